This is an optimization exercise on Yosys and OpenROAD, whose aim is small area, a short achievable clock period and few clock cycles per item, not a production implementation. Where RTL was checked, it was by simulation tests only, not by an equivalence proof against the original. Runs are listed by start time; runs that overlapped did not see each other's results, and the first one shown may already differ from the original design. Not every run is shown, and edits may drop behaviour that the tests do not exercise. No functional check of the RTL was part of run 1. No activity file was given, so power comes from the tool's default toggle rates.

==> flow/design.v <==
module col_pe (
  input  logic       i_clk,
  input  logic       i_rst,
  input  logic       i_vld,
  input  logic       i_eor,
  input  logic       i_eof,
  input  logic [7:0] i_data,
  output logic       o_rdy,
  input  logic       i_rdy,
  output logic       o_vld,
  output logic       o_eor,
  output logic       o_eof,
  output logic [7:0] o_data,
  output logic       o_err
);
  localparam int NCOL = 64;
  localparam int NROW = 6;
  localparam int QDEP = 4;    
  localparam int CAP  = QDEP + 1;
  logic [5:0] col_q;
  logic [2:0] rows_q;
  logic [6:0] width_q;
  logic       err_q;
  logic       rdy_q;
  logic       accept_s, col63_s, row_end_s, forced_s, eof_s, mismatch_s, stream_s;
  logic [6:0] col_plus1_s;
  assign accept_s    = i_vld && rdy_q && !i_rst;
  assign col63_s     = (col_q == 6'd63);
  assign row_end_s   = i_eor || col63_s;
  assign forced_s    = !i_eor && col63_s;
  assign eof_s       = i_eor && i_eof;
  assign col_plus1_s = {1'b0, col_q} + 7'd1;
  assign mismatch_s  = (width_q != 7'd0) && (col_plus1_s != width_q);
  assign stream_s    = (rows_q == 3'd6);
  always_ff @(posedge i_clk) begin
    if (i_rst) begin
      col_q   <= '0;
      rows_q  <= 3'd0;
      width_q <= '0;
      err_q   <= 1'b0;
    end else if (accept_s) begin
      if (row_end_s) begin
        col_q <= '0;
        if (forced_s || mismatch_s) err_q <= 1'b1;
        if (eof_s) begin
          rows_q  <= 3'd0;
          width_q <= '0;
        end else begin
          if (rows_q != 3'd6) rows_q <= rows_q + 3'd1;
          if (width_q == '0) width_q <= col_plus1_s;
        end
      end else begin
        col_q <= col_q + 6'd1;
      end
    end
  end
  logic       a_wr_q, a_res_q, a_eor_q, a_eof_q;
  logic [5:0] a_col_q;
  logic [7:0] a_data_q;
  always_ff @(posedge i_clk) begin
    a_wr_q   <= accept_s;
    a_res_q  <= accept_s && stream_s;
    a_eor_q  <= row_end_s;
    a_eof_q  <= eof_s;
    a_col_q  <= col_q;
    a_data_q <= i_data;
  end
  logic [7:0] lb_q [NROW][NCOL];
  logic [NCOL-1:0] sel_s;
  logic [7:0] rd_s [NROW];
  always_comb begin
    for (int c = 0; c < NCOL; c++) sel_s[c] = (a_col_q == 6'(c));
  end
  always_ff @(posedge i_clk) begin
    for (int c = 0; c < NCOL; c++) begin
      if (a_wr_q && sel_s[c]) begin
        lb_q[0][c] <= a_data_q;
        for (int k = 1; k < NROW; k++) lb_q[k][c] <= lb_q[k-1][c];
      end
    end
  end
  always_comb begin
    for (int k = 0; k < NROW; k++) begin
      rd_s[k] = '0;
      for (int c = 0; c < NCOL; c++) rd_s[k] = rd_s[k] | (lb_q[k][c] & {8{sel_s[c]}});
    end
  end
  logic [7:0] b_d_q;
  logic [7:0] b_h_q [NROW];
  logic       b_res_q, b_eor_q, b_eof_q;
  always_ff @(posedge i_clk) begin
    b_d_q   <= a_data_q;
    for (int k = 0; k < NROW; k++) b_h_q[k] <= rd_s[k];
    b_res_q <= a_res_q && !i_rst;
    b_eor_q <= a_eor_q;
    b_eof_q <= a_eof_q;
  end
  logic [11:0] p_s, n_s;
  assign p_s = {4'd0, b_d_q}
             + {4'd0, b_h_q[1]} + {3'd0, b_h_q[1], 1'b0}
             + {4'd0, b_h_q[3]} + {2'd0, b_h_q[3], 2'b0}
             + {1'b0, b_h_q[5], 3'b0} - {4'd0, b_h_q[5]};
  assign n_s = {3'd0, b_h_q[0], 1'b0}
             + {2'd0, b_h_q[2], 2'b0}
             + {2'd0, b_h_q[4], 2'b0} + {3'd0, b_h_q[4], 1'b0};
  logic [11:0] c_p_q, c_n_q;
  logic        c_res_q, c_eor_q, c_eof_q;
  always_ff @(posedge i_clk) begin
    c_p_q   <= p_s;
    c_n_q   <= n_s;
    c_res_q <= b_res_q && !i_rst;
    c_eor_q <= b_eor_q;
    c_eof_q <= b_eof_q;
  end
  logic [12:0] sum_s;
  logic [7:0]  clamp_s;
  assign sum_s = {1'b0, c_p_q} - {1'b0, c_n_q};
  always_comb begin
    if (sum_s[12])              clamp_s = 8'd0;
    else if (sum_s[11:10] != 0) clamp_s = 8'd255;
    else                        clamp_s = sum_s[9:2];
  end
  logic [9:0] in_s;
  logic       in_vld_s, pop_s, out_free_s;
  logic [9:0] out_q;
  logic       out_vld_q;
  logic [9:0] q_mem [QDEP];
  logic [1:0] q_rd_q, q_wr_q;
  logic [2:0] q_cnt_q;
  logic [2:0] cnt_q;      
  logic [2:0] cnt_s;
  assign in_s       = {clamp_s, c_eor_q, c_eof_q};
  assign in_vld_s   = c_res_q;
  assign pop_s      = out_vld_q && i_rdy;
  assign out_free_s = !out_vld_q || i_rdy;
  always_ff @(posedge i_clk) begin
    if (i_rst) begin
      out_vld_q <= 1'b0;
      q_rd_q    <= '0;
      q_wr_q    <= '0;
      q_cnt_q   <= '0;
    end else if (out_free_s) begin
      if (q_cnt_q != 0) begin
        out_vld_q <= 1'b1;
        q_rd_q    <= q_rd_q + 2'd1;
        if (in_vld_s) q_wr_q <= q_wr_q + 2'd1;
        else          q_cnt_q <= q_cnt_q - 3'd1;
      end else begin
        out_vld_q <= in_vld_s;
      end
    end else if (in_vld_s) begin
      q_wr_q  <= q_wr_q + 2'd1;
      q_cnt_q <= q_cnt_q + 3'd1;
    end
  end
  always_ff @(posedge i_clk) begin
    if (out_free_s) out_q <= (q_cnt_q != 0) ? q_mem[q_rd_q] : in_s;
  end
  always_ff @(posedge i_clk) begin
    for (int e = 0; e < QDEP; e++) begin
      if (in_vld_s && (q_cnt_q != 0 || !out_free_s) && q_wr_q == 2'(e)) q_mem[e] <= in_s;
    end
  end
  always_comb begin
    cnt_s = cnt_q;
    if (accept_s && stream_s) cnt_s = cnt_s + 3'd1;
    if (pop_s)                cnt_s = cnt_s - 3'd1;
  end
  always_ff @(posedge i_clk) begin
    if (i_rst) begin
      cnt_q <= '0;
      rdy_q <= 1'b1;
    end else begin
      cnt_q <= cnt_s;
      rdy_q <= (cnt_s < 3'(CAP));
    end
  end
  assign o_rdy  = rdy_q;
  assign o_vld  = out_vld_q;
  assign o_data = out_q[9:2];
  assign o_eor  = out_q[1];
  assign o_eof  = out_q[0];
  assign o_err  = err_q;
endmodule
==> flow/run.sh <==
#!/bin/bash
# synth_recipe.tcl (not shown) runs the flow's synth.tcl, then flattens the netlist and writes it again
# the make line also repeats each setting of config.mk as NAME=value (left out here)
make -C /OpenROAD-flow-scripts/flow DESIGN_CONFIG=/design/flow/config.mk WORK_HOME=/design/flow/orfs CLKGATE_MAP_FILE= SYNTH_SCRIPT=/design/flow/synth_recipe.tcl finish
==> flow/config.mk <==
export PLATFORM = sky130hd
export DESIGN_NAME = col_pe
export DESIGN_NICKNAME = col_pe
export VERILOG_FILES = /design/flow/design.v
export SDC_FILE = /design/flow/constraint.sdc
export NUM_CORES = 4
export LEC_CHECK = 0
export CAP_MARGIN = 20
export CORE_MARGIN = 2
export CORE_UTILIZATION = 40
export SLEW_MARGIN = 20
==> flow/constraint.sdc <==
create_clock -name core_clock -period 6.5 [get_ports {i_clk}]
set_input_delay 1.3000 -clock core_clock [delete_from_list [all_inputs] [get_ports {i_clk}]]
set_output_delay 1.3000 -clock core_clock [all_outputs]
set_load 0.01 [all_outputs]
==> impl_results.md, run 1 <==
- Outcome: no timing/DRC/antenna violations
- CTS tree: built
- Cell variety after synth: slightly above 60
- Skew final: 0.0686 ns
- DPL Wire Length: 323 mm
- Most area-consuming cells after synthesis: edfxtp_1 (79%), a22oi_1 (9.7%), dfxtp_1 (2.2%), nand2_1 (1.6%), nand4_1 (0.98%)
- Die ar.: ~0.3 mm^2
- Crit path max fanout: 2
- Setup Fix Bufs, Post-CTS: 0
- Internal power: 35.5 mW
- Max Cap Viol: 0
- Wire per inst: ~44 um
- Initial detailed-routing violation count: roughly 16k
- Slew Limit Headroom: 0.208
- DRT Pass-1 Iters: 7
- Max H-tree Level: 5
- Global-route wire length before repair: 644 mm
- DRC violation count after routing: 0
- Mapped Avg Cell Area: about 18 um^2
- CP arrival: just over 5 ns
- Worst-margin pin slew: 1.19 ns
- Final setup fails: 0
- CTS buffer count: 327
- Commonest cells post-synth: edfxtp_1 (3122), a22oi_1 (1526), nand2_1 (495)
- Pins Over Slew Limit: 0
- Seq/Total Area, Yosys: 0.815
- Final period utilization: 0.664
- Worst Hold Class: reg -> reg
- Largest net degree at the start of global routing: 66
- Synthesized instance count: 6638
- Crit end category: flop
- Synth-to-layout area growth: 14.6%
- Setup tns final: 0 ns
- Max Freq: 232 MHz
- Initial antenna violation count: 23
- Synth Warn #: 5
- Inst Count DP: 10.5k
- Share of cells above drive strength 1: 0.121
- Congestion Overflow GR: 0
- Cts repair resizes: 0
- Ys async rst share: 0
- CTS sink count: 3253
- Top cell type's share of synthesized area: 0.793
- Syn Std Cell Area: about 0.12 mm^2
- CP Class: reg -> reg
- PD cells: ~340 mW/mm^2
- Sequential power share: 0.507
- Vias: 75.0k
- Post-Layout Cell Count: 11.1k
- IO Port Bufs: 26
- Clock latency (worst-skew pair): 0.92 ns
- Hold Vio Cnt, Final: 0
- Core Util, Final: 0.460
- Die Ht: 548 um
- Startpoint Class: flop
- DR vias/cell: 6.77
- CP required: between 7 and 8 ns
- Clk pwr share: 0.419
- Clk slew on worst S/H paths: roughly 0.060 ns
- Net Sw Power: 10.5 mW
- RSZ-0062 raised after global routing: false
- Gpl congestion: 1.03
- GR Util All Layers: 0.318
- Combinational power share: 0.074
- Nets: 7013
- DRT antenna net count: 0
- Final WL: 487 mm
- Maximum VDD drop: 0.000218 V
- Synthesized net count: 6761
- Yosys reg bits: 3253
- Clk root buf: clkbuf_16
- Post-synth EDFFs: 3122
- Fillers: around 25k
- Total power: 45.9 mW
- Number of global-route vias before repair: 71.5k
- CTS Hold Bufs: 0
- Initial Util: 0.402
- Sw frac: 0.228
- Die Wd: 548 um
- Row count: 199
- # IOs: 27
- Post-layout minimum cycle time: 4.32 ns
- Top FF cell, synth: edfxtp_1
- Count leader, synth: edfxtp_1
- Top cell type by total area after synthesis: edfxtp_1
- CTS Buffer Depth: 4
- Core Box Area: 0.294 mm^2
- Pleak: 43.8 nW
kinds of logic (layout without fill, tap and decap cells):
| kind of cell | Yosys count | count (layout) | synth area share |
|---|---|---|---|
| simple gates | 1142 | 1142 | 0.0465 |
| buf+inv | 449 | 960 | 0.0159 |
| other cells | 0 | 12 | 0 |
| mux | 10 | 10 | 0.000847 |
| xor+xnor | 42 | 42 | 0.00311 |
| flops | 3253 | 3253 | 0.815 |
| fa+ha+maj | 109 | 109 | 0.0148 |
| compound gates | 1633 | 1633 | 0.103 |
state kept, by name, indices dropped and copies added, names as in the netlist, 2 cells and up:
signal    count
a_col_q       6
a_data_q      8
b_d_q         8
b_h_q        48
c_n_q        11
c_p_q        11
cnt_q         3
col_q         6
lb_q       3072
out_q        10
q_cnt_q       3
q_mem        40
q_rd_q        2
q_wr_q        2
rows_q        3
width_q       7
through the flow:
| stage | setup WS [ns] | area (um^2) | hold WS [ns] |
|---|---|---|---|
| after floorplan | 2.65 | 118000 | 0.310 |
| after global placement | 1.97 | 125000 | 0.316 |
| after detailed placement | 2.26 | 125000 | 0.314 |
| after CTS | 2.24 | 135000 | 0.328 |
| after global routing | 2.01 | 135000 | 0.330 |
| final | 2.18 | 135000 | 0.324 |
critical path, stage by stage, from the launching register on:
cell and delay (ns):
dfxtp_1 0.35, fa_1 0.54, inv_1 0.07, fa_1 0.51, fa_1 0.50, inv_1 0.06
fa_1 0.49, ha_1 0.19, inv_1 0.07, fa_1 0.46, inv_1 0.09, a21o_1 0.12
a21oi_1 0.09, o21bai_1 0.15, a21oi_1 0.12, o21ai_0 0.26, xnor2_1 0.13
cells in the final DEF (no fill, tap or decap), types with 55 or more instances in the layout:
master / synthesis / layout
buf_4: 8 / 227
clkinv_1: 0 / 55
edfxtp_1: 3122 / 3122
ha_1: 57 / 57
nor2_4: 0 / 64
inv_1: 94 / 94
nand4_1: 185 / 185
dfxtp_1: 131 / 122
nor3_1: 93 / 92
nand2_1: 495 / 495
clkbuf_16: 0 / 336
nor2_1: 144 / 87
nor4_1: 90 / 90
clkbuf_1: 187 / 71
and2_4: 0 / 64
a22oi_1: 1526 / 1526
power by group through the flow:
stage               clock [mW]  sequential, mW  combinational (mW)
floorplan                    0            23.6                2.22
global placement             0            23.7                3.30
detailed placement           0            23.7                3.29
CTS                       19.2            23.3                3.31
global route              20.0            23.3                3.70
finish                    19.3            23.3                3.38
final cells by class:
| class | instances | area, um^2 | area share |
|---|---|---|---|
| sequential | 3253 | 96400 | 0.712 |
| multi-input combinational | 2936 | 20600 | 0.152 |
| clock buffer | 415 | 8760 | 0.0647 |
| tap | 3919 | 4900 | 0.0362 |
| timing repair buffer | 277 | 2440 | 0.0181 |
| clock inverter | 173 | 1940 | 0.0143 |
| inverter | 95 | 357 | 0.00263 |
| antenna | 12 | 30.0 | 0.000222 |
routing by layer:
layer  global-route usage  vias to the layer above  routed length, um
met5                    0                        -                133
met4                0.210                       20              40200
met3                0.108                     1842              79600
met2                0.448                     8212             200000
met1                0.418                    37302             167000
li1                     -                    27583                  -
path summary, 6_finish.rpt:
path | from | to | slack [ns] | cells past startpoint
setup / recovery | b_h_q[3][1] | c_p_q[11] | 2.18 | 16
hold / removal | b_eof_q | c_eof_q | 0.32 | 0
setup reg to reg | b_h_q[3][1] | c_p_q[11] | 2.18 | 16
hold reg to reg | b_eof_q | c_eof_q | 0.32 | 0
==> inputs of run 2 (changes only) <==
--- a/flow/design.v
+++ b/flow/design.v
@@ -17,9 +17,10 @@
   localparam int NROW = 6;
-  localparam int QDEP = 4;    
+  localparam int QDEP = 3;    
   localparam int CAP  = QDEP + 1;
-  logic [5:0] col_q;
-  logic [2:0] rows_q;
-  logic [6:0] width_q;
-  logic       err_q;
-  logic       rdy_q;
+  logic [5:0]      col_q;
+  logic [NCOL-1:0] csel_q;    
+  logic [2:0]      rows_q;
+  logic [6:0]      width_q;
+  logic            err_q;
+  logic            rdy_q;
   logic       accept_s, col63_s, row_end_s, forced_s, eof_s, mismatch_s, stream_s;
@@ -37,2 +38,3 @@
       col_q   <= '0;
+      csel_q  <= NCOL'(1);
       rows_q  <= 3'd0;
@@ -42,3 +44,4 @@
       if (row_end_s) begin
-        col_q <= '0;
+        col_q  <= '0;
+        csel_q <= NCOL'(1);
         if (forced_s || mismatch_s) err_q <= 1'b1;
@@ -52,3 +55,4 @@
       end else begin
-        col_q <= col_q + 6'd1;
+        col_q  <= col_q + 6'd1;
+        csel_q <= {csel_q[NCOL-2:0], 1'b0};
       end
@@ -56,23 +60,8 @@
   end
-  logic       a_wr_q, a_res_q, a_eor_q, a_eof_q;
-  logic [5:0] a_col_q;
-  logic [7:0] a_data_q;
-  always_ff @(posedge i_clk) begin
-    a_wr_q   <= accept_s;
-    a_res_q  <= accept_s && stream_s;
-    a_eor_q  <= row_end_s;
-    a_eof_q  <= eof_s;
-    a_col_q  <= col_q;
-    a_data_q <= i_data;
-  end
   logic [7:0] lb_q [NROW][NCOL];
-  logic [NCOL-1:0] sel_s;
   logic [7:0] rd_s [NROW];
-  always_comb begin
-    for (int c = 0; c < NCOL; c++) sel_s[c] = (a_col_q == 6'(c));
-  end
   always_ff @(posedge i_clk) begin
     for (int c = 0; c < NCOL; c++) begin
-      if (a_wr_q && sel_s[c]) begin
-        lb_q[0][c] <= a_data_q;
+      if (accept_s && csel_q[c]) begin
+        lb_q[0][c] <= i_data;
         for (int k = 1; k < NROW; k++) lb_q[k][c] <= lb_q[k-1][c];
@@ -84,3 +73,3 @@
       rd_s[k] = '0;
-      for (int c = 0; c < NCOL; c++) rd_s[k] = rd_s[k] | (lb_q[k][c] & {8{sel_s[c]}});
+      for (int c = 0; c < NCOL; c++) rd_s[k] = rd_s[k] | (lb_q[k][c] & {8{csel_q[c]}});
     end
@@ -91,21 +80,501 @@
   always_ff @(posedge i_clk) begin
-    b_d_q   <= a_data_q;
+    b_d_q   <= i_data;
     for (int k = 0; k < NROW; k++) b_h_q[k] <= rd_s[k];
-    b_res_q <= a_res_q && !i_rst;
-    b_eor_q <= a_eor_q;
-    b_eof_q <= a_eof_q;
-  end
-  logic [11:0] p_s, n_s;
-  assign p_s = {4'd0, b_d_q}
-             + {4'd0, b_h_q[1]} + {3'd0, b_h_q[1], 1'b0}
-             + {4'd0, b_h_q[3]} + {2'd0, b_h_q[3], 2'b0}
-             + {1'b0, b_h_q[5], 3'b0} - {4'd0, b_h_q[5]};
-  assign n_s = {3'd0, b_h_q[0], 1'b0}
-             + {2'd0, b_h_q[2], 2'b0}
-             + {2'd0, b_h_q[4], 2'b0} + {3'd0, b_h_q[4], 1'b0};
-  logic [11:0] c_p_q, c_n_q;
-  logic        c_res_q, c_eor_q, c_eof_q;
+    b_res_q <= accept_s && stream_s;
+    b_eor_q <= row_end_s;
+    b_eof_q <= eof_s;
+  end
+  logic t1_s;
+  logic t2_s;
+  assign t1_s = b_d_q[2] ^ b_h_q[1][1] ^ b_h_q[1][2];
+  assign t2_s = (b_d_q[2] & b_h_q[1][1]) | (b_d_q[2] & b_h_q[1][2]) | (b_h_q[1][1] & b_h_q[1][2]);
+  logic t3_s;
+  logic t4_s;
+  assign t3_s = b_d_q[3] ^ b_h_q[1][2] ^ b_h_q[1][3];
+  assign t4_s = (b_d_q[3] & b_h_q[1][2]) | (b_d_q[3] & b_h_q[1][3]) | (b_h_q[1][2] & b_h_q[1][3]);
+  logic t5_s;
+  logic t6_s;
+  assign t5_s = b_h_q[3][1] ^ b_h_q[3][3] ^ b_h_q[5][0];
+  assign t6_s = (b_h_q[3][1] & b_h_q[3][3]) | (b_h_q[3][1] & b_h_q[5][0]) | (b_h_q[3][3] & b_h_q[5][0]);
+  logic t7_s;
+  logic t8_s;
+  assign t7_s = b_d_q[4] ^ b_h_q[1][3] ^ b_h_q[1][4];
+  assign t8_s = (b_d_q[4] & b_h_q[1][3]) | (b_d_q[4] & b_h_q[1][4]) | (b_h_q[1][3] & b_h_q[1][4]);
+  logic t9_s;
+  logic t10_s;
+  assign t9_s = b_h_q[3][2] ^ b_h_q[3][4] ^ b_h_q[5][1];
+  assign t10_s = (b_h_q[3][2] & b_h_q[3][4]) | (b_h_q[3][2] & b_h_q[5][1]) | (b_h_q[3][4] & b_h_q[5][1]);
+  logic t11_s;
+  logic t12_s;
+  assign t11_s = b_d_q[5] ^ b_h_q[1][4] ^ b_h_q[1][5];
+  assign t12_s = (b_d_q[5] & b_h_q[1][4]) | (b_d_q[5] & b_h_q[1][5]) | (b_h_q[1][4] & b_h_q[1][5]);
+  logic t13_s;
+  logic t14_s;
+  assign t13_s = b_h_q[3][3] ^ b_h_q[3][5] ^ b_h_q[5][2];
+  assign t14_s = (b_h_q[3][3] & b_h_q[3][5]) | (b_h_q[3][3] & b_h_q[5][2]) | (b_h_q[3][5] & b_h_q[5][2]);
+  logic t15_s;
+  logic t16_s;
+  assign t15_s = b_d_q[6] ^ b_h_q[1][5] ^ b_h_q[1][6];
+  assign t16_s = (b_d_q[6] & b_h_q[1][5]) | (b_d_q[6] & b_h_q[1][6]) | (b_h_q[1][5] & b_h_q[1][6]);
+  logic t17_s;
+  logic t18_s;
+  assign t17_s = b_h_q[3][4] ^ b_h_q[3][6] ^ b_h_q[5][3];
+  assign t18_s = (b_h_q[3][4] & b_h_q[3][6]) | (b_h_q[3][4] & b_h_q[5][3]) | (b_h_q[3][6] & b_h_q[5][3]);
+  logic t19_s;
+  logic t20_s;
+  assign t19_s = b_d_q[7] ^ b_h_q[1][6] ^ b_h_q[1][7];
+  assign t20_s = (b_d_q[7] & b_h_q[1][6]) | (b_d_q[7] & b_h_q[1][7]) | (b_h_q[1][6] & b_h_q[1][7]);
+  logic t21_s;
+  logic t22_s;
+  assign t21_s = b_h_q[3][5] ^ b_h_q[3][7] ^ b_h_q[5][4];
+  assign t22_s = (b_h_q[3][5] & b_h_q[3][7]) | (b_h_q[3][5] & b_h_q[5][4]) | (b_h_q[3][7] & b_h_q[5][4]);
+  logic t23_s;
+  logic t24_s;
+  assign t23_s = b_h_q[1][7] ^ b_h_q[3][6];
+  assign t24_s = b_h_q[1][7] & b_h_q[3][6];
+  logic t25_s;
+  logic t26_s;
+  assign t25_s = b_d_q[1] ^ b_h_q[1][0];
+  assign t26_s = b_d_q[1] & b_h_q[1][0];
+  logic t27_s;
+  logic t28_s;
+  assign t27_s = t1_s ^ b_h_q[3][0] ^ b_h_q[3][2];
+  assign t28_s = (t1_s & b_h_q[3][0]) | (t1_s & b_h_q[3][2]) | (b_h_q[3][0] & b_h_q[3][2]);
+  logic t29_s;
+  logic t30_s;
+  assign t29_s = ~b_h_q[5][2] ^ ~b_h_q[0][1] ^ ~b_h_q[2][0];
+  assign t30_s = (~b_h_q[5][2] & ~b_h_q[0][1]) | (~b_h_q[5][2] & ~b_h_q[2][0]) | (~b_h_q[0][1] & ~b_h_q[2][0]);
+  logic t31_s;
+  logic t32_s;
+  assign t31_s = t3_s ^ t5_s ^ ~b_h_q[5][3];
+  assign t32_s = (t3_s & t5_s) | (t3_s & ~b_h_q[5][3]) | (t5_s & ~b_h_q[5][3]);
+  logic t33_s;
+  logic t34_s;
+  assign t33_s = ~b_h_q[0][2] ^ ~b_h_q[2][1] ^ ~b_h_q[4][1];
+  assign t34_s = (~b_h_q[0][2] & ~b_h_q[2][1]) | (~b_h_q[0][2] & ~b_h_q[4][1]) | (~b_h_q[2][1] & ~b_h_q[4][1]);
+  logic t35_s;
+  logic t36_s;
+  assign t35_s = ~b_h_q[4][2] ^ 1'b1;
+  assign t36_s = ~b_h_q[4][2] & 1'b1;
+  logic t37_s;
+  logic t38_s;
+  assign t37_s = t7_s ^ t9_s ^ ~b_h_q[5][4];
+  assign t38_s = (t7_s & t9_s) | (t7_s & ~b_h_q[5][4]) | (t9_s & ~b_h_q[5][4]);
+  logic t39_s;
+  logic t40_s;
+  assign t39_s = ~b_h_q[0][3] ^ ~b_h_q[2][2] ^ ~b_h_q[4][2];
+  assign t40_s = (~b_h_q[0][3] & ~b_h_q[2][2]) | (~b_h_q[0][3] & ~b_h_q[4][2]) | (~b_h_q[2][2] & ~b_h_q[4][2]);
+  logic t41_s;
+  logic t42_s;
+  assign t41_s = ~b_h_q[4][3] ^ t4_s ^ t6_s;
+  assign t42_s = (~b_h_q[4][3] & t4_s) | (~b_h_q[4][3] & t6_s) | (t4_s & t6_s);
+  logic t43_s;
+  logic t44_s;
+  assign t43_s = t11_s ^ t13_s ^ ~b_h_q[5][5];
+  assign t44_s = (t11_s & t13_s) | (t11_s & ~b_h_q[5][5]) | (t13_s & ~b_h_q[5][5]);
+  logic t45_s;
+  logic t46_s;
+  assign t45_s = ~b_h_q[0][4] ^ ~b_h_q[2][3] ^ ~b_h_q[4][3];
+  assign t46_s = (~b_h_q[0][4] & ~b_h_q[2][3]) | (~b_h_q[0][4] & ~b_h_q[4][3]) | (~b_h_q[2][3] & ~b_h_q[4][3]);
+  logic t47_s;
+  logic t48_s;
+  assign t47_s = ~b_h_q[4][4] ^ t8_s ^ t10_s;
+  assign t48_s = (~b_h_q[4][4] & t8_s) | (~b_h_q[4][4] & t10_s) | (t8_s & t10_s);
+  logic t49_s;
+  logic t50_s;
+  assign t49_s = t15_s ^ t17_s ^ ~b_h_q[5][6];
+  assign t50_s = (t15_s & t17_s) | (t15_s & ~b_h_q[5][6]) | (t17_s & ~b_h_q[5][6]);
+  logic t51_s;
+  logic t52_s;
+  assign t51_s = ~b_h_q[0][5] ^ ~b_h_q[2][4] ^ ~b_h_q[4][4];
+  assign t52_s = (~b_h_q[0][5] & ~b_h_q[2][4]) | (~b_h_q[0][5] & ~b_h_q[4][4]) | (~b_h_q[2][4] & ~b_h_q[4][4]);
+  logic t53_s;
+  logic t54_s;
+  assign t53_s = ~b_h_q[4][5] ^ t12_s ^ t14_s;
+  assign t54_s = (~b_h_q[4][5] & t12_s) | (~b_h_q[4][5] & t14_s) | (t12_s & t14_s);
+  logic t55_s;
+  logic t56_s;
+  assign t55_s = t19_s ^ t21_s ^ ~b_h_q[5][7];
+  assign t56_s = (t19_s & t21_s) | (t19_s & ~b_h_q[5][7]) | (t21_s & ~b_h_q[5][7]);
+  logic t57_s;
+  logic t58_s;
+  assign t57_s = ~b_h_q[0][6] ^ ~b_h_q[2][5] ^ ~b_h_q[4][5];
+  assign t58_s = (~b_h_q[0][6] & ~b_h_q[2][5]) | (~b_h_q[0][6] & ~b_h_q[4][5]) | (~b_h_q[2][5] & ~b_h_q[4][5]);
+  logic t59_s;
+  logic t60_s;
+  assign t59_s = ~b_h_q[4][6] ^ t16_s ^ t18_s;
+  assign t60_s = (~b_h_q[4][6] & t16_s) | (~b_h_q[4][6] & t18_s) | (t16_s & t18_s);
+  logic t61_s;
+  logic t62_s;
+  assign t61_s = t23_s ^ b_h_q[5][5] ^ ~b_h_q[0][7];
+  assign t62_s = (t23_s & b_h_q[5][5]) | (t23_s & ~b_h_q[0][7]) | (b_h_q[5][5] & ~b_h_q[0][7]);
+  logic t63_s;
+  logic t64_s;
+  assign t63_s = ~b_h_q[2][6] ^ ~b_h_q[4][6] ^ ~b_h_q[4][7];
+  assign t64_s = (~b_h_q[2][6] & ~b_h_q[4][6]) | (~b_h_q[2][6] & ~b_h_q[4][7]) | (~b_h_q[4][6] & ~b_h_q[4][7]);
+  logic t65_s;
+  logic t66_s;
+  assign t65_s = 1'b1 ^ t20_s ^ t22_s;
+  assign t66_s = (1'b1 & t20_s) | (1'b1 & t22_s) | (t20_s & t22_s);
+  logic t67_s;
+  logic t68_s;
+  assign t67_s = b_h_q[3][7] ^ b_h_q[5][6] ^ ~b_h_q[2][7];
+  assign t68_s = (b_h_q[3][7] & b_h_q[5][6]) | (b_h_q[3][7] & ~b_h_q[2][7]) | (b_h_q[5][6] & ~b_h_q[2][7]);
+  logic t69_s;
+  logic t70_s;
+  assign t69_s = ~b_h_q[4][7] ^ 1'b1;
+  assign t70_s = ~b_h_q[4][7] & 1'b1;
+  logic t71_s;
+  logic t72_s;
+  assign t71_s = b_d_q[0] ^ b_h_q[1][0];
+  assign t72_s = b_d_q[0] & b_h_q[1][0];
+  logic t73_s;
+  logic t74_s;
+  assign t73_s = t25_s ^ b_h_q[1][1] ^ b_h_q[3][1];
+  assign t74_s = (t25_s & b_h_q[1][1]) | (t25_s & b_h_q[3][1]) | (b_h_q[1][1] & b_h_q[3][1]);
+  logic t75_s;
+  logic t76_s;
+  assign t75_s = ~b_h_q[5][1] ^ ~b_h_q[0][0];
+  assign t76_s = ~b_h_q[5][1] & ~b_h_q[0][0];
+  logic t77_s;
+  logic t78_s;
+  assign t77_s = t27_s ^ t29_s ^ ~b_h_q[4][0];
+  assign t78_s = (t27_s & t29_s) | (t27_s & ~b_h_q[4][0]) | (t29_s & ~b_h_q[4][0]);
+  logic t79_s;
+  logic t80_s;
+  assign t79_s = ~b_h_q[4][1] ^ 1'b1 ^ t26_s;
+  assign t80_s = (~b_h_q[4][1] & 1'b1) | (~b_h_q[4][1] & t26_s) | (1'b1 & t26_s);
+  logic t81_s;
+  logic t82_s;
+  assign t81_s = t31_s ^ t33_s ^ t35_s;
+  assign t82_s = (t31_s & t33_s) | (t31_s & t35_s) | (t33_s & t35_s);
+  logic t83_s;
+  logic t84_s;
+  assign t83_s = t2_s ^ t28_s ^ t30_s;
+  assign t84_s = (t2_s & t28_s) | (t2_s & t30_s) | (t28_s & t30_s);
+  logic t85_s;
+  logic t86_s;
+  assign t85_s = t37_s ^ t39_s ^ t41_s;
+  assign t86_s = (t37_s & t39_s) | (t37_s & t41_s) | (t39_s & t41_s);
+  logic t87_s;
+  logic t88_s;
+  assign t87_s = t32_s ^ t34_s ^ t36_s;
+  assign t88_s = (t32_s & t34_s) | (t32_s & t36_s) | (t34_s & t36_s);
+  logic t89_s;
+  logic t90_s;
+  assign t89_s = t43_s ^ t45_s ^ t47_s;
+  assign t90_s = (t43_s & t45_s) | (t43_s & t47_s) | (t45_s & t47_s);
+  logic t91_s;
+  logic t92_s;
+  assign t91_s = t38_s ^ t40_s ^ t42_s;
+  assign t92_s = (t38_s & t40_s) | (t38_s & t42_s) | (t40_s & t42_s);
+  logic t93_s;
+  logic t94_s;
+  assign t93_s = t49_s ^ t51_s ^ t53_s;
+  assign t94_s = (t49_s & t51_s) | (t49_s & t53_s) | (t51_s & t53_s);
+  logic t95_s;
+  logic t96_s;
+  assign t95_s = t44_s ^ t46_s ^ t48_s;
+  assign t96_s = (t44_s & t46_s) | (t44_s & t48_s) | (t46_s & t48_s);
+  logic t97_s;
+  logic t98_s;
+  assign t97_s = t55_s ^ t57_s ^ t59_s;
+  assign t98_s = (t55_s & t57_s) | (t55_s & t59_s) | (t57_s & t59_s);
+  logic t99_s;
+  logic t100_s;
+  assign t99_s = t50_s ^ t52_s ^ t54_s;
+  assign t100_s = (t50_s & t52_s) | (t50_s & t54_s) | (t52_s & t54_s);
+  logic t101_s;
+  logic t102_s;
+  assign t101_s = t61_s ^ t63_s ^ t65_s;
+  assign t102_s = (t61_s & t63_s) | (t61_s & t65_s) | (t63_s & t65_s);
+  logic t103_s;
+  logic t104_s;
+  assign t103_s = t56_s ^ t58_s ^ t60_s;
+  assign t104_s = (t56_s & t58_s) | (t56_s & t60_s) | (t58_s & t60_s);
+  logic t105_s;
+  logic t106_s;
+  assign t105_s = t67_s ^ t69_s ^ t24_s;
+  assign t106_s = (t67_s & t69_s) | (t67_s & t24_s) | (t69_s & t24_s);
+  logic t107_s;
+  logic t108_s;
+  assign t107_s = t62_s ^ t64_s ^ t66_s;
+  assign t108_s = (t62_s & t64_s) | (t62_s & t66_s) | (t64_s & t66_s);
+  logic t109_s;
+  logic t110_s;
+  assign t109_s = b_h_q[5][7] ^ t68_s;
+  assign t110_s = b_h_q[5][7] & t68_s;
+  logic t111_s;
+  logic t112_s;
+  assign t111_s = t71_s ^ b_h_q[3][0];
+  assign t112_s = t71_s & b_h_q[3][0];
+  logic t113_s;
+  logic t114_s;
+  assign t113_s = t73_s ^ t75_s ^ ~b_h_q[4][0];
+  assign t114_s = (t73_s & t75_s) | (t73_s & ~b_h_q[4][0]) | (t75_s & ~b_h_q[4][0]);
+  logic t115_s;
+  logic t116_s;
+  assign t115_s = t77_s ^ t79_s ^ t74_s;
+  assign t116_s = (t77_s & t79_s) | (t77_s & t74_s) | (t79_s & t74_s);
+  logic t117_s;
+  logic t118_s;
+  assign t117_s = t81_s ^ t83_s ^ t78_s;
+  assign t118_s = (t81_s & t83_s) | (t81_s & t78_s) | (t83_s & t78_s);
+  logic t119_s;
+  logic t120_s;
+  assign t119_s = t85_s ^ t87_s ^ t82_s;
+  assign t120_s = (t85_s & t87_s) | (t85_s & t82_s) | (t87_s & t82_s);
+  logic t121_s;
+  logic t122_s;
+  assign t121_s = t89_s ^ t91_s ^ t86_s;
+  assign t122_s = (t89_s & t91_s) | (t89_s & t86_s) | (t91_s & t86_s);
+  logic t123_s;
+  logic t124_s;
+  assign t123_s = t93_s ^ t95_s ^ t90_s;
+  assign t124_s = (t93_s & t95_s) | (t93_s & t90_s) | (t95_s & t90_s);
+  logic t125_s;
+  logic t126_s;
+  assign t125_s = t97_s ^ t99_s ^ t94_s;
+  assign t126_s = (t97_s & t99_s) | (t97_s & t94_s) | (t99_s & t94_s);
+  logic t127_s;
+  logic t128_s;
+  assign t127_s = t101_s ^ t103_s ^ t98_s;
+  assign t128_s = (t101_s & t103_s) | (t101_s & t98_s) | (t103_s & t98_s);
+  logic t129_s;
+  logic t130_s;
+  assign t129_s = t105_s ^ t107_s ^ t102_s;
+  assign t130_s = (t105_s & t107_s) | (t105_s & t102_s) | (t107_s & t102_s);
+  logic t131_s;
+  logic t132_s;
+  assign t131_s = t109_s ^ t70_s ^ t106_s;
+  assign t132_s = (t109_s & t70_s) | (t109_s & t106_s) | (t70_s & t106_s);
+  logic c_x0_0_q;
+  logic c_x0_1_q;
+  logic c_x1_0_q;
+  logic c_x1_1_q;
+  logic c_x1_2_q;
+  logic c_x2_0_q;
+  logic c_x2_1_q;
+  logic c_x2_2_q;
+  logic c_x3_0_q;
+  logic c_x3_1_q;
+  logic c_x3_2_q;
+  logic c_x4_0_q;
+  logic c_x4_1_q;
+  logic c_x4_2_q;
+  logic c_x5_0_q;
+  logic c_x5_1_q;
+  logic c_x5_2_q;
+  logic c_x6_0_q;
+  logic c_x6_1_q;
+  logic c_x6_2_q;
+  logic c_x7_0_q;
+  logic c_x7_1_q;
+  logic c_x7_2_q;
+  logic c_x8_0_q;
+  logic c_x8_1_q;
+  logic c_x8_2_q;
+  logic c_x9_0_q;
+  logic c_x9_1_q;
+  logic c_x9_2_q;
+  logic c_x10_0_q;
+  logic c_x10_1_q;
+  logic c_x10_2_q;
+  logic c_x11_0_q;
+  logic c_x11_1_q;
+  always_ff @(posedge i_clk) begin
+    c_x0_0_q <= t111_s;
+    c_x0_1_q <= ~b_h_q[5][0];
+    c_x1_0_q <= t113_s;
+    c_x1_1_q <= t72_s;
+    c_x1_2_q <= t112_s;
+    c_x2_0_q <= t115_s;
+    c_x2_1_q <= t76_s;
+    c_x2_2_q <= t114_s;
+    c_x3_0_q <= t117_s;
+    c_x3_1_q <= t80_s;
+    c_x3_2_q <= t116_s;
+    c_x4_0_q <= t119_s;
+    c_x4_1_q <= t84_s;
+    c_x4_2_q <= t118_s;
+    c_x5_0_q <= t121_s;
+    c_x5_1_q <= t88_s;
+    c_x5_2_q <= t120_s;
+    c_x6_0_q <= t123_s;
+    c_x6_1_q <= t92_s;
+    c_x6_2_q <= t122_s;
+    c_x7_0_q <= t125_s;
+    c_x7_1_q <= t96_s;
+    c_x7_2_q <= t124_s;
+    c_x8_0_q <= t127_s;
+    c_x8_1_q <= t100_s;
+    c_x8_2_q <= t126_s;
+    c_x9_0_q <= t129_s;
+    c_x9_1_q <= t104_s;
+    c_x9_2_q <= t128_s;
+    c_x10_0_q <= t131_s;
+    c_x10_1_q <= t108_s;
+    c_x10_2_q <= t130_s;
+    c_x11_0_q <= t110_s;
+    c_x11_1_q <= t132_s;
+  end
+  logic t133_s;
+  logic t134_s;
+  assign t133_s = c_x0_0_q ^ c_x0_1_q;
+  assign t134_s = c_x0_0_q & c_x0_1_q;
+  logic t135_s;
+  logic t136_s;
+  assign t135_s = c_x1_0_q ^ c_x1_1_q ^ c_x1_2_q;
+  assign t136_s = (c_x1_0_q & c_x1_1_q) | (c_x1_0_q & c_x1_2_q) | (c_x1_1_q & c_x1_2_q);
+  logic t137_s;
+  logic t138_s;
+  assign t137_s = c_x2_0_q ^ c_x2_1_q ^ c_x2_2_q;
+  assign t138_s = (c_x2_0_q & c_x2_1_q) | (c_x2_0_q & c_x2_2_q) | (c_x2_1_q & c_x2_2_q);
+  logic t139_s;
+  logic t140_s;
+  assign t139_s = c_x3_0_q ^ c_x3_1_q ^ c_x3_2_q;
+  assign t140_s = (c_x3_0_q & c_x3_1_q) | (c_x3_0_q & c_x3_2_q) | (c_x3_1_q & c_x3_2_q);
+  logic t141_s;
+  logic t142_s;
+  assign t141_s = c_x4_0_q ^ c_x4_1_q ^ c_x4_2_q;
+  assign t142_s = (c_x4_0_q & c_x4_1_q) | (c_x4_0_q & c_x4_2_q) | (c_x4_1_q & c_x4_2_q);
+  logic t143_s;
+  logic t144_s;
+  assign t143_s = c_x5_0_q ^ c_x5_1_q ^ c_x5_2_q;
+  assign t144_s = (c_x5_0_q & c_x5_1_q) | (c_x5_0_q & c_x5_2_q) | (c_x5_1_q & c_x5_2_q);
+  logic t145_s;
+  logic t146_s;
+  assign t145_s = c_x6_0_q ^ c_x6_1_q ^ c_x6_2_q;
+  assign t146_s = (c_x6_0_q & c_x6_1_q) | (c_x6_0_q & c_x6_2_q) | (c_x6_1_q & c_x6_2_q);
+  logic t147_s;
+  logic t148_s;
+  assign t147_s = c_x7_0_q ^ c_x7_1_q ^ c_x7_2_q;
+  assign t148_s = (c_x7_0_q & c_x7_1_q) | (c_x7_0_q & c_x7_2_q) | (c_x7_1_q & c_x7_2_q);
+  logic t149_s;
+  logic t150_s;
+  assign t149_s = c_x8_0_q ^ c_x8_1_q ^ c_x8_2_q;
+  assign t150_s = (c_x8_0_q & c_x8_1_q) | (c_x8_0_q & c_x8_2_q) | (c_x8_1_q & c_x8_2_q);
+  logic t151_s;
+  logic t152_s;
+  assign t151_s = c_x9_0_q ^ c_x9_1_q ^ c_x9_2_q;
+  assign t152_s = (c_x9_0_q & c_x9_1_q) | (c_x9_0_q & c_x9_2_q) | (c_x9_1_q & c_x9_2_q);
+  logic t153_s;
+  logic t154_s;
+  assign t153_s = c_x10_0_q ^ c_x10_1_q ^ c_x10_2_q;
+  assign t154_s = (c_x10_0_q & c_x10_1_q) | (c_x10_0_q & c_x10_2_q) | (c_x10_1_q & c_x10_2_q);
+  logic t155_s;
+  logic t156_s;
+  assign t155_s = c_x11_0_q ^ c_x11_1_q;
+  assign t156_s = c_x11_0_q & c_x11_1_q;
+  logic [12:0] pa_s, pb_s, pg_s, pp_s, pc_s;
+  assign pa_s[0] = t133_s;
+  assign pb_s[0] = 1'b1;
+  assign pa_s[1] = t135_s;
+  assign pb_s[1] = t134_s;
+  assign pa_s[2] = t137_s;
+  assign pb_s[2] = t136_s;
+  assign pa_s[3] = t139_s;
+  assign pb_s[3] = t138_s;
+  assign pa_s[4] = t141_s;
+  assign pb_s[4] = t140_s;
+  assign pa_s[5] = t143_s;
+  assign pb_s[5] = t142_s;
+  assign pa_s[6] = t145_s;
+  assign pb_s[6] = t144_s;
+  assign pa_s[7] = t147_s;
+  assign pb_s[7] = t146_s;
+  assign pa_s[8] = t149_s;
+  assign pb_s[8] = t148_s;
+  assign pa_s[9] = t151_s;
+  assign pb_s[9] = t150_s;
+  assign pa_s[10] = t153_s;
+  assign pb_s[10] = t152_s;
+  assign pa_s[11] = t155_s;
+  assign pb_s[11] = t154_s;
+  assign pa_s[12] = 1'b1;
+  assign pb_s[12] = t156_s;
+  assign pg_s = pa_s & pb_s;
+  assign pp_s = pa_s ^ pb_s;
+  logic sk0_g1_s, sk0_p1_s;
+  assign sk0_g1_s = pg_s[1] | (pp_s[1] & pg_s[0]);
+  assign sk0_p1_s = pp_s[1] & pp_s[0];
+  logic sk0_g3_s, sk0_p3_s;
+  assign sk0_g3_s = pg_s[3] | (pp_s[3] & pg_s[2]);
+  assign sk0_p3_s = pp_s[3] & pp_s[2];
+  logic sk0_g5_s, sk0_p5_s;
+  assign sk0_g5_s = pg_s[5] | (pp_s[5] & pg_s[4]);
+  assign sk0_p5_s = pp_s[5] & pp_s[4];
+  logic sk0_g7_s, sk0_p7_s;
+  assign sk0_g7_s = pg_s[7] | (pp_s[7] & pg_s[6]);
+  assign sk0_p7_s = pp_s[7] & pp_s[6];
+  logic sk0_g9_s, sk0_p9_s;
+  assign sk0_g9_s = pg_s[9] | (pp_s[9] & pg_s[8]);
+  assign sk0_p9_s = pp_s[9] & pp_s[8];
+  logic sk0_g11_s, sk0_p11_s;
+  assign sk0_g11_s = pg_s[11] | (pp_s[11] & pg_s[10]);
+  assign sk0_p11_s = pp_s[11] & pp_s[10];
+  logic sk1_g2_s, sk1_p2_s;
+  assign sk1_g2_s = pg_s[2] | (pp_s[2] & sk0_g1_s);
+  assign sk1_p2_s = pp_s[2] & sk0_p1_s;
+  logic sk1_g3_s, sk1_p3_s;
+  assign sk1_g3_s = sk0_g3_s | (sk0_p3_s & sk0_g1_s);
+  assign sk1_p3_s = sk0_p3_s & sk0_p1_s;
+  logic sk1_g6_s, sk1_p6_s;
+  assign sk1_g6_s = pg_s[6] | (pp_s[6] & sk0_g5_s);
+  assign sk1_p6_s = pp_s[6] & sk0_p5_s;
+  logic sk1_g7_s, sk1_p7_s;
+  assign sk1_g7_s = sk0_g7_s | (sk0_p7_s & sk0_g5_s);
+  assign sk1_p7_s = sk0_p7_s & sk0_p5_s;
+  logic sk1_g10_s, sk1_p10_s;
+  assign sk1_g10_s = pg_s[10] | (pp_s[10] & sk0_g9_s);
+  assign sk1_p10_s = pp_s[10] & sk0_p9_s;
+  logic sk1_g11_s, sk1_p11_s;
+  assign sk1_g11_s = sk0_g11_s | (sk0_p11_s & sk0_g9_s);
+  assign sk1_p11_s = sk0_p11_s & sk0_p9_s;
+  logic sk2_g4_s, sk2_p4_s;
+  assign sk2_g4_s = pg_s[4] | (pp_s[4] & sk1_g3_s);
+  assign sk2_p4_s = pp_s[4] & sk1_p3_s;
+  logic sk2_g5_s, sk2_p5_s;
+  assign sk2_g5_s = sk0_g5_s | (sk0_p5_s & sk1_g3_s);
+  assign sk2_p5_s = sk0_p5_s & sk1_p3_s;
+  logic sk2_g6_s, sk2_p6_s;
+  assign sk2_g6_s = sk1_g6_s | (sk1_p6_s & sk1_g3_s);
+  assign sk2_p6_s = sk1_p6_s & sk1_p3_s;
+  logic sk2_g7_s, sk2_p7_s;
+  assign sk2_g7_s = sk1_g7_s | (sk1_p7_s & sk1_g3_s);
+  assign sk2_p7_s = sk1_p7_s & sk1_p3_s;
+  logic sk2_g12_s, sk2_p12_s;
+  assign sk2_g12_s = pg_s[12] | (pp_s[12] & sk1_g11_s);
+  assign sk2_p12_s = pp_s[12] & sk1_p11_s;
+  logic sk3_g8_s, sk3_p8_s;
+  assign sk3_g8_s = pg_s[8] | (pp_s[8] & sk2_g7_s);
+  assign sk3_p8_s = pp_s[8] & sk2_p7_s;
+  logic sk3_g9_s, sk3_p9_s;
+  assign sk3_g9_s = sk0_g9_s | (sk0_p9_s & sk2_g7_s);
+  assign sk3_p9_s = sk0_p9_s & sk2_p7_s;
+  logic sk3_g10_s, sk3_p10_s;
+  assign sk3_g10_s = sk1_g10_s | (sk1_p10_s & sk2_g7_s);
+  assign sk3_p10_s = sk1_p10_s & sk2_p7_s;
+  logic sk3_g11_s, sk3_p11_s;
+  assign sk3_g11_s = sk1_g11_s | (sk1_p11_s & sk2_g7_s);
+  assign sk3_p11_s = sk1_p11_s & sk2_p7_s;
+  logic sk3_g12_s, sk3_p12_s;
+  assign sk3_g12_s = sk2_g12_s | (sk2_p12_s & sk2_g7_s);
+  assign sk3_p12_s = sk2_p12_s & sk2_p7_s;
+  logic [12:0] sum_s;
+  assign sum_s[0] = pp_s[0];
+  assign sum_s[1] = pp_s[1] ^ pg_s[0];
+  assign sum_s[2] = pp_s[2] ^ sk0_g1_s;
+  assign sum_s[3] = pp_s[3] ^ sk1_g2_s;
+  assign sum_s[4] = pp_s[4] ^ sk1_g3_s;
+  assign sum_s[5] = pp_s[5] ^ sk2_g4_s;
+  assign sum_s[6] = pp_s[6] ^ sk2_g5_s;
+  assign sum_s[7] = pp_s[7] ^ sk2_g6_s;
+  assign sum_s[8] = pp_s[8] ^ sk2_g7_s;
+  assign sum_s[9] = pp_s[9] ^ sk3_g8_s;
+  assign sum_s[10] = pp_s[10] ^ sk3_g9_s;
+  assign sum_s[11] = pp_s[11] ^ sk3_g10_s;
+  assign sum_s[12] = pp_s[12] ^ sk3_g11_s;
+  logic c_res_q, c_eor_q, c_eof_q;
   always_ff @(posedge i_clk) begin
-    c_p_q   <= p_s;
-    c_n_q   <= n_s;
     c_res_q <= b_res_q && !i_rst;
@@ -114,5 +583,3 @@
   end
-  logic [12:0] sum_s;
-  logic [7:0]  clamp_s;
-  assign sum_s = {1'b0, c_p_q} - {1'b0, c_n_q};
+  logic [7:0] clamp_s;
   always_comb begin
@@ -131,2 +598,3 @@
   logic [2:0] cnt_s;
+  logic [1:0] q_rd_inc_s, q_wr_inc_s;
   assign in_s       = {clamp_s, c_eor_q, c_eof_q};
@@ -135,2 +603,4 @@
   assign out_free_s = !out_vld_q || i_rdy;
+  assign q_rd_inc_s = (q_rd_q == 2'(QDEP - 1)) ? 2'd0 : q_rd_q + 2'd1;
+  assign q_wr_inc_s = (q_wr_q == 2'(QDEP - 1)) ? 2'd0 : q_wr_q + 2'd1;
   always_ff @(posedge i_clk) begin
@@ -144,4 +614,4 @@
         out_vld_q <= 1'b1;
-        q_rd_q    <= q_rd_q + 2'd1;
-        if (in_vld_s) q_wr_q <= q_wr_q + 2'd1;
+        q_rd_q    <= q_rd_inc_s;
+        if (in_vld_s) q_wr_q <= q_wr_inc_s;
         else          q_cnt_q <= q_cnt_q - 3'd1;
@@ -151,3 +621,3 @@
     end else if (in_vld_s) begin
-      q_wr_q  <= q_wr_q + 2'd1;
+      q_wr_q  <= q_wr_inc_s;
       q_cnt_q <= q_cnt_q + 3'd1;
--- a/flow/config.mk
+++ b/flow/config.mk
@@ -9,3 +9,7 @@
 export CORE_MARGIN = 2
-export CORE_UTILIZATION = 40
+export CORE_UTILIZATION = 55
+export CTS_BUF_LIST = sky130_fd_sc_hd__clkbuf_4 sky130_fd_sc_hd__clkbuf_8
+export CTS_CLUSTER_SIZE = 20
+export SETUP_SLACK_MARGIN = 3.0
 export SLEW_MARGIN = 20
+export TNS_END_PERCENT = 10
==> run 2 against run 1 <==
Net effect: non-clock buffer count is 103 lower; sequential power is 2% higher; die area is 26% lower; synthesized cell count is 9.0% lower; final area is 1.8% lower; sequential share of layout area is 2.1 points higher; register-to-register slack better by 0.88 ns; area after synthesis is 0.93% higher; count of clock-buffer cells in the layout is 378 higher; largest power group unchanged; critical path type unchanged; via count is 0.47% higher; maximum frequency is 26% higher.
==> impl_results.md, run 2 <==
- Outcome: no timing/DRC/antenna violations (unchanged)
- CTS buffer count: 553 (was 327)
- Pleak: 42.6 nW (was 43.8 nW)
- Seq/Total Area, Yosys: 0.815 (about the same)
- Startpoint Class: flop (unchanged)
- Reg2Reg Setup Slack: 3.07 ns (was 2.18 ns)
- Hold path start: b_eof_q (unchanged)
- Final WL: 496 mm (was 487 mm)
- # IOs: 27 (unchanged)
- Maximum VDD drop: 0.000256 V (was 0.000218 V)
- Mapped Avg Cell Area: 19.7 um^2 (was 17.8 um^2)
- Die Ht: 470 um (was 548 um)
- DRT antenna net count: 0 (unchanged)
- Largest net degree at the start of global routing: 66 (unchanged)
- Final period utilization: 0.528 (was 0.664)
- Xor/xnor cell area share of the yosys netlist: 0.00169 (was 0.00311)
- Compound-cell area share of the yosys netlist: 0.122 (was 0.103)
- Pre-CTS setup slack: 2.10 ns (was 2.26 ns)
- Multiplexer share of the synthesized area: 0.000850 (was 0.000847)
- RSZ-0062 raised after global routing: false (unchanged)
- Worst-margin pin slew: 1.22 ns (was 1.19 ns)
- Die Wd: 470 um (was 548 um)
- R2R depth: 5 (was 16)
- Final WS setup: 3.07 ns (was 2.18 ns)
- Biggest register: lb_q (unchanged)
- Gpl congestion: 1.01 (was 1.03)
- Adder-Cell Fraction of Synth Area: 0.0149 (was 0.0148)
- Top cell type by total area after synthesis: edfxtp_1 (unchanged)
- Max Cap Viol: 0 (unchanged)
- CP arrival: 4.33 ns (was 5.11 ns)
- Worst Hold Class: reg -> reg (unchanged)
- DR vias/cell: 7.83 (was 6.77)
- DRT Pass-1 Iters: 9 (was 7)
- GR Util All Layers: 0.442 (was 0.318)
- Setup Fix Bufs, Post-CTS: 0 (unchanged)
- Share of cells above drive strength 1: 0.171 (was 0.121)
- Design Area, Final: 0.133 mm^2 (was 0.135 mm^2)
- Clk root buf: clkbuf_8 (was clkbuf_16)
- Cell variety after synth: 54 (was 62)
- Max H-tree Level: 6 (was 5)
- Top cell type's share of synthesized area: 0.783 (was 0.793)
- Most common cell after layout, fill and taps aside: edfxtp_1 (unchanged)
- Nets: 6469 (was 7013)
- CTS Hold Bufs: 0 (unchanged)
- Congestion Overflow GR: 0 (unchanged)
- Launching point of the worst reg2reg path: csel_q[13] (was b_h_q[3][1])
- Pins Over Slew Limit: 0 (unchanged)
- Row count: 170 (was 199)
- Initial Util: 0.555 (was 0.402)
- Final setup fails: 0 (unchanged)
- CP Class: reg -> reg (unchanged)
- Terminus of the critical flop-to-flop path: b_h_q[0][4] (was c_p_q[11])
- Synthesized net count: 6156 (was 6761)
- Clk slew on worst S/H paths: 0.07 ns (was 0.06 ns)
- Min-Delay Path Depth: 0 (unchanged)
- Crit end category: flop (unchanged)
- Crit path max fanout: 29 (was 2)
- Slew Limit Headroom: 0.185 (was 0.208)
- Post-synthesis simple-gate area fraction: 0.0211 (was 0.0465)
- Largest registers: lb_q: 3072 flops, csel_q: 64 flops, b_h_q: 48 flops (was lb_q: 3072 flops, b_h_q: 48 flops, q_mem: 40 flops)
- Synthesized instance count: 6042 (was 6638)
- Min-Delay Endpoint: c_eof_q (unchanged)
- CTS sink count: 3301 (was 3253)
- Wire per inst: 51.6 um (was 43.9 um)
- Commonest non-fill, non-tap cells in the layout: edfxtp_1 (3112), a22o_1 (831), a221oi_1 (768) (was edfxtp_1 (3122), a22oi_1 (1526), nand2_1 (495))
- Number of global-route vias before repair: 70.5k (was 71.5k)
- Ys async rst share: 0 (unchanged)
- Initial detailed-routing violation count: 16.6k (was 15.7k)
- Top FF cell, synth: edfxtp_1 (unchanged)
- Most area-consuming cells after synthesis: edfxtp_1 (78%), a22o_1 (6.1%), a221oi_1 (5.6%), dfxtp_1 (3.2%), fa_1 (1.2%) (was edfxtp_1 (79%), a22oi_1 (9.7%), dfxtp_1 (2.2%), nand2_1 (1.6%), nand4_1 (0.98%))
- Post-synth EDFFs: 3112 (was 3122)
- PD cells: 337 mW/mm^2 (was 339 mW/mm^2)
- Placement Cell Area: 0.122 mm^2 (was 0.125 mm^2)
- Setup tns final: 0 ns (unchanged)
- Core Box Area: 0.215 mm^2 (was 0.294 mm^2)
- Die ar.: 0.221 mm^2 (was 0.300 mm^2)
- Post-layout minimum cycle time: 3.43 ns (was 4.32 ns)
- DRC violation count after routing: 0 (unchanged)
- Largest family of logic cells by synthesized area: compound AO/OA/AOI/OAI gates (unchanged)
- Total power: 44.8 mW (was 45.9 mW)
- Count leader, synth: edfxtp_1 (unchanged)
- Skew final: 0.0521 ns (was 0.0686 ns)
- DPL Wire Length: 312 mm (was 323 mm)
- Global-route wire length before repair: 644 mm (about the same)
- Initial antenna violation count: 32 (was 23)
- CTS tree: built (unchanged)
- Syn Std Cell Area: 0.119 mm^2 (was 0.118 mm^2)
- Vias: 75.3k (was 75.0k)
- IO Port Bufs: 26 (unchanged)
- Cts repair resizes: 0 (unchanged)
- Hold Vio Cnt, Final: 0 (unchanged)
- Max reg flops: 3072 (unchanged)
- Commonest cells post-synth: edfxtp_1 (3112), a22o_1 (831), a221oi_1 (768) (was edfxtp_1 (3122), a22oi_1 (1526), nand2_1 (495))
- Clock latency (worst-skew pair): 1.13 ns (was 0.92 ns)
- Synth-to-layout area growth: 11.4% (was 14.6%)
- Synth Warn #: 5 (unchanged)
- CTS Buffer Depth: 4 (unchanged)
- CP required: 7.40 ns (was 7.30 ns)
- Max Freq: 291 MHz (was 232 MHz)
- Core Util, Final: 0.618 (was 0.460)
- Yosys reg bits: 3301 (was 3253)
[run 2: cell count changes in the layout (fill, tap and decap cells not counted), sizes merged, moves of 47 or more]
cell	delta
nor3	-85
a221oi	+762
clkbuf	+378
nor4	-85
dfxtp	+58
nor2	-103
nand2	-466
a22o	+826
a22oi	-1515
buf	-95
or4	+47
[run 2: per-stage QoR]
stage	hold slack [ns]	std cells
6_report	0.324	9613
5_1_grt	0.333	9594
4_1_cts	0.327	9571
3_5_place_dp	0.314	8621
3_3_place_gp	0.321	8613
2_1_floorplan	0.310	6042
[run 2: critical path, stage by stage (launching register included)]
cell      delay [ns]
dfxtp_4         0.57
buf_4           0.45
a22o_1          0.30
a221oi_1        0.74
nand4_1         0.32
or4_1           0.78
[run 2: how the worst max path moves through the flow]
stage	from	slack [ns]	endpoint	cells after the start
final	csel_q[13]	3.07	b_h_q[0][4]	5
after global routing	rdy_q	3.04	o_rdy	1
after CTS	rdy_q	3.00	o_rdy	1
after detailed placement	i_vld	2.10	lb_q[11][1]	6
after global placement	i_vld	2.12	rdy_q	11
after floorplan	i_vld	2.75	lb_q[149][0]	5
[run 2: routing by layer]
| metal | wire [um] | up-vias | GRT usage |
|---|---|---|---|
| met4 | 36800 | 34 | 0.266 |
| met1 | 168000 | 37908 | 0.584 |
| met3 | 85200 | 1976 | 0.182 |
| met2 | 205000 | 8835 | 0.614 |
| met5 | 528 | - | 0.0115 |
| li1 | - | 26562 | - |
[run 2: cell type report]
type / count / area, um^2
Antenna cell: 25 / 62.6
Clock buffer: 793 / 9560
Clock inverter: 157 / 860
Fill cell: 15223 / 82100
Inverter: 90 / 338
Multi-Input combinational cell: 2235 / 19300
Sequential cell: 3301 / 97500
Tap cell: 2838 / 3550
Timing Repair Buffer: 174 / 1730
[run 2: logic make-up (layout without fill, tap and decap cells)]
group,after synthesis,count (layout)
compound gates,1681,1681
xor+xnor,23,23
fa+ha+maj,100,100
buf+inv,506,1214
flops,3301,3301
mux,10,10
other cells,0,25
simple gates,421,421
[run 2: where the power goes]
part	internal [mW]	switching [mW]	total (mW)
logic	1.11	1.89	3.00
clock network	9.60	8.42	18.0
registers	23.4	0.284	23.7
Testbench counts for the RTL of run 2, summed over its fixed seeds: cycles 16,727, items 10,151.
==> inputs of run 3 (changes only) <==
--- a/flow/config.mk
+++ b/flow/config.mk
@@ -10,4 +10,2 @@
 export CORE_UTILIZATION = 55
-export CTS_BUF_LIST = sky130_fd_sc_hd__clkbuf_4 sky130_fd_sc_hd__clkbuf_8
-export CTS_CLUSTER_SIZE = 20
 export SETUP_SLACK_MARGIN = 3.0
==> run 3 against run 2 <==
Net effect: sequential share of layout area is 0.082 points lower; first-iteration DRC count is 2.3% higher; synthesized cell count stayed put; largest cell class unchanged; highest routed layer unchanged.
==> impl_results.md, run 3 <==
- Synthesized instance count: 6042 (unchanged)
- Largest family of logic cells by synthesized area: compound AO/OA/AOI/OAI gates (unchanged)
- Worst hold slack: 0.318 ns (was 0.324 ns)
- Slew Limit Headroom: 0.189 (was 0.185)
- Synth-to-layout area growth: 11.5% (was 11.4%)
- Count leader, synth: edfxtp_1 (unchanged)
- RSZ-0062 raised after global routing: false (unchanged)
- Number of global-route vias before repair: 68.5k (was 70.5k)
- Vias: 74.0k (was 75.3k)
- Slowest stage cell, crit path: a221oi_1 (was or4_1)
- Clk slew on worst S/H paths: 0.06 ns (was 0.07 ns)
- Clk root buf: clkbuf_16 (was clkbuf_8)
- Skew final: 0.0628 ns (was 0.0521 ns)
- DRT antenna net count: 0 (unchanged)
- Die ar.: 0.221 mm^2 (unchanged)
- Pleak: 42.2 nW (was 42.6 nW)
- Initial antenna violation count: 38 (was 32)
- Wire per inst: 53.1 um (was 51.6 um)
- PD cells: 344 mW/mm^2 (was 337 mW/mm^2)
- CP arrival: 4.23 ns (was 4.33 ns)
- Top cell type's share of synthesized area: 0.783 (unchanged)
- Final period utilization: 0.533 (was 0.528)
- Synthesized net count: 6156 (unchanged)
- Hold Vio Cnt, Final: 0 (unchanged)
- DR vias/cell: 8.00 (was 7.83)
- Syn Std Cell Area: 0.119 mm^2 (unchanged)
- CP max stage delay: 0.79 ns (was 0.78 ns)
- Max Freq: 288 MHz (was 291 MHz)
- Top FF cell, synth: edfxtp_1 (unchanged)
- Row count: 170 (unchanged)
- Max H-tree Level: 5 (was 6)
- CP Launch Point: csel_q[13] (unchanged)
- DRC violation count after routing: 0 (unchanged)
- CTS Buffer Depth: 4 (unchanged)
- Outcome: no timing/DRC/antenna violations (unchanged)
- Xor/xnor cell area share of the yosys netlist: 0.00169 (unchanged)
- Congestion Overflow GR: 0 (unchanged)
- CTS buffer count: 343 (was 553)
- Die Wd: 470 um (unchanged)
- Post-synthesis simple-gate area fraction: 0.0211 (unchanged)
- Post-layout minimum cycle time: 3.47 ns (was 3.43 ns)
- Core Box Area: 0.215 mm^2 (unchanged)
- Final setup fails: 0 (unchanged)
- Commonest cells post-synth: edfxtp_1 (3112), a22o_1 (831), a221oi_1 (768) (unchanged)
- DRT Pass-1 Iters: 7 (was 9)
- Commonest non-fill, non-tap cells in the layout: edfxtp_1 (3112), a22o_1 (831), a221oi_1 (768) (unchanged)
- Initial detailed-routing violation count: 17.0k (was 16.6k)
- Multiplexer share of the synthesized area: 0.000850 (unchanged)
- CP Class: reg -> reg (unchanged)
- Max reg flops: 3072 (unchanged)
- DPL Wire Length: 312 mm (unchanged)
- Maximum VDD drop: 0.000334 V (was 0.000256 V)
- CTS Hold Bufs: 0 (unchanged)
- Setup tns final: 0 ns (unchanged)
- Gpl congestion: 1.01 (unchanged)
- Worst-margin pin slew: 1.22 ns (about the same)
- Pins Over Slew Limit: 0 (unchanged)
- Cell variety after synth: 54 (unchanged)
- Max Cap Viol: 0 (unchanged)
- Share of cells above drive strength 1: 0.118 (was 0.171)
- Largest net degree at the start of global routing: 66 (unchanged)
- Post-synth EDFFs: 3112 (unchanged)
- Worst Hold Class: reg -> reg (unchanged)
- Crit path max fanout: 29 (unchanged)
- Nets: 6260 (was 6469)
- Post-Layout Cell Count: 9258 (was 9613)
- Reg2Reg Setup Slack: 3.03 ns (was 3.07 ns)
- Inst Count DP: 8621 (unchanged)
- Die Ht: 470 um (unchanged)
- Global-route wire length before repair: 638 mm (was 644 mm)
- CTS tree: built (unchanged)
- Mapped Avg Cell Area: 19.7 um^2 (unchanged)
- Hold path start: b_eof_q (unchanged)
- Biggest register: lb_q (unchanged)
- # IOs: 27 (unchanged)
- Clock latency (worst-skew pair): 0.99 ns (was 1.13 ns)
- Most common cell after layout, fill and taps aside: edfxtp_1 (unchanged)
- Startpoint Class: flop (unchanged)
- Largest registers: lb_q: 3072 flops, csel_q: 64 flops, b_h_q: 48 flops (unchanged)
- Compound-cell area share of the yosys netlist: 0.122 (unchanged)
- Synth Warn #: 5 (unchanged)
- Most area-consuming cells after synthesis: edfxtp_1 (78%), a22o_1 (6.1%), a221oi_1 (5.6%), dfxtp_1 (3.2%), fa_1 (1.2%) (unchanged)
- Launching point of the worst reg2reg path: csel_q[13] (unchanged)
- Final WL: 491 mm (was 496 mm)
- GR Util All Layers: 0.439 (was 0.442)
- Cts repair resizes: 0 (unchanged)
- CP required: 7.26 ns (was 7.40 ns)
- Seq/Total Area, Yosys: 0.815 (unchanged)
- Yosys reg bits: 3301 (unchanged)
- CTS sink count: 3301 (unchanged)
- Adder-Cell Fraction of Synth Area: 0.0149 (unchanged)
- Top cell type by total area after synthesis: edfxtp_1 (unchanged)
- IO Port Bufs: 26 (unchanged)
- Fillers: 15.0k (was 15.2k)
- Crit end category: flop (unchanged)
- CP cell instances: buf_4, a22o_1, a221oi_1, nand4_1, or4_1 (unchanged)
- Initial Util: 0.555 (unchanged)
- Ys async rst share: 0 (unchanged)
-- run 3: cell counts after synthesis --
Identical to the previous run, type by type.
-- run 3: worst max-delay path: cells and delay by family (launching register included) --
| family | cells | cell delay [ns] |
|---|---|---|
| flip-flops | 1 | 0.56 |
| buffers and inverters | 1 | 0.44 |
| AND/OR/NAND/NOR | 2 | 1.11 |
| AO/OA/AOI/OAI | 2 | 1.09 |
-- run 3: per-stage QoR --
stage | utilization | instance area, um^2 | power [mW] | setup WS (ns)
floorplan | - | 119000 | 25.9 | 2.75
global placement | 0.567 | 122000 | 27.1 | 2.12
detailed placement | 0.568 | 122000 | 27.2 | 2.10
CTS | 0.617 | 133000 | 45.7 | 3.10
global route | 0.619 | 133000 | 46.8 | 3.04
finish | 0.619 | 133000 | 45.8 | 3.03
-- run 3: layout make-up --
cell class                 count  area [um^2]  share of cell area
timing repair buffer         175         1740              0.0131
tap                         2838         3550              0.0267
clock inverter               141         1200             0.00906
sequential                  3301        97500               0.733
antenna                       18         45.0            0.000339
inverter                      90          338             0.00254
clock buffer                 460         9370              0.0704
multi-input combinational   2235        19300               0.145
-- run 3: path summary, 6_finish.rpt --
kind / depth (start not counted) / end
max reg2reg: 5 / b_h_q[0][4]
min: 0 / c_eof_q
min reg2reg: 0 / c_eof_q
max: 5 / b_h_q[0][4]
-- run 3: logic make-up (layout without fill, tap and decap cells) --
logic type / Yosys count / count (layout)
simple gates: 421 / 421
buf+inv: 506 / 866
other cells: 0 / 18
xor+xnor: 23 / 23
mux: 10 / 10
fa+ha+maj: 100 / 100
flops: 3301 / 3301
compound gates: 1681 / 1681
-- run 3: timing repair --
| action | 4_1_cts | 5_1_grt |
|---|---|---|
| setup endpoints to repair | 0 | 1 |
| endpoints found under the hold margin | 0 | 0 |
| setup buffers | 0 | 2 |
-- run 3: per-layer routing --
metal / GRT usage / vias to the layer above / wire [um]
met5: 0 / - / 256
met4: 0.250 / 40 / 35500
met3: 0.180 / 1905 / 86100
met2: 0.614 / 8806 / 204000
met1: 0.583 / 37181 / 166000
li1: - / 26098 / -
-- run 3: power breakdown --
group	leakage [nW]	total [mW]	switching, mW	internal [mW]
sequential	29.6	23.7	0.283	23.4
clock	5.15	19.1	8.20	10.9
combinational	7.50	3.00	1.89	1.11
total	42.2	45.8	10.4	35.4
==> inputs of run 4 (changes only) <==
--- a/flow/design.v
+++ b/flow/design.v
@@ -17,3 +17,3 @@
   localparam int NROW = 6;
-  localparam int QDEP = 3;    
+  localparam int QDEP = 4;    
   localparam int CAP  = QDEP + 1;
@@ -306,48 +306,5 @@
   assign t110_s = b_h_q[5][7] & t68_s;
-  logic t111_s;
-  logic t112_s;
-  assign t111_s = t71_s ^ b_h_q[3][0];
-  assign t112_s = t71_s & b_h_q[3][0];
-  logic t113_s;
-  logic t114_s;
-  assign t113_s = t73_s ^ t75_s ^ ~b_h_q[4][0];
-  assign t114_s = (t73_s & t75_s) | (t73_s & ~b_h_q[4][0]) | (t75_s & ~b_h_q[4][0]);
-  logic t115_s;
-  logic t116_s;
-  assign t115_s = t77_s ^ t79_s ^ t74_s;
-  assign t116_s = (t77_s & t79_s) | (t77_s & t74_s) | (t79_s & t74_s);
-  logic t117_s;
-  logic t118_s;
-  assign t117_s = t81_s ^ t83_s ^ t78_s;
-  assign t118_s = (t81_s & t83_s) | (t81_s & t78_s) | (t83_s & t78_s);
-  logic t119_s;
-  logic t120_s;
-  assign t119_s = t85_s ^ t87_s ^ t82_s;
-  assign t120_s = (t85_s & t87_s) | (t85_s & t82_s) | (t87_s & t82_s);
-  logic t121_s;
-  logic t122_s;
-  assign t121_s = t89_s ^ t91_s ^ t86_s;
-  assign t122_s = (t89_s & t91_s) | (t89_s & t86_s) | (t91_s & t86_s);
-  logic t123_s;
-  logic t124_s;
-  assign t123_s = t93_s ^ t95_s ^ t90_s;
-  assign t124_s = (t93_s & t95_s) | (t93_s & t90_s) | (t95_s & t90_s);
-  logic t125_s;
-  logic t126_s;
-  assign t125_s = t97_s ^ t99_s ^ t94_s;
-  assign t126_s = (t97_s & t99_s) | (t97_s & t94_s) | (t99_s & t94_s);
-  logic t127_s;
-  logic t128_s;
-  assign t127_s = t101_s ^ t103_s ^ t98_s;
-  assign t128_s = (t101_s & t103_s) | (t101_s & t98_s) | (t103_s & t98_s);
-  logic t129_s;
-  logic t130_s;
-  assign t129_s = t105_s ^ t107_s ^ t102_s;
-  assign t130_s = (t105_s & t107_s) | (t105_s & t102_s) | (t107_s & t102_s);
-  logic t131_s;
-  logic t132_s;
-  assign t131_s = t109_s ^ t70_s ^ t106_s;
-  assign t132_s = (t109_s & t70_s) | (t109_s & t106_s) | (t70_s & t106_s);
   logic c_x0_0_q;
   logic c_x0_1_q;
+  logic c_x0_2_q;
   logic c_x1_0_q;
@@ -355,2 +312,3 @@
   logic c_x1_2_q;
+  logic c_x1_3_q;
   logic c_x2_0_q;
@@ -358,2 +316,3 @@
   logic c_x2_2_q;
+  logic c_x2_3_q;
   logic c_x3_0_q;
@@ -361,2 +320,3 @@
   logic c_x3_2_q;
+  logic c_x3_3_q;
   logic c_x4_0_q;
@@ -364,2 +324,3 @@
   logic c_x4_2_q;
+  logic c_x4_3_q;
   logic c_x5_0_q;
@@ -367,2 +328,3 @@
   logic c_x5_2_q;
+  logic c_x5_3_q;
   logic c_x6_0_q;
@@ -370,2 +332,3 @@
   logic c_x6_2_q;
+  logic c_x6_3_q;
   logic c_x7_0_q;
@@ -373,2 +336,3 @@
   logic c_x7_2_q;
+  logic c_x7_3_q;
   logic c_x8_0_q;
@@ -376,2 +340,3 @@
   logic c_x8_2_q;
+  logic c_x8_3_q;
   logic c_x9_0_q;
@@ -379,2 +344,3 @@
   logic c_x9_2_q;
+  logic c_x9_3_q;
   logic c_x10_0_q;
@@ -382,115 +348,219 @@
   logic c_x10_2_q;
+  logic c_x10_3_q;
   logic c_x11_0_q;
-  logic c_x11_1_q;
   always_ff @(posedge i_clk) begin
-    c_x0_0_q <= t111_s;
-    c_x0_1_q <= ~b_h_q[5][0];
-    c_x1_0_q <= t113_s;
-    c_x1_1_q <= t72_s;
-    c_x1_2_q <= t112_s;
-    c_x2_0_q <= t115_s;
-    c_x2_1_q <= t76_s;
-    c_x2_2_q <= t114_s;
-    c_x3_0_q <= t117_s;
-    c_x3_1_q <= t80_s;
-    c_x3_2_q <= t116_s;
-    c_x4_0_q <= t119_s;
-    c_x4_1_q <= t84_s;
-    c_x4_2_q <= t118_s;
-    c_x5_0_q <= t121_s;
-    c_x5_1_q <= t88_s;
-    c_x5_2_q <= t120_s;
-    c_x6_0_q <= t123_s;
-    c_x6_1_q <= t92_s;
-    c_x6_2_q <= t122_s;
-    c_x7_0_q <= t125_s;
-    c_x7_1_q <= t96_s;
-    c_x7_2_q <= t124_s;
-    c_x8_0_q <= t127_s;
-    c_x8_1_q <= t100_s;
-    c_x8_2_q <= t126_s;
-    c_x9_0_q <= t129_s;
-    c_x9_1_q <= t104_s;
-    c_x9_2_q <= t128_s;
-    c_x10_0_q <= t131_s;
-    c_x10_1_q <= t108_s;
-    c_x10_2_q <= t130_s;
+    c_x0_0_q <= t71_s;
+    c_x0_1_q <= b_h_q[3][0];
+    c_x0_2_q <= ~b_h_q[5][0];
+    c_x1_0_q <= t73_s;
+    c_x1_1_q <= t75_s;
+    c_x1_2_q <= ~b_h_q[4][0];
+    c_x1_3_q <= t72_s;
+    c_x2_0_q <= t77_s;
+    c_x2_1_q <= t79_s;
+    c_x2_2_q <= t74_s;
+    c_x2_3_q <= t76_s;
+    c_x3_0_q <= t81_s;
+    c_x3_1_q <= t83_s;
+    c_x3_2_q <= t78_s;
+    c_x3_3_q <= t80_s;
+    c_x4_0_q <= t85_s;
+    c_x4_1_q <= t87_s;
+    c_x4_2_q <= t82_s;
+    c_x4_3_q <= t84_s;
+    c_x5_0_q <= t89_s;
+    c_x5_1_q <= t91_s;
+    c_x5_2_q <= t86_s;
+    c_x5_3_q <= t88_s;
+    c_x6_0_q <= t93_s;
+    c_x6_1_q <= t95_s;
+    c_x6_2_q <= t90_s;
+    c_x6_3_q <= t92_s;
+    c_x7_0_q <= t97_s;
+    c_x7_1_q <= t99_s;
+    c_x7_2_q <= t94_s;
+    c_x7_3_q <= t96_s;
+    c_x8_0_q <= t101_s;
+    c_x8_1_q <= t103_s;
+    c_x8_2_q <= t98_s;
+    c_x8_3_q <= t100_s;
+    c_x9_0_q <= t105_s;
+    c_x9_1_q <= t107_s;
+    c_x9_2_q <= t102_s;
+    c_x9_3_q <= t104_s;
+    c_x10_0_q <= t109_s;
+    c_x10_1_q <= t70_s;
+    c_x10_2_q <= t106_s;
+    c_x10_3_q <= t108_s;
     c_x11_0_q <= t110_s;
-    c_x11_1_q <= t132_s;
   end
+  logic t111_s;
+  logic t112_s;
+  assign t111_s = c_x0_0_q ^ c_x0_1_q;
+  assign t112_s = c_x0_0_q & c_x0_1_q;
+  logic t113_s;
+  logic t114_s;
+  assign t113_s = c_x1_0_q ^ c_x1_1_q ^ c_x1_2_q;
+  assign t114_s = (c_x1_0_q & c_x1_1_q) | (c_x1_0_q & c_x1_2_q) | (c_x1_1_q & c_x1_2_q);
+  logic t115_s;
+  logic t116_s;
+  assign t115_s = c_x2_0_q ^ c_x2_1_q ^ c_x2_2_q;
+  assign t116_s = (c_x2_0_q & c_x2_1_q) | (c_x2_0_q & c_x2_2_q) | (c_x2_1_q & c_x2_2_q);
+  logic t117_s;
+  logic t118_s;
+  assign t117_s = c_x3_0_q ^ c_x3_1_q ^ c_x3_2_q;
+  assign t118_s = (c_x3_0_q & c_x3_1_q) | (c_x3_0_q & c_x3_2_q) | (c_x3_1_q & c_x3_2_q);
+  logic t119_s;
+  logic t120_s;
+  assign t119_s = c_x4_0_q ^ c_x4_1_q ^ c_x4_2_q;
+  assign t120_s = (c_x4_0_q & c_x4_1_q) | (c_x4_0_q & c_x4_2_q) | (c_x4_1_q & c_x4_2_q);
+  logic t121_s;
+  logic t122_s;
+  assign t121_s = c_x5_0_q ^ c_x5_1_q ^ c_x5_2_q;
+  assign t122_s = (c_x5_0_q & c_x5_1_q) | (c_x5_0_q & c_x5_2_q) | (c_x5_1_q & c_x5_2_q);
+  logic t123_s;
+  logic t124_s;
+  assign t123_s = c_x6_0_q ^ c_x6_1_q ^ c_x6_2_q;
+  assign t124_s = (c_x6_0_q & c_x6_1_q) | (c_x6_0_q & c_x6_2_q) | (c_x6_1_q & c_x6_2_q);
+  logic t125_s;
+  logic t126_s;
+  assign t125_s = c_x7_0_q ^ c_x7_1_q ^ c_x7_2_q;
+  assign t126_s = (c_x7_0_q & c_x7_1_q) | (c_x7_0_q & c_x7_2_q) | (c_x7_1_q & c_x7_2_q);
+  logic t127_s;
+  logic t128_s;
+  assign t127_s = c_x8_0_q ^ c_x8_1_q ^ c_x8_2_q;
+  assign t128_s = (c_x8_0_q & c_x8_1_q) | (c_x8_0_q & c_x8_2_q) | (c_x8_1_q & c_x8_2_q);
+  logic t129_s;
+  logic t130_s;
+  assign t129_s = c_x9_0_q ^ c_x9_1_q ^ c_x9_2_q;
+  assign t130_s = (c_x9_0_q & c_x9_1_q) | (c_x9_0_q & c_x9_2_q) | (c_x9_1_q & c_x9_2_q);
+  logic t131_s;
+  logic t132_s;
+  assign t131_s = c_x10_0_q ^ c_x10_1_q ^ c_x10_2_q;
+  assign t132_s = (c_x10_0_q & c_x10_1_q) | (c_x10_0_q & c_x10_2_q) | (c_x10_1_q & c_x10_2_q);
   logic t133_s;
   logic t134_s;
-  assign t133_s = c_x0_0_q ^ c_x0_1_q;
-  assign t134_s = c_x0_0_q & c_x0_1_q;
+  assign t133_s = t111_s ^ c_x0_2_q;
+  assign t134_s = t111_s & c_x0_2_q;
   logic t135_s;
   logic t136_s;
-  assign t135_s = c_x1_0_q ^ c_x1_1_q ^ c_x1_2_q;
-  assign t136_s = (c_x1_0_q & c_x1_1_q) | (c_x1_0_q & c_x1_2_q) | (c_x1_1_q & c_x1_2_q);
+  assign t135_s = t113_s ^ c_x1_3_q ^ t112_s;
+  assign t136_s = (t113_s & c_x1_3_q) | (t113_s & t112_s) | (c_x1_3_q & t112_s);
   logic t137_s;
   logic t138_s;
-  assign t137_s = c_x2_0_q ^ c_x2_1_q ^ c_x2_2_q;
-  assign t138_s = (c_x2_0_q & c_x2_1_q) | (c_x2_0_q & c_x2_2_q) | (c_x2_1_q & c_x2_2_q);
+  assign t137_s = t115_s ^ c_x2_3_q ^ t114_s;
+  assign t138_s = (t115_s & c_x2_3_q) | (t115_s & t114_s) | (c_x2_3_q & t114_s);
   logic t139_s;
   logic t140_s;
-  assign t139_s = c_x3_0_q ^ c_x3_1_q ^ c_x3_2_q;
-  assign t140_s = (c_x3_0_q & c_x3_1_q) | (c_x3_0_q & c_x3_2_q) | (c_x3_1_q & c_x3_2_q);
+  assign t139_s = t117_s ^ c_x3_3_q ^ t116_s;
+  assign t140_s = (t117_s & c_x3_3_q) | (t117_s & t116_s) | (c_x3_3_q & t116_s);
   logic t141_s;
   logic t142_s;
-  assign t141_s = c_x4_0_q ^ c_x4_1_q ^ c_x4_2_q;
-  assign t142_s = (c_x4_0_q & c_x4_1_q) | (c_x4_0_q & c_x4_2_q) | (c_x4_1_q & c_x4_2_q);
+  assign t141_s = t119_s ^ c_x4_3_q ^ t118_s;
+  assign t142_s = (t119_s & c_x4_3_q) | (t119_s & t118_s) | (c_x4_3_q & t118_s);
   logic t143_s;
   logic t144_s;
-  assign t143_s = c_x5_0_q ^ c_x5_1_q ^ c_x5_2_q;
-  assign t144_s = (c_x5_0_q & c_x5_1_q) | (c_x5_0_q & c_x5_2_q) | (c_x5_1_q & c_x5_2_q);
+  assign t143_s = t121_s ^ c_x5_3_q ^ t120_s;
+  assign t144_s = (t121_s & c_x5_3_q) | (t121_s & t120_s) | (c_x5_3_q & t120_s);
   logic t145_s;
   logic t146_s;
-  assign t145_s = c_x6_0_q ^ c_x6_1_q ^ c_x6_2_q;
-  assign t146_s = (c_x6_0_q & c_x6_1_q) | (c_x6_0_q & c_x6_2_q) | (c_x6_1_q & c_x6_2_q);
+  assign t145_s = t123_s ^ c_x6_3_q ^ t122_s;
+  assign t146_s = (t123_s & c_x6_3_q) | (t123_s & t122_s) | (c_x6_3_q & t122_s);
   logic t147_s;
   logic t148_s;
-  assign t147_s = c_x7_0_q ^ c_x7_1_q ^ c_x7_2_q;
-  assign t148_s = (c_x7_0_q & c_x7_1_q) | (c_x7_0_q & c_x7_2_q) | (c_x7_1_q & c_x7_2_q);
+  assign t147_s = t125_s ^ c_x7_3_q ^ t124_s;
+  assign t148_s = (t125_s & c_x7_3_q) | (t125_s & t124_s) | (c_x7_3_q & t124_s);
   logic t149_s;
   logic t150_s;
-  assign t149_s = c_x8_0_q ^ c_x8_1_q ^ c_x8_2_q;
-  assign t150_s = (c_x8_0_q & c_x8_1_q) | (c_x8_0_q & c_x8_2_q) | (c_x8_1_q & c_x8_2_q);
+  assign t149_s = t127_s ^ c_x8_3_q ^ t126_s;
+  assign t150_s = (t127_s & c_x8_3_q) | (t127_s & t126_s) | (c_x8_3_q & t126_s);
   logic t151_s;
   logic t152_s;
-  assign t151_s = c_x9_0_q ^ c_x9_1_q ^ c_x9_2_q;
-  assign t152_s = (c_x9_0_q & c_x9_1_q) | (c_x9_0_q & c_x9_2_q) | (c_x9_1_q & c_x9_2_q);
+  assign t151_s = t129_s ^ c_x9_3_q ^ t128_s;
+  assign t152_s = (t129_s & c_x9_3_q) | (t129_s & t128_s) | (c_x9_3_q & t128_s);
   logic t153_s;
   logic t154_s;
-  assign t153_s = c_x10_0_q ^ c_x10_1_q ^ c_x10_2_q;
-  assign t154_s = (c_x10_0_q & c_x10_1_q) | (c_x10_0_q & c_x10_2_q) | (c_x10_1_q & c_x10_2_q);
+  assign t153_s = t131_s ^ c_x10_3_q ^ t130_s;
+  assign t154_s = (t131_s & c_x10_3_q) | (t131_s & t130_s) | (c_x10_3_q & t130_s);
   logic t155_s;
   logic t156_s;
-  assign t155_s = c_x11_0_q ^ c_x11_1_q;
-  assign t156_s = c_x11_0_q & c_x11_1_q;
+  assign t155_s = c_x11_0_q ^ t132_s;
+  assign t156_s = c_x11_0_q & t132_s;
+  logic d_x0_0_q;
+  logic d_x1_0_q;
+  logic d_x1_1_q;
+  logic d_x2_0_q;
+  logic d_x2_1_q;
+  logic d_x3_0_q;
+  logic d_x3_1_q;
+  logic d_x4_0_q;
+  logic d_x4_1_q;
+  logic d_x5_0_q;
+  logic d_x5_1_q;
+  logic d_x6_0_q;
+  logic d_x6_1_q;
+  logic d_x7_0_q;
+  logic d_x7_1_q;
+  logic d_x8_0_q;
+  logic d_x8_1_q;
+  logic d_x9_0_q;
+  logic d_x9_1_q;
+  logic d_x10_0_q;
+  logic d_x10_1_q;
+  logic d_x11_0_q;
+  logic d_x11_1_q;
+  logic d_x12_1_q;
+  always_ff @(posedge i_clk) begin
+    d_x0_0_q <= t133_s;
+    d_x1_0_q <= t135_s;
+    d_x1_1_q <= t134_s;
+    d_x2_0_q <= t137_s;
+    d_x2_1_q <= t136_s;
+    d_x3_0_q <= t139_s;
+    d_x3_1_q <= t138_s;
+    d_x4_0_q <= t141_s;
+    d_x4_1_q <= t140_s;
+    d_x5_0_q <= t143_s;
+    d_x5_1_q <= t142_s;
+    d_x6_0_q <= t145_s;
+    d_x6_1_q <= t144_s;
+    d_x7_0_q <= t147_s;
+    d_x7_1_q <= t146_s;
+    d_x8_0_q <= t149_s;
+    d_x8_1_q <= t148_s;
+    d_x9_0_q <= t151_s;
+    d_x9_1_q <= t150_s;
+    d_x10_0_q <= t153_s;
+    d_x10_1_q <= t152_s;
+    d_x11_0_q <= t155_s;
+    d_x11_1_q <= t154_s;
+    d_x12_1_q <= t156_s;
+  end
   logic [12:0] pa_s, pb_s, pg_s, pp_s, pc_s;
-  assign pa_s[0] = t133_s;
+  assign pa_s[0] = d_x0_0_q;
   assign pb_s[0] = 1'b1;
-  assign pa_s[1] = t135_s;
-  assign pb_s[1] = t134_s;
-  assign pa_s[2] = t137_s;
-  assign pb_s[2] = t136_s;
-  assign pa_s[3] = t139_s;
-  assign pb_s[3] = t138_s;
-  assign pa_s[4] = t141_s;
-  assign pb_s[4] = t140_s;
-  assign pa_s[5] = t143_s;
-  assign pb_s[5] = t142_s;
-  assign pa_s[6] = t145_s;
-  assign pb_s[6] = t144_s;
-  assign pa_s[7] = t147_s;
-  assign pb_s[7] = t146_s;
-  assign pa_s[8] = t149_s;
-  assign pb_s[8] = t148_s;
-  assign pa_s[9] = t151_s;
-  assign pb_s[9] = t150_s;
-  assign pa_s[10] = t153_s;
-  assign pb_s[10] = t152_s;
-  assign pa_s[11] = t155_s;
-  assign pb_s[11] = t154_s;
+  assign pa_s[1] = d_x1_0_q;
+  assign pb_s[1] = d_x1_1_q;
+  assign pa_s[2] = d_x2_0_q;
+  assign pb_s[2] = d_x2_1_q;
+  assign pa_s[3] = d_x3_0_q;
+  assign pb_s[3] = d_x3_1_q;
+  assign pa_s[4] = d_x4_0_q;
+  assign pb_s[4] = d_x4_1_q;
+  assign pa_s[5] = d_x5_0_q;
+  assign pb_s[5] = d_x5_1_q;
+  assign pa_s[6] = d_x6_0_q;
+  assign pb_s[6] = d_x6_1_q;
+  assign pa_s[7] = d_x7_0_q;
+  assign pb_s[7] = d_x7_1_q;
+  assign pa_s[8] = d_x8_0_q;
+  assign pb_s[8] = d_x8_1_q;
+  assign pa_s[9] = d_x9_0_q;
+  assign pb_s[9] = d_x9_1_q;
+  assign pa_s[10] = d_x10_0_q;
+  assign pb_s[10] = d_x10_1_q;
+  assign pa_s[11] = d_x11_0_q;
+  assign pb_s[11] = d_x11_1_q;
   assign pa_s[12] = 1'b1;
-  assign pb_s[12] = t156_s;
+  assign pb_s[12] = d_x12_1_q;
   assign pg_s = pa_s & pb_s;
@@ -578,2 +648,3 @@
   logic c_res_q, c_eor_q, c_eof_q;
+  logic d_res_q, d_eor_q, d_eof_q;
   always_ff @(posedge i_clk) begin
@@ -582,2 +653,5 @@
     c_eof_q <= b_eof_q;
+    d_res_q <= c_res_q && !i_rst;
+    d_eor_q <= c_eor_q;
+    d_eof_q <= c_eof_q;
   end
@@ -599,4 +673,4 @@
   logic [1:0] q_rd_inc_s, q_wr_inc_s;
-  assign in_s       = {clamp_s, c_eor_q, c_eof_q};
-  assign in_vld_s   = c_res_q;
+  assign in_s       = {clamp_s, d_eor_q, d_eof_q};
+  assign in_vld_s   = d_res_q;
   assign pop_s      = out_vld_q && i_rdy;
==> flow/flow/run.sh (new file) <==
#!/bin/bash
# Standard ORFS layout (standard.sh) with three changes:
#  - port buffers are buf_2 cells instead of the delay cell buffer_ports picks by default,
#  - the repairs may resize across cell footprints (MATCH_CELL_FOOTPRINT=0),
#  - the setup-repair margin is raised for the post-CTS and post-global-route repairs only.
# Synthesis is the standard one. Each step's output goes to a log file of its own here.
set -euo pipefail
MARGIN=${MARGIN:-4.0}
TNS=${TNS:-20}
BUF="BUFFER_PORTS_ARGS=-buffer_cell sky130_fd_sc_hd__buf_2"
bash standard.sh synth > flow_1_synth.log 2>&1
bash standard.sh MATCH_CELL_FOOTPRINT=0 "$BUF" floorplan place > flow_2_place.log 2>&1
bash standard.sh MATCH_CELL_FOOTPRINT=0 "$BUF" SETUP_SLACK_MARGIN=$MARGIN TNS_END_PERCENT=$TNS cts > flow_3_cts.log 2>&1
bash standard.sh MATCH_CELL_FOOTPRINT=0 "$BUF" SETUP_SLACK_MARGIN=$MARGIN TNS_END_PERCENT=$TNS finish > flow_4_route_finish.log 2>&1
==> flow/standard.sh (new file) <==
#!/bin/bash
# synth_recipe.tcl (not shown) runs the flow's synth.tcl, then flattens the netlist and writes it again
# the make line also repeats each setting of config.mk as NAME=value (left out here)
make -C /OpenROAD-flow-scripts/flow DESIGN_CONFIG=/design/flow/config.mk WORK_HOME=/design/flow/orfs CLKGATE_MAP_FILE= SYNTH_SCRIPT=/design/flow/synth_recipe.tcl "${@:-finish}"
--- a/flow/config.mk
+++ b/flow/config.mk
@@ -7,7 +7,8 @@
 export LEC_CHECK = 0
+export ABC_AREA = 1
 export CAP_MARGIN = 20
 export CORE_MARGIN = 2
-export CORE_UTILIZATION = 55
-export SETUP_SLACK_MARGIN = 3.0
+export CORE_UTILIZATION = 45
+export CTS_CLUSTER_DIAMETER = 100
+export CTS_CLUSTER_SIZE = 25
 export SLEW_MARGIN = 20
-export TNS_END_PERCENT = 10
removed: flow/run.sh
==> run 4 against run 3 <==
Net effect: still clean on timing, DRC and antenna; sequential share of layout area is 0.60 points lower; synthesized cell count is 39% higher; setup slack better by 0.38 ns; final area is 1.9% higher; non-clock buffer count is 191 higher; register-to-register slack better by 0.38 ns; utilization is 12 points lower; sequential power hardly changed; critical path depth is 2 higher; routed wire length is 20% higher; cell count is 33% higher.
==> impl_results.md, run 4 <==
- Outcome: no timing/DRC/antenna violations (unchanged)
- Post-layout minimum cycle time: 3.09 ns (was 3.47 ns)
- Die Wd: 526 um (was 470 um)
- Synthesized instance count: 8394 (was 6042)
- Ys async rst share: 0 (unchanged)
- Worst-margin pin slew: 1.37 ns (was 1.22 ns)
- Adder-Cell Fraction of Synth Area: 0.0149 (about the same)
- Top cell type by total area after synthesis: edfxtp_1 (unchanged)
- Slowest stage cell, crit path: dfxtp_4 (was a221oi_1)
- Initial detailed-routing violation count: 17.0k (about the same)
- Max reg flops: 3072 (unchanged)
- CTS Buffer Depth: 3 (was 4)
- Net Sw Power: 9.04 mW (was 10.4 mW)
- Row count: 191 (was 170)
- IO Port Bufs: 26 (unchanged)
- Max Freq: 324 MHz (was 288 MHz)
- Placement Cell Area: 0.129 mm^2 (was 0.122 mm^2)
- Initial antenna violation count: 69 (was 38)
- Mapped Avg Cell Area: 14.6 um^2 (was 19.7 um^2)
- Largest family of logic cells by synthesized area: simple AND/OR/NAND/NOR gates (was compound AO/OA/AOI/OAI gates)
- CTS tree: built (unchanged)
- Sw frac: 0.237 (was 0.227)
- DR vias/cell: 6.63 (was 8.00)
- Xor/xnor cell area share of the yosys netlist: 0.000857 (was 0.00169)
- Crit end category: flop (unchanged)
- Die Ht: 526 um (was 470 um)
- Gpl congestion: 1.05 (was 1.01)
- Largest net degree at the start of global routing: 66 (unchanged)
- Top FF cell, synth: edfxtp_1 (unchanged)
- Most area-consuming cells after synthesis: edfxtp_1 (76%), nand2_1 (8.6%), dfxtp_1 (3.7%), nand4_1 (3.6%), a22o_1 (1.4%) (was edfxtp_1 (78%), a22o_1 (6.1%), a221oi_1 (5.6%), dfxtp_1 (3.2%), fa_1 (1.2%))
- # IOs: 27 (unchanged)
- Synth-to-layout area growth: 10.6% (was 11.5%)
- Max Cap Viol: 0 (unchanged)
- Largest registers: lb_q: 3072 flops, csel_q: 64 flops, b_h_q: 48 flops (unchanged)
- CTS buffer count: 155 (was 343)
- CP required: 7.20 ns (was 7.26 ns)
- Worst Path Buf+Inv: 2 (was 1)
- Skew final: 0.0366 ns (was 0.0628 ns)
- DPL Wire Length: 415 mm (was 312 mm)
- Commonest non-fill, non-tap cells in the layout: edfxtp_1 (3122), nand2_1 (2808), nand4_1 (696) (was edfxtp_1 (3112), a22o_1 (831), a221oi_1 (768))
- Share of cells above drive strength 1: 0.0884 (was 0.118)
- Synthesized net count: 8512 (was 6156)
- Die ar.: 0.277 mm^2 (was 0.221 mm^2)
- Slew Limit Headroom: 0.0875 (was 0.189)
- Top cell type's share of synthesized area: 0.765 (was 0.783)
- CP max stage delay: 0.78 ns (was 0.79 ns)
- Compound-cell area share of the yosys netlist: 0.0216 (was 0.122)
- Nets: 8699 (was 6260)
- Syn Std Cell Area: 0.123 mm^2 (was 0.119 mm^2)
- Clk pwr share: 0.311 (was 0.416)
- Pleak: 43.2 nW (was 42.2 nW)
- Startpoint Class: flop (unchanged)
- Post-synth EDFFs: 3122 (was 3112)
- Clk slew on worst S/H paths: 0.10 ns (was 0.06 ns)
- Worst hold slack: 0.327 ns (was 0.318 ns)
- CP arrival: 3.78 ns (was 4.23 ns)
- Final setup fails: 0 (unchanged)
- Seq/Total Area, Yosys: 0.801 (was 0.815)
- Hold Vio Cnt, Final: 0 (unchanged)
- Synth Warn #: 5 (unchanged)
- Launching point of the worst reg2reg path: csel_q[47] (was csel_q[13])
- Combinational power share: 0.062 (was 0.066)
- Commonest cells post-synth: edfxtp_1 (3122), nand2_1 (2825), nand4_1 (696) (was edfxtp_1 (3112), a22o_1 (831), a221oi_1 (768))
- Count leader, synth: edfxtp_1 (unchanged)
- CP Launch Point: csel_q[47] (was csel_q[13])
- CTS sink count: 3348 (was 3301)
- Clk root buf: clkbuf_16 (unchanged)
- Multiplexer share of the synthesized area: 0.000163 (was 0.000850)
- DRT antenna net count: 0 (unchanged)
- Most common cell after layout, fill and taps aside: edfxtp_1 (unchanged)
- Pre-CTS setup slack: 2.00 ns (was 2.10 ns)
- PD cells: 282 mW/mm^2 (was 344 mW/mm^2)
- Final WS setup: 3.41 ns (was 3.03 ns)
- Yosys reg bits: 3348 (was 3301)
- Max H-tree Level: 4 (was 5)
- Post-synthesis simple-gate area fraction: 0.143 (was 0.0211)
- Global-route wire length before repair: 733 mm (was 638 mm)
- Pins Over Slew Limit: 0 (unchanged)
- Maximum VDD drop: 0.000303 V (was 0.000334 V)
- Cell variety after synth: 50 (was 54)
- Congestion Overflow GR: 0 (unchanged)
- Final WL: 588 mm (was 491 mm)
- Setup tns final: 0 ns (unchanged)
- Vias: 81.7k (was 74.0k)
- Design Area, Final: 0.136 mm^2 (was 0.133 mm^2)
- Biggest register: lb_q (unchanged)
- Initial Util: 0.452 (was 0.555)
- CP cell instances: buf_4, buf_4, nand2_1, nand4_1, nor2_1, nand4_1, or2_1 (was buf_4, a22o_1, a221oi_1, nand4_1, or4_1)
- RSZ-0062 raised after global routing: true (was false)
- Core Box Area: 0.271 mm^2 (was 0.215 mm^2)
- Clock latency (worst-skew pair): 0.90 ns (was 0.99 ns)
- Crit path max fanout: 27 (was 29)
- DRC violation count after routing: 0 (unchanged)
- Number of global-route vias before repair: 72.9k (was 68.5k)
- Internal power: 29.2 mW (was 35.4 mW)
- Worst Hold Class: reg -> reg (unchanged)
- Wire per inst: 47.7 um (was 53.1 um)
- Final period utilization: 0.475 (was 0.533)
- GR Util All Layers: 0.409 (was 0.439)
- DRT Pass-1 Iters: 8 (was 7)
- CP Class: reg -> reg (unchanged)
- Sequential power share: 0.627 (was 0.518)
- Top delay family on crit path: simple AND/OR/NAND/NOR gates (unchanged)
- Hold path start: b_eor_q (was b_eof_q)
-- run 4: area by class of cell --
type	count	area, um^2
fill	23345	135000
sequential	3348	98500
multi-input combinational	4509	22900
tap	3570	4470
clock buffer	254	4360
timing repair buffer	366	4090
inverter	200	779
clock inverter	26	305
antenna	50	125
timing repair inverter	1	11.3
-- run 4: path summary, 6_finish.rpt --
path            endpoint  slack, ns  depth (start not counted)
max reg2reg  b_h_q[5][7]       3.41                          7
min reg2reg      c_eor_q       0.33                          0
max          b_h_q[5][7]       3.41                          7
min              c_eor_q       0.33                          0
-- run 4: power groups by stage --
| stage | registers (mW) | logic [mW] | clock network (mW) |
|---|---|---|---|
| after detailed placement | 24.4 | 2.30 | 0 |
| after global placement | 24.4 | 2.26 | 0 |
| after CTS | 24.0 | 2.34 | 11.8 |
| final | 24.0 | 2.37 | 11.9 |
| after global routing | 24.0 | 2.66 | 12.5 |
| after floorplan | 24.4 | 1.46 | 0 |
-- run 4: worst register-to-register path, stage by stage, from the launching register on --
cell	delay, ns
dfxtp_4	0.78
buf_4	0.52
buf_4	0.48
nand2_1	0.11
nand4_1	0.11
nor2_1	0.09
nand4_1	0.10
or2_1	0.69
-- run 4: cell families (layout without fill, tap and decap cells) --
family          after synthesis  count (layout)
simple gates               4020            4034
xor+xnor                     12              12
compound gates              357             357
flops                      3348            3348
other cells                   0              50
buf+inv                     551             847
mux                           2               2
fa+ha+maj                   104             104
-- run 4: stage by stage --
| stage | util | std cells | total power, mW |
|---|---|---|---|
| 2_1_floorplan | - | 8394 | 25.8 |
| 3_3_place_gp | 0.473 | 11840 | 26.7 |
| 3_5_place_dp | 0.474 | 11852 | 26.8 |
| 4_1_cts | 0.494 | 12183 | 38.1 |
| 5_1_grt | 0.500 | 12292 | 39.2 |
| 6_report | 0.500 | 12324 | 38.2 |
-- run 4: repair_timing --
item / CTS / global route
endpoints found under the setup margin: 2743 / 2312
pin swaps: 28 / 32
resized for setup: 48 / 120
hold buffers: 0 / 0
gates cloned: 16 / 5
setup buffers: 35 / 86
-- run 4: layer usage --
layer  GRT usage  wire (um)  vias up
li1            -          -    30891
met1       0.557     215000    42166
met2       0.588     247000     7328
met3       0.131      86000     1253
met4       0.211      40600       42
met5           0        270        -
Testbench counts for the RTL of run 4, summed over its fixed seeds: cycles 16,735, items 10,151.

==> afterwards: timing with drivers on the ports <==
No port has a modelled driver above. Below, the same layouts with a new extraction and two added sets of constraints.
Step 1: set_driving_cell puts a clkbuf_16 on i_clk and a buf_2 on each other input, an assumption about the parent block.
Step 2, shift: input delay + t, output delay - t, t = (earliest + latest rising clock arrival at the registers) / 2. This alone moves slack from input paths to output paths.
Slacks: no drivers / after step 1 / after step 2; pairs: no drivers / after step 1.
| run | t, ns | slack for setup (ns) | clock arrival spread, ns |
|---|---|---|---|
| run 1 | 0.987 | 2.184 / 2.184 / 2.184 | 0.072 / 0.072 |
| run 2 | 1.199 | 3.068 / 2.996 / 2.003 | 0.060 / 0.060 |
| run 3 | 1.052 | 3.034 / 3.034 / 2.133 | 0.063 / 0.063 |
| run 4 | 0.997 | 3.415 / 3.415 / 2.766 | 0.038 / 0.038 |
After both steps setup and hold are still met in every run listed. The setup slack of run 2, which loses most, moves by -0.072 ns with the drivers and by -1.065 ns with both steps.
